What follows belongs to an exercise in optimizing a design on an open flow for small area; a production flow would make more cautious choices. Function was checked by simulation only, so behaviour that the tests miss may differ from the original. Order is by start time. A run may have started before the one above it ended, and the first run may already hold edits. Some runs may be left out. An edit can pass the tests and still lose a function that they never use. No activity file was given, so power comes from the tool's default toggle rates.

$ cat flow/design.v
package des_key_tables_pkg;
	function automatic int pc1_table(input int i);
		case (i)
			 1: pc1_table = 57;  2: pc1_table = 49;  3: pc1_table = 41;  4: pc1_table = 33;
			 5: pc1_table = 25;  6: pc1_table = 17;  7: pc1_table =  9;  8: pc1_table =  1;
			 9: pc1_table = 58; 10: pc1_table = 50; 11: pc1_table = 42; 12: pc1_table = 34;
			13: pc1_table = 26; 14: pc1_table = 18; 15: pc1_table = 10; 16: pc1_table =  2;
			17: pc1_table = 59; 18: pc1_table = 51; 19: pc1_table = 43; 20: pc1_table = 35;
			21: pc1_table = 27; 22: pc1_table = 19; 23: pc1_table = 11; 24: pc1_table =  3;
			25: pc1_table = 60; 26: pc1_table = 52; 27: pc1_table = 44; 28: pc1_table = 36;
			29: pc1_table = 63; 30: pc1_table = 55; 31: pc1_table = 47; 32: pc1_table = 39;
			33: pc1_table = 31; 34: pc1_table = 23; 35: pc1_table = 15; 36: pc1_table =  7;
			37: pc1_table = 62; 38: pc1_table = 54; 39: pc1_table = 46; 40: pc1_table = 38;
			41: pc1_table = 30; 42: pc1_table = 22; 43: pc1_table = 14; 44: pc1_table =  6;
			45: pc1_table = 61; 46: pc1_table = 53; 47: pc1_table = 45; 48: pc1_table = 37;
			49: pc1_table = 29; 50: pc1_table = 21; 51: pc1_table = 13; 52: pc1_table =  5;
			53: pc1_table = 28; 54: pc1_table = 20; 55: pc1_table = 12; default: pc1_table = 4;
		endcase
	endfunction
	function automatic int pc2_table(input int i);
		case (i)
			 1: pc2_table = 14;  2: pc2_table = 17;  3: pc2_table = 11;  4: pc2_table = 24;
			 5: pc2_table =  1;  6: pc2_table =  5;  7: pc2_table =  3;  8: pc2_table = 28;
			 9: pc2_table = 15; 10: pc2_table =  6; 11: pc2_table = 21; 12: pc2_table = 10;
			13: pc2_table = 23; 14: pc2_table = 19; 15: pc2_table = 12; 16: pc2_table =  4;
			17: pc2_table = 26; 18: pc2_table =  8; 19: pc2_table = 16; 20: pc2_table =  7;
			21: pc2_table = 27; 22: pc2_table = 20; 23: pc2_table = 13; 24: pc2_table =  2;
			25: pc2_table = 41; 26: pc2_table = 52; 27: pc2_table = 31; 28: pc2_table = 37;
			29: pc2_table = 47; 30: pc2_table = 55; 31: pc2_table = 30; 32: pc2_table = 40;
			33: pc2_table = 51; 34: pc2_table = 45; 35: pc2_table = 33; 36: pc2_table = 48;
			37: pc2_table = 44; 38: pc2_table = 49; 39: pc2_table = 39; 40: pc2_table = 56;
			41: pc2_table = 34; 42: pc2_table = 53; 43: pc2_table = 46; 44: pc2_table = 42;
			45: pc2_table = 50; 46: pc2_table = 36; 47: pc2_table = 29; default: pc2_table = 32;
		endcase
	endfunction
	function automatic int enc_shift_table(input int r);
		case (r)
			1, 2, 9, 16: enc_shift_table = 1;
			default: enc_shift_table = 2;
		endcase
	endfunction
	function automatic int dec_shift_table(input int r);
		case (r)
			1: dec_shift_table = 0;
			2, 9, 16: dec_shift_table = 1;
			default: dec_shift_table = 2;
		endcase
	endfunction
endpackage
`timescale 1ns/1ps
module des_key_schedule
(
	input logic clk,
	input logic reset,
	input logic key_load,
	input logic key_decrypt,
	input logic [1:64] user_key,
	output logic keys_valid,
	output logic [1:768] round_keys   
);
	localparam int depth = 17;   
	function automatic int total_shift(input int r);
		total_shift = 0;
		for (int j = 1; j <= r; j++) total_shift = total_shift + des_key_tables_pkg::enc_shift_table(j);
	endfunction
	function automatic int key_src(input int r, input int i);
		if (des_key_tables_pkg::pc2_table(i) <= 28)
			key_src = (des_key_tables_pkg::pc2_table(i) - 1 + total_shift(r)) % 28 + 1;
		else
			key_src = (des_key_tables_pkg::pc2_table(i) - 29 + total_shift(r)) % 28 + 29;
	endfunction
	logic [1:56] pc1_sel;
	always_comb begin
		for (int i = 1; i <= 56; i++) pc1_sel[i] = user_key[des_key_tables_pkg::pc1_table(i)];
	end
	logic [1:56 * depth] cd_q;
	logic [0:depth - 1] dec_q;
	logic [0:depth - 1] valid_q;
	always_ff @(posedge clk) begin
		cd_q <= {pc1_sel, cd_q[1:56 * (depth - 1)]};
		dec_q <= {key_decrypt, dec_q[0:depth - 2]};
	end
	always_ff @(posedge clk) begin
		if (reset) begin
			valid_q <= '0;
		end else begin
			valid_q <= {key_load, valid_q[0:depth - 2]};
		end
	end
	logic [1:56] cd_last;
	logic dec_last;
	logic [1:56] enc_gate_n;   
	logic [1:56] dec_gate_n;   
	assign cd_last = cd_q[56 * (depth - 1) + 1:56 * depth];
	assign dec_last = dec_q[depth - 1];
	assign enc_gate_n = ~(cd_last & {56{~dec_last}});
	assign dec_gate_n = ~(cd_last & {56{dec_last}});
	always_comb begin
		for (int k = 1; k <= 16; k++) begin
			for (int i = 1; i <= 48; i++) begin
				round_keys[48 * (k - 1) + i] = ~(enc_gate_n[key_src(k, i)] & dec_gate_n[key_src(17 - k, i)]);
			end
		end
	end
	assign keys_valid = valid_q[depth - 1];
endmodule
$ cat flow/run.sh
#!/bin/bash
# synth_recipe.tcl (not shown) runs the flow's synth.tcl, then flattens the netlist and writes it again
# the make line also repeats each setting of config.mk as NAME=value (left out here)
make -C /OpenROAD-flow-scripts/flow DESIGN_CONFIG=/design/flow/config.mk WORK_HOME=/design/flow/orfs CLKGATE_MAP_FILE= SYNTH_SCRIPT=/design/flow/synth_recipe.tcl finish
$ cat flow/config.mk
export PLATFORM = sky130hd
export DESIGN_NAME = des_key_schedule
export DESIGN_NICKNAME = des_key_schedule
export VERILOG_FILES = /design/flow/design.v
export SDC_FILE = /design/flow/constraint.sdc
export NUM_CORES = 4
export LEC_CHECK = 0
export CAP_MARGIN = 20
export CORE_MARGIN = 2
export CORE_UTILIZATION = 40
export SLEW_MARGIN = 20
$ cat flow/constraint.sdc
create_clock -name core_clock -period 5.0 [get_ports {clk}]
set_input_delay 1.0000 -clock core_clock [delete_from_list [all_inputs] [get_ports {clk}]]
set_output_delay 1.0000 -clock core_clock [all_outputs]
set_load 0.01 [all_outputs]
==> impl_results.md, run 1 <==
- RSZ-0062 raised after global routing: no
- Syn Inst Count: 1965
- Fraction of registers with async set/reset: 0%
- Net Count, Synth: ~2000
- Worst IR drop on VDD: between 0.3 and 0.4 mV
- Worst Hold Slack: approximately 0.31 ns
- PD cells: between 400 and 500 nW/µm²
- Clock Sink Count: between 900 and 1000
- CP delay by family, top: buffers and inverters
- First drt pass iteration count: 5
- Synth top cells by count: dfxtp_1 (986), mux2_4 (400), mux2_2 (288)
- Synth top area cells: dfxtp_1 (64%), mux2_4 (19%), mux2_2 (11%), buf_4 (2.5%), buf_6 (1.5%)
- First-pass GRT wire length: between 100000 and 150000 µm
- Max Fclk: between 200 and 300 MHz
- Initial antenna violation count: 13
- Worst path cell trace: buf_12, buf_12, mux2_4, clkdlybuf4s50_1
- Synthesized area: 30900 µm²
- Yosys top cell area share: about 64%
- Crit path max fanout: 63
- Most used DFF post-synth: dfxtp_1
- Fill count: ~6200
- Share of cells above drive strength 1: between 30% and 40%
- Setup TNS Final: 0 ns
- Post-synthesis sequential area ratio: between 60 and 70%
- Die Width: roughly 280 µm
- FF+latch count, synth: 986
- Max-cap violations: 0
- Yosys cell types: 10
- CP peak stage delay: ~0.65 ns
- Placed Cells: around 3600
- CTS max path bufs: 3
- Chip height: 282 µm
- Synth area leader: dfxtp_1
- GRT Resource Usage Total: a little over a fifth
- Slew Viols, Final: 0
- Number of global-route vias before repair: 15930
- Final Non-Filler Cells: about 3800
- Initial Utilization: 40.5%
- Syn-to-layout area delta: 36.5%
- Top Ports: 837
- Residual DRC: 0
- DP Worst Slack: approximately 1.7 ns
- Buffers on Ports: roughly 830
- Hold Crit Class: flop to flop
- Worst setup path class: flop to output port
- Total grt overflow: 0
- Routability cong.: just over 0.8
- CP max stage cell: dfxtp_4
- Core area: about 76000 µm²
- TritonCTS buffer count: 86
- Vias/cell: 4.47
- Post-CTS Resized: 0
- Worst slew pin tran: between 1 and 1.5 ns
- Wire length per cell: around 24 µm
- Critical Path AT: 2.97 ns
- Largest net degree at the start of global routing: between 100 and 150
- Root buffer cell: clkbuf_16
- Clock latency on the worst-skew pair: 0.62 ns
- Min setup slack post-route: approximately 1.0 ns
- Period Utilization, post-route: 79.5%
- Startpoint types: flop
- Clock transition at path regs: ~0.070 ns
- Setup Fix Bufs, Post-CTS: 0
- Fin util: about 55%
- CP most frequent cell: buf_12
- Iteration-0 DRC Markers: approximately 950
- Detailed Place HPWL: 62800 µm
- Yosys warning count: 1
- # nets final: around 2700
- Number of synthesized flops with an enable pin: 0
- DIE AREA: 79400 µm²
- Worst Setup End Kind: output port
- Final min period: between 3 and 4 ns
- Top-count cell post-synth: dfxtp_1
- Static Leak: 17.8 nW
- H-tree depth: 3
- Post-route ant nets: 0
- Rel. slew slack: a little under a third
- WP data required: about 4 ns
- Cts hold-fix bufs: 0
- Final hold violations: 0
- Routed wire length: around 90000 µm
- Mean post-synth cell area: ~16 µm²
- Crit path buf inv count: 3
- DR vias: 16819
- Final setup fails: 0
- CTS tree: done
- Post-Route Skew: ~0.02 ns
- Status: no timing/DRC/antenna violations
- Cell Rows: around 100
[power by group]
group	internal, mW	switching (mW)	total (mW)	leakage, nW
Sequential	8.27	0.242	8.52	8.31
Clock	3.70	2.72	6.43	1.41
Combinational	1.41	0.986	2.40	8.03
[sequential cells by signal, indices dropped and copies added, names as in the netlist]
register and flops:
valid_q 17, cd_q 952, dec_q 17
[area by class of cell]
cell class	count	area [µm²]	share of cell area, %
sequential	986	19800	46.9
clock buffer	118	2470	5.87
multi-input combinational	705	9360	22.2
clock inverter	34	367	0.870
tap	1030	1290	3.06
timing repair buffer	891	8870	21.1
antenna	1	2.50	0.00594
[layer usage]
metal | global-route usage (%) | wire length (µm)
met5 | 0 | 0
met4 | 6.87 | 2300
met3 | 4.23 | 5340
met2 | 33.7 | 41100
met1 | 29.9 | 41600
[worst paths after layout]
check	from	end	slack, ns	cells past startpoint
hold reg to reg	cd_q[858]$_DFF_P_	cd_q[914]$_DFF_P_	0.31	0
setup reg to reg	valid_q[12]$_SDFF_PP0_	valid_q[13]$_SDFF_PP0_	4.43	1
hold / removal	cd_q[858]$_DFF_P_	cd_q[914]$_DFF_P_	0.31	0
setup / recovery	dec_q[16]$_DFF_P_	round_keys[378]	1.03	4
[cell usage in the layout (no fill, tap or decap), types with 4 or more instances in the layout]
master,Yosys,routed
inv_6,0,7
buf_12,0,9
dfxtp_1,986,964
clkinv_2,0,15
bufinv_16,0,4
clkbuf_8,0,18
clkbuf_16,0,87
clkbuf_1,117,13
dfxtp_2,0,21
mux2_4,400,400
nor2b_1,17,17
clkdlybuf4s50_1,0,828
mux2_2,288,288
buf_4,101,54
[cell families after synthesis]
family                 count (synthesis)  synth area share, %
DFF                                  986                 63.9
muxes                                688                 30.0
buffers and inverters                274                 5.75
and+or+nand+nor                       17                0.345
[through the flow]
step           area [µm²]  power [mW]
2_1_floorplan       30900        9.77
3_3_place_gp        39300        11.1
3_5_place_dp        39300        11.1
4_1_cts             42100        17.5
5_1_grt             42100        18.0
6_report            42100        17.3
==> run 2, diff against run 1 <==
--- a/flow/config.mk
+++ b/flow/config.mk
@@ -7,2 +7,3 @@
 export LEC_CHECK = 0
+export ABC_AREA = 1
 export CAP_MARGIN = 20
@@ -10,2 +11,4 @@
 export CORE_UTILIZATION = 40
+export CTS_BUF_LIST = sky130_fd_sc_hd__clkbuf_4
+export CTS_CLUSTER_SIZE = 30
 export SLEW_MARGIN = 20
==> run 2 against run 1 <==
  * Cell area fell by 16%
  * Non-clock buffer count fell by 12
  * First-iteration DRC count increased by 79%
  * Register-to-register slack gained 0.04 ns
  * Utilization up 3.5 points
  * Global-route usage grew 6.2 points
  * Worst setup slack got worse by 0.79 ns
==> impl_results.md, run 2 <==
- Status: no timing/DRC/antenna violations (unchanged)
- Post-synthesis sequential area ratio: 81.1% (was 63.9%)
- Logic pwr share: 12.4% (was 13.8%)
- Cell Rows: 90 (was 101)
- Synth area leader: dfxtp_1 (unchanged)
- TritonCTS buffer count: 214 (was 86)
- Top flop regs: cd_q (952), dec_q (17), valid_q (17) (unchanged)
- DR vias: 17223 (was 16819)
- Worst IR drop on VDD: 0.228 mV (was 0.303 mV)
- Yosys cell types: 11 (was 10)
- Core area: 60200 µm² (was 76200 µm²)
- Commonest non-fill, non-tap cell in the layout: dfxtp_1 (unchanged)
- Post-route ant nets: 0 (unchanged)
- Largest net degree at the start of global routing: 29 (was 120)
- Setup Fix Bufs, Post-CTS: 0 (unchanged)
- Net Count, Synth: 2095 (was 2033)
- Psw: 3.86 mW (was 3.95 mW)
- Crit path max fanout: 22 (was 63)
- Share of cells above drive strength 1: 14.0% (was 33.4%)
- Synthesized area: 24400 µm² (was 30900 µm²)
- Sequential power share: 51.5% (was 49.1%)
- Syn-to-layout area delta: 45.4% (was 36.5%)
- Final hold violations: 0 (unchanged)
- Worst slew pin tran: 1.06 ns (was 1.04 ns)
- WP data required: 4.00 ns (about the same)
- Initial antenna violation count: 3 (was 13)
- Root buffer cell: clkbuf_4 (was clkbuf_16)
- Static Leak: 16.8 nW (was 17.8 nW)
- Cts hold-fix bufs: 0 (unchanged)
- Number of global-route vias before repair: 16340 (was 15930)
- Clock transition at path regs: 0.07 ns (about the same)
- Top-count cell post-synth: dfxtp_1 (unchanged)
- Slew Viols, Final: 0 (unchanged)
- Chip height: 251 µm (was 282 µm)
- Fin util: 58.8% (was 55.3%)
- Largest register FFs: 952 (unchanged)
- CTS max path bufs: 3 (unchanged)
- Setup TNS Final: 0 ns (unchanged)
- Clock Sink Count: 986 (unchanged)
- Final setup fails: 0 (unchanged)
- CTS tree: done (unchanged)
- Internal power: 12.4 mW (was 13.4 mW)
- H-tree depth: 4 (was 3)
- Max Fclk: 210 MHz (was 252 MHz)
- Most frequent cells in the layout: dfxtp_1 (985), clkdlybuf4s50_1 (828), nand2_1 (763) (was dfxtp_1 (964), clkdlybuf4s50_1 (828), mux2_4 (400))
- Total grt overflow: 0 (unchanged)
- Wire length per cell: 23.5 µm (was 24.0 µm)
- Die Width: 251 µm (was 282 µm)
- Post-Route Skew: 0.0329 ns (was 0.0205 ns)
- # nets final: 2984 (was 2738)
- Buffers on Ports: 828 (unchanged)
- Number of synthesized flops with an enable pin: 0 (unchanged)
- GRT Resource Usage Total: 27.8% (was 21.5%)
- Synth top area cells: dfxtp_1 (81%), nand2_1 (12%), buf_4 (3.8%), buf_2 (1.5%), nand2_2 (0.95%) (was dfxtp_1 (64%), mux2_4 (19%), mux2_2 (11%), buf_4 (2.5%), buf_6 (1.5%))
- Worst Setup End Kind: output port (unchanged)
- Max-cap violations: 0 (unchanged)
- Top Ports: 837 (unchanged)
- Rel. slew slack: 29.5% (was 30.5%)
- Placed Cells: 3482 (was 3612)
- Initial Utilization: 40.4% (was 40.5%)
- Critical Path AT: 3.76 ns (was 2.97 ns)
- First-pass GRT wire length: 120000 µm (about the same)
- Yosys warning count: 1 (unchanged)
- Post-CTS Resized: 0 (unchanged)
- Synth top cells by count: dfxtp_1 (986), nand2_1 (763), buf_4 (122) (was dfxtp_1 (986), mux2_4 (400), mux2_2 (288))
- First drt pass iteration count: 8 (was 5)
- Fraction of registers with async set/reset: 0% (unchanged)
- Routed wire length: 90900 µm (was 90300 µm)
- Pwr Total: 16.3 mW (was 17.3 mW)
- Detailed Place HPWL: 69000 µm (was 62800 µm)
- Biggest register: cd_q (unchanged)
- Most used DFF post-synth: dfxtp_1 (unchanged)
- Period Utilization, post-route: 95.3% (was 79.5%)
- Hold Crit Class: flop to flop (unchanged)
- Sw Ratio: 23.7% (was 22.8%)
- PD cells: 459 nW/µm² (was 412 nW/µm²)
- FF+latch count, synth: 986 (unchanged)
- Worst setup path class: flop to output port (unchanged)
- RSZ-0062 raised after global routing: no (unchanged)
- Mean post-synth cell area: 12.0 µm² (was 15.7 µm²)
- Final Non-Filler Cells: 3860 (was 3765)
- Syn Inst Count: 2027 (was 1965)
- Fill count: 4942 (was 6171)
- Clock latency on the worst-skew pair: 0.85 ns (was 0.62 ns)
- Residual DRC: 0 (unchanged)
- Power share of the clock group: 36.2% (was 37.1%)
- DIE AREA: 62900 µm² (was 79400 µm²)
- Iteration-0 DRC Markers: 1694 (was 947)
- Yosys top cell area share: 81.1% (was 63.9%)
- Startpoint types: flop (unchanged)
- Vias/cell: 4.46 (was 4.47)
- Routability cong.: 0.920 (was 0.820)
- Final min period: 4.76 ns (was 3.97 ns)
[run 2: cell count changes after synthesis, moves of 3 or more]
cell	change
nor2_1	+17
mux2_2	-288
buf_6	-34
mux2_4	-400
clkbuf_1	-115
inv_1	+17
buf_8	-3
nand2_2	+37
nor2b_1	-17
buf_4	+21
buf_2	+64
nand2_1	+763
[run 2: metal layers]
metal / global-route usage, % / vias to the layer above / wire length (µm)
met5: 0 / - / 0
met4: 8.85 / 0 / 1780
met3: 10.5 / 148 / 9260
met2: 39.2 / 1021 / 37800
met1: 39.1 / 8147 / 42000
li1: - / 7907 / -
[run 2: power by group through the flow]
| stage | logic (mW) | clock network (mW) | registers (mW) |
|---|---|---|---|
| 2_1_floorplan | 0.716 | 0 | 8.51 |
| 3_3_place_gp | 1.98 | 0 | 8.55 |
| 3_5_place_dp | 1.98 | 0 | 8.55 |
| 4_1_cts | 1.99 | 6.06 | 8.38 |
| 5_1_grt | 2.07 | 6.48 | 8.41 |
| 6_report | 2.01 | 5.88 | 8.37 |
[run 2: through the flow]
| stage | instance area, µm² | hold WS, ns | setup WS [ns] |
|---|---|---|---|
| finish | 35400 | 0.302 | 0.236 |
| global route | 35400 | 0.302 | 0.0366 |
| CTS | 35400 | 0.297 | 0.147 |
| detailed placement | 32600 | 0.312 | 1.15 |
| global placement | 32600 | 0.311 | 1.17 |
| floorplan | 24400 | 0.310 | 2.84 |
[run 2: layout make-up]
type / instances / area, µm² / share of cell area, %
flip-flops and latches: 986 / 19700 / 55.7
repair buffers: 879 / 8680 / 24.5
multi-input cells: 817 / 3160 / 8.92
clock buffers: 324 / 2430 / 6.87
well taps: 782 / 978 / 2.76
clock inverters: 49 / 339 / 0.957
inverters: 18 / 67.6 / 0.191
diodes: 5 / 12.5 / 0.0353
[run 2: worst max-delay path, cell delays in order, from the launching register on]
cell             delay (ns)
dfxtp_2                0.68
inv_2                  0.26
buf_4                  0.30
buf_4                  0.22
nand2_1                0.47
buf_4                  0.30
nand2_1                0.11
clkdlybuf4s50_1        0.54
[run 2: worst paths after layout]
check,start,cells after the start,slack (ns),endpoint
setup / recovery,dec_q[16]$_DFF_P_,7,0.24,round_keys[630]
setup reg to reg,valid_q[5]$_SDFF_PP0_,2,4.47,valid_q[6]$_SDFF_PP0_
hold / removal,cd_q[112]$_DFF_P_,0,0.30,cd_q[168]$_DFF_P_
hold reg to reg,cd_q[112]$_DFF_P_,0,0.30,cd_q[168]$_DFF_P_
[run 2: kinds of logic after synthesis]
| group | after synthesis | synth area share, % |
|---|---|---|
| buffers and inverters | 224 | 5.98 |
| flip-flops | 986 | 81.1 |
| AND/OR/NAND/NOR | 817 | 13.0 |
==> run 3, diff against run 2 <==
==> flow/flow/run.sh (new file) <==
#!/bin/bash
# Standard layout, but the port buffers use the smallest buffer cell
set -e
cd "$(dirname "$0")/.."
echo "export BUFFER_PORTS_ARGS = -buffer_cell sky130_fd_sc_hd__buf_1" >> "$FLOW_CONFIG"
export BUFFER_PORTS_ARGS="-buffer_cell sky130_fd_sc_hd__buf_1"
bash standard.sh > standard.log 2>&1
==> flow/standard.sh (new file) <==
#!/bin/bash
# synth_recipe.tcl (not shown) runs the flow's synth.tcl, then flattens the netlist and writes it again
# the make line also repeats each setting of config.mk as NAME=value (left out here)
make -C /OpenROAD-flow-scripts/flow DESIGN_CONFIG=/design/flow/config.mk WORK_HOME=/design/flow/orfs CLKGATE_MAP_FILE= SYNTH_SCRIPT=/design/flow/synth_recipe.tcl "${@:-finish}"
--- a/flow/config.mk
+++ b/flow/config.mk
@@ -14 +14,2 @@
 export SLEW_MARGIN = 20
+export BUFFER_PORTS_ARGS = -buffer_cell sky130_fd_sc_hd__buf_1
removed: flow/run.sh
==> run 3 against run 2 <==
  * Largest power group unchanged
  * Critical path type unchanged
  * Sequential share of layout area up 9.9 points
  * Still clean
  * Non-clock buffer count is 23 lower
  * Cell area shrank 15%
==> impl_results.md, run 3 <==
- Top flop regs: cd_q (952), dec_q (17), valid_q (17) (unchanged)
- Core area: 60200 µm² (unchanged)
- Final hold violations: 0 (unchanged)
- CP max stage cell: nand2_1 (was dfxtp_2)
- Post-route ant nets: 0 (unchanged)
- Post-CTS Resized: 0 (unchanged)
- Wire length per cell: 23.6 µm (was 23.5 µm)
- Clock latency on the worst-skew pair: 0.85 ns (about the same)
- GRT met1 Usage: 37.8% (was 39.1%)
- Post-Route Skew: 0.0272 ns (was 0.0329 ns)
- Worst slew pin tran: 1.17 ns (was 1.06 ns)
- Cell Rows: 90 (unchanged)
- Total grt overflow: 0 (unchanged)
- Hold Crit Class: primary input to flop (was flop to flop)
- Biggest register: cd_q (unchanged)
- Worst IR drop on VDD: 0.277 mV (was 0.228 mV)
- Initial antenna violation count: 7 (was 3)
- Critical Path AT: 3.65 ns (was 3.76 ns)
- H-tree depth: 4 (unchanged)
- Synth area leader: dfxtp_1 (unchanged)
- M2 GR Usage: 36.3% (was 39.2%)
- Share of cells above drive strength 1: 13.4% (was 14.0%)
- Routed wire length: 90500 µm (was 90900 µm)
- RSZ-0062 raised after global routing: no (unchanged)
- Largest register FFs: 952 (unchanged)
- DP Worst Slack: 1.38 ns (was 1.15 ns)
- Crit path max fanout: 36 (was 22)
- Final min period: 4.65 ns (was 4.76 ns)
- GRT Resource Usage Total: 27.5% (was 27.8%)
- Iteration-0 DRC Markers: 2079 (was 1694)
- Post-synthesis simple-gate area fraction: 13.0% (unchanged)
- DR vias: 17610 (was 17223)
- Post-synthesis compound-gate area fraction: 0% (unchanged)
- Yosys top cell area share: 81.1% (unchanged)
- Top Ports: 837 (unchanged)
- Yosys warning count: 1 (unchanged)
- CP delay by family, top: simple AND/OR/NAND/NOR gates (was buffers and inverters)
- Synth top area cells: dfxtp_1 (81%), nand2_1 (12%), buf_4 (3.8%), buf_2 (1.5%), nand2_2 (0.95%) (unchanged)
- Max Fclk: 215 MHz (was 210 MHz)
- Max-cap violations: 0 (unchanged)
- Vias/cell: 4.59 (was 4.46)
- Met3 Use GR: 12.7% (was 10.5%)
- Fraction of registers with async set/reset: 0% (unchanged)
- Net Count, Synth: 2095 (unchanged)
- Worst path cell trace: inv_2, buf_4, nand2_1, nand2_1, buf_1 (was inv_2, buf_4, buf_4, nand2_1, buf_4, nand2_1, clkdlybuf4s50_1)
- Syn-to-layout area delta: 23.5% (was 45.4%)
- Detailed Place HPWL: 66300 µm (was 69000 µm)
- Most used DFF post-synth: dfxtp_1 (unchanged)
- WP data required: 4.00 ns (about the same)
- Die Width: 251 µm (unchanged)
- Rel. slew slack: 21.8% (was 29.5%)
- Status: no timing/DRC/antenna violations (unchanged)
- Slew Viols, Final: 0 (unchanged)
- Clock transition at path regs: 0.07 ns (about the same)
- CP peak stage delay: 0.90 ns (was 0.68 ns)
- Setup TNS Final: 0 ns (unchanged)
- First-pass GRT wire length: 119000 µm (was 120000 µm)
- Worst Hold Slack: 0.225 ns (was 0.302 ns)
- Number of global-route vias before repair: 16017 (was 16340)
- Top-count cell post-synth: dfxtp_1 (unchanged)
- Setup Fix Bufs, Post-CTS: 0 (unchanged)
- Xor and xnor fraction of the mapped netlist area: 0% (unchanged)
- Syn Inst Count: 2027 (unchanged)
- Buffers on Ports: 828 (unchanged)
- Initial Utilization: 40.4% (unchanged)
- Synthesized area: 24400 µm² (unchanged)
- Synth top cells by count: dfxtp_1 (986), nand2_1 (763), buf_4 (122) (unchanged)
- Largest net degree at the start of global routing: 37 (was 29)
- FF+latch count, synth: 986 (unchanged)
- Residual DRC: 0 (unchanged)
- Largest family of logic cells by synthesized area: simple AND/OR/NAND/NOR gates (unchanged)
- DIE AREA: 62900 µm² (unchanged)
- Cts hold-fix bufs: 0 (unchanged)
- Commonest non-fill, non-tap cell in the layout: dfxtp_1 (unchanged)
- Post-synthesis sequential area ratio: 81.1% (unchanged)
- Most frequent cells in the layout: dfxtp_1 (985), buf_1 (828), nand2_1 (763) (was dfxtp_1 (985), clkdlybuf4s50_1 (828), nand2_1 (763))
- Startpoint types: flop (unchanged)
- Static Leak: 14.5 nW (was 16.8 nW)
- Number of synthesized flops with an enable pin: 0 (unchanged)
- Min setup slack post-route: 0.351 ns (was 0.236 ns)
- Worst Setup End Kind: output port (unchanged)
- GRT busiest layer: met1 (was met2)
- Adder-cell share of the synthesized area: 0% (unchanged)
- Period Utilization, post-route: 93.0% (was 95.3%)
- Worst setup path class: flop to output port (unchanged)
- Yosys cell types: 11 (unchanged)
- TritonCTS buffer count: 209 (was 214)
- Clock Sink Count: 986 (unchanged)
- Chip height: 251 µm (unchanged)
- First drt pass iteration count: 10 (was 8)
- CTS tree: done (unchanged)
- Final setup fails: 0 (unchanged)
- Mux share of post-synthesis cell area: 0% (unchanged)
- Root buffer cell: clkbuf_4 (unchanged)
- CP most frequent cell: nand2_1 (was buf_4)
- # nets final: 2956 (was 2984)
- CTS max path bufs: 3 (unchanged)
- PD cells: 521 nW/µm² (was 459 nW/µm²)
- Mean post-synth cell area: 12.0 µm² (unchanged)
- Crit path buf inv count: 3 (was 5)
- Routability cong.: 0.992 (was 0.920)
## run 3: cell counts after synthesis
Identical to the previous run, type by type.
## run 3: where the power goes
part / internal [mW] / switching (mW)
sequential: 8.27 / 0.103
clock: 3.24 / 2.66
combinational: 0.305 / 1.08
total: 11.8 / 3.84
## run 3: kinds of logic (layout without fill, tap and decap cells)
| family | count (synthesis) | in the layout |
|---|---|---|
| other cells | 0 | 4 |
| buf+inv | 224 | 1246 |
| simple gates | 817 | 817 |
| flops | 986 | 986 |
## run 3: worst paths after layout
kind | start | depth (start not counted) | slack, ns | endpoint
min reg2reg | cd_q[774]$_DFF_P_ | 0 | 0.30 | cd_q[830]$_DFF_P_
max | dec_q[16]$_DFF_P_ | 5 | 0.35 | round_keys[345]
min | user_key[19] | 1 | 0.22 | cd_q[22]$_DFF_P_
max reg2reg | valid_q[0]$_SDFF_PP0_ | 2 | 4.47 | valid_q[1]$_SDFF_PP0_
## run 3: layer usage
metal | part of all wire [%] | vias to the layer above | wire (µm)
met3 | 12 | 226 | 11100
met1 | 44 | 8271 | 39900
met4 | 3.4 | 2 | 3060
li1 | - | 7850 | -
met5 | 0.093 | - | 84
met2 | 40 | 1261 | 36300
## run 3: stage by stage
stage / util [%] / cell area [µm²] / power, mW / std cells
2_1_floorplan: - / 24400 / 9.22 / 2027
3_3_place_gp: 45.3 / 27300 / 9.88 / 3459
3_5_place_dp: 45.3 / 27300 / 9.89 / 3459
4_1_cts: 49.9 / 30100 / 15.8 / 3831
5_1_grt: 49.9 / 30100 / 16.4 / 3833
6_report: 49.9 / 30100 / 15.7 / 3835
## run 3: layout make-up
type                       instances  area [µm²]
inverter                          18        67.6
tap                              782         978
fill                            5682       30200
multi-input combinational        817        3160
clock buffer                     322        2420
sequential                       986       19700
antenna                            4        10.0
clock inverter                    50         374
timing repair buffer             856        3320
==> run 4, diff against run 3 <==
--- a/flow/design.v
+++ b/flow/design.v
@@ -77,3 +77,3 @@
 	logic [0:depth - 1] dec_q;
-	logic [0:depth - 1] valid_q;
+	logic [0:depth - 1] valid_q;   
 	always_ff @(posedge clk) begin
@@ -83,6 +83,6 @@
 	always_ff @(posedge clk) begin
-		if (reset) begin
-			valid_q <= '0;
-		end else begin
-			valid_q <= {key_load, valid_q[0:depth - 2]};
+		valid_q[0] <= key_load & ~reset;
+		for (int j = 1; j < depth; j++) begin
+			if (j % 2 == 1) valid_q[j] <= ~(valid_q[j - 1] & ~reset);
+			else valid_q[j] <= ~(valid_q[j - 1] | reset);
 		end
==> flow/flow/run.sh (replaced) <==
#!/bin/bash
# The standard layout with two changes: the port buffers use the smallest
# buffer cell, and clock tree synthesis uses larger sink clusters of clkbuf_8
# and no dummy loads. Each tool's output is kept in standard.log.
set -e
cd "$(dirname "$0")/.."
cat >> "$FLOW_CONFIG" <<'CFG'
export BUFFER_PORTS_ARGS = -buffer_cell sky130_fd_sc_hd__buf_1
export CTS_ARGS = -sink_clustering_enable -repair_clock_nets -dont_use_dummy_load -buf_list sky130_fd_sc_hd__clkbuf_8 -sink_clustering_size 25 -sink_clustering_max_diameter 50
CFG
bash standard.sh > standard.log 2>&1
--- a/flow/config.mk
+++ b/flow/config.mk
@@ -10,6 +10,5 @@
 export CORE_MARGIN = 2
-export CORE_UTILIZATION = 40
-export CTS_BUF_LIST = sky130_fd_sc_hd__clkbuf_4
-export CTS_CLUSTER_SIZE = 30
+export CORE_UTILIZATION = 60
 export SLEW_MARGIN = 20
 export BUFFER_PORTS_ARGS = -buffer_cell sky130_fd_sc_hd__buf_1
+export CTS_ARGS = -sink_clustering_enable -repair_clock_nets -dont_use_dummy_load -buf_list sky130_fd_sc_hd__clkbuf_8 -sink_clustering_size 25 -sink_clustering_max_diameter 50
==> run 4 against run 3 <==
  * The flow now stops in I/O pin placement (3_2_place_iop)
  * Synthesized area fell by 0.28%
  * Synthesized cell count is 0.79% lower
==> impl_results.md, run 4 <==
- Most used DFF post-synth: dfxtp_1 (unchanged)
- Post-synthesis sequential area ratio: 81.3% (was 81.1%)
- Synth area leader: dfxtp_1 (unchanged)
- Synthesized area: 24300 µm² (was 24400 µm²)
- Number of synthesized flops with an enable pin: 0 (unchanged)
- Failing step: I/O pin placement (3_2_place_iop)
- Yosys top cell area share: 81.3% (was 81.1%)
- Initial Utilization: 61.0% (was 40.4%)
- Synth top area cells: dfxtp_1 (81%), nand2_1 (12%), buf_4 (3.8%), buf_2 (1.5%), nand2_2 (0.93%) (was dfxtp_1 (81%), nand2_1 (12%), buf_4 (3.8%), buf_2 (1.5%), nand2_2 (0.95%))
- Synth top cells by count: dfxtp_1 (986), nand2_1 (772), buf_4 (122) (was dfxtp_1 (986), nand2_1 (763), buf_4 (122))
- Mean post-synth cell area: 12.1 µm² (was 12.0 µm²)
- Top-count cell post-synth: dfxtp_1 (unchanged)
- Tool error: [ERROR PPL-0024] Number of IO pins (837) exceeds maximum number of available positions (736). Increase the die perimeter from 820.72um to 1138.32um.
- Syn Inst Count: 2011 (was 2027)
- Yosys warning count: 1 (unchanged)
- FF+latch count, synth: 986 (unchanged)
- Chip height: 205 µm (was 251 µm)
- Status: stopped before the end (was no timing/DRC/antenna violations)
- Cell Rows: 73 (was 90)
- Yosys cell types: 10 (was 11)
- Net Count, Synth: 2079 (was 2095)
- Die Width: 205 µm (was 251 µm)
- Fraction of registers with async set/reset: 0% (unchanged)
-- run 4: logic make-up after synthesis --
| family | Yosys count | share of synthesized area, % |
|---|---|---|
| buffers and inverters | 208 | 5.72 |
| and+or+nand+nor | 817 | 13.0 |
| DFF | 986 | 81.3 |
==> run 5, diff against run 4 <==
==> flow/flow/run.sh (replaced) <==
#!/bin/bash
# The standard layout with two changes: the port buffers use the smallest
# buffer cell, and clock tree synthesis uses larger sink clusters of clkbuf_4 and clkbuf_8
# and no dummy loads. Each tool's output is kept in standard.log.
set -e
cd "$(dirname "$0")/.."
cat >> "$FLOW_CONFIG" <<'CFG'
export BUFFER_PORTS_ARGS = -buffer_cell sky130_fd_sc_hd__buf_1
export CTS_ARGS = -sink_clustering_enable -repair_clock_nets -dont_use_dummy_load -buf_list {sky130_fd_sc_hd__clkbuf_4 sky130_fd_sc_hd__clkbuf_8} -sink_clustering_size 16 -sink_clustering_max_diameter 40
CFG
bash standard.sh > standard.log 2>&1
--- a/flow/config.mk
+++ b/flow/config.mk
@@ -10,5 +10,5 @@
 export CORE_MARGIN = 2
-export CORE_UTILIZATION = 60
+export CORE_UTILIZATION = 40
 export SLEW_MARGIN = 20
 export BUFFER_PORTS_ARGS = -buffer_cell sky130_fd_sc_hd__buf_1
-export CTS_ARGS = -sink_clustering_enable -repair_clock_nets -dont_use_dummy_load -buf_list sky130_fd_sc_hd__clkbuf_8 -sink_clustering_size 25 -sink_clustering_max_diameter 50
+export CTS_ARGS = -sink_clustering_enable -repair_clock_nets -dont_use_dummy_load -buf_list {sky130_fd_sc_hd__clkbuf_4 sky130_fd_sc_hd__clkbuf_8} -sink_clustering_size 16 -sink_clustering_max_diameter 40
==> run 5 against run 4 <==
  * The run now finishes clean
  * Synthesized cell count unchanged
  * Synthesized area stayed put
==> impl_results.md, run 5 <==
- Hold Crit Class: flop to flop
- CTS max path bufs: 3
- # nets final: approximately 2800
- First drt pass iteration count: 12
- Cts hold-fix bufs: 0
- Synth top area cells: dfxtp_1 (81%), nand2_1 (12%), buf_4 (3.8%), buf_2 (1.5%), nand2_2 (0.93%) (unchanged)
- Final setup fails: 0
- Worst IR drop on VDD: between 0.2 and 0.3 mV
- Fin util: a little under half
- Post-CTS Resized: 0
- First-pass GRT wire length: approximately 120000 µm
- Max-cap violations: 0
- CP peak stage delay: between 0.6 and 0.7 ns
- Largest net degree at the start of global routing: 31
- CP max stage cell: nand2_1
- Number of global-route vias before repair: between 15000 and 20000
- Crit path max fanout: 30
- Largest register FFs: approximately 950
- Top Ports: approximately 840
- Logic pwr share: between 10% and 20%
- PD cells: between 400 and 500 nW/µm²
- Rel. slew slack: between 10% and 20%
- Residual DRC: 0
- Slew Viols, Final: 0
- Commonest non-fill, non-tap cell in the layout: dfxtp_1
- Yosys top cell area share: 81.3% (unchanged)
- H-tree depth: 3
- Startpoint types: flop
- DR vias: around 17000
- Synth top cells by count: dfxtp_1 (986), nand2_1 (772), buf_4 (122) (unchanged)
- Final Non-Filler Cells: roughly 3500
- Internal power: roughly 10 mW
- Initial antenna violation count: 6
- Net Count, Synth: 2079 (unchanged)
- RSZ-0062 raised after global routing: no
- CTS tree: done
- DP Worst Slack: roughly 1.5 ns
- Final hold violations: 0
- Detailed Place HPWL: around 70000 µm
- Yosys warning count: 1 (unchanged)
- Core area: around 60000 µm²
- Period Utilization, post-route: 83.9%
- Chip height: 250 µm (was 205 µm)
- Sw Ratio: between 20% and 30%
- FF+latch count, synth: 986 (unchanged)
- Iteration-0 DRC Markers: about 1900
- Placed Cells: 3446
- Post-route ant nets: 0
- Routability cong.: between 1 and 1.5
- CP most frequent cell: nand2_1
- Psw: 3.47 mW
- DIE AREA: roughly 63000 µm²
- Synthesized area: 24300 µm² (unchanged)
- Critical Path AT: approximately 3.2 ns
- Post-synthesis sequential area ratio: 81.3% (unchanged)
- Worst setup path class: flop to output port
- Initial Utilization: 40.4% (was 61.0%)
- Cell Rows: 90 (was 73)
- Top flop regs: cd_q (952), dec_q (17), valid_q (17)
- Setup TNS Final: 0 ns
- Top-count cell post-synth: dfxtp_1 (unchanged)
- Vias/cell: approximately 4.8
- Syn-to-layout area delta: 17.1%
- Most used DFF post-synth: dfxtp_1 (unchanged)
- Power share of the clock group: 28.0%
- Setup Fix Bufs, Post-CTS: 0
- Multi-input gate area: 3160 µm²
- Mean post-synth cell area: 12.1 µm² (unchanged)
- Clock latency on the worst-skew pair: approximately 0.68 ns
- Post-Route Skew: roughly 0.054 ns
- Fill count: between 5000 and 6000
- Yosys cell types: 10 (unchanged)
- Min setup slack post-route: around 0.8 ns
- Syn Inst Count: 2011 (unchanged)
- Clock Sink Count: 986
- Biggest register: cd_q
- Worst path cell trace: inv_2, buf_12, nand2_1, nand2_1, buf_1
- WP data required: ~4.0 ns
- Total grt overflow: 0
- Share of cells above drive strength 1: between 5 and 6%
- Root buffer cell: clkbuf_8
- TritonCTS buffer count: 86
- Clock transition at path regs: around 0.09 ns
- Static Leak: ~13 nW
- Most frequent cells in the layout: dfxtp_1 (985), buf_1 (828), nand2_1 (770)
- Number of synthesized flops with an enable pin: 0 (unchanged)
- Buffers on Ports: 828
- Pwr Total: between 10 and 15 mW
- Status: no timing/DRC/antenna violations (was stopped before the end)
- GRT Resource Usage Total: between 20 and 30%
- Worst slew pin tran: ~1.3 ns
- Synth area leader: dfxtp_1 (unchanged)
- Sequential cell area: 19700 µm²
- Fraction of registers with async set/reset: 0% (unchanged)
- Max Fclk: roughly 240 MHz
- Final min period: around 4.2 ns
- Routed wire length: approximately 96000 µm
- Worst Setup End Kind: output port
- Wire length per cell: 27.2 µm
- Sequential power share: between 60% and 70%
- Die Width: 250 µm (was 205 µm)
-- run 5: cell counts after synthesis --
No cell type changed its count.
-- run 5: cell type report --
type,instances,share of cell area [%]
Sequential cell,986,69.4
Timing Repair Buffer,858,11.8
Multi-Input combinational cell,817,11.1
Clock buffer,86,4.16
Tap cell,782,3.44
Inverter,3,0.0396
Antenna cell,2,0.0176
-- run 5: stage by stage --
| step | hold slack (ns) | instance area, µm² |
|---|---|---|
| final | 0.286 | 28400 |
| after global routing | 0.293 | 28400 |
| after CTS | 0.284 | 28400 |
| after detailed placement | 0.312 | 27200 |
| after global placement | 0.310 | 27200 |
| after floorplan | 0.310 | 24300 |
-- run 5: cells by family after synthesis --
kind of cell,after synthesis,synth area share [%]
DFF,986,81.3
and+or+nand+nor,817,13.0
buffers and inverters,208,5.72
-- run 5: power groups by stage --
stage	registers [mW]	clock network [mW]	logic, mW
floorplan	8.51	0	0.715
global placement	8.53	0	1.38
detailed placement	8.54	0	1.38
CTS	8.36	3.90	1.38
global route	8.40	4.22	1.46
finish	8.36	3.80	1.42
-- run 5: worst paths after layout --
path / from / slack, ns / endpoint / cells after the start
worst max-delay path: dec_q[16]$_DFF_P_ / 0.80 / round_keys[399] / 5
worst min-delay path: cd_q[512]$_DFF_P_ / 0.29 / cd_q[568]$_DFF_P_ / 0
worst max register to register: valid_q[11]$_DFF_P_ / 4.49 / valid_q[12]$_DFF_P_ / 1
worst min register to register: cd_q[512]$_DFF_P_ / 0.29 / cd_q[568]$_DFF_P_ / 0
-- run 5: worst max-delay path: cells and delay by family, from the launching register on --
family | cells | cell delay, ns
simple gates | 2 | 1.15
flops | 1 | 0.34
buf+inv | 3 | 1.00
-- run 5: per-layer routing --
| layer | vias to the layer above | GRT usage [%] | share of wire (%) |
|---|---|---|---|
| met1 | 7988 | 35.1 | 39 |
| met3 | 288 | 10.2 | 9.5 |
| met2 | 1182 | 46.7 | 45 |
| li1 | 7343 | - | - |
| met4 | 4 | 15.4 | 5.6 |
| met5 | - | 1.70 | 0.25 |
==> run 6, diff against run 5 <==
--- a/flow/flow/run.sh
+++ b/flow/flow/run.sh
@@ -8,3 +8,3 @@
 export BUFFER_PORTS_ARGS = -buffer_cell sky130_fd_sc_hd__buf_1
-export CTS_ARGS = -sink_clustering_enable -repair_clock_nets -dont_use_dummy_load -buf_list {sky130_fd_sc_hd__clkbuf_4 sky130_fd_sc_hd__clkbuf_8} -sink_clustering_size 16 -sink_clustering_max_diameter 40
+export CTS_ARGS = -sink_clustering_enable -repair_clock_nets -dont_use_dummy_load -buf_list {sky130_fd_sc_hd__clkbuf_4 sky130_fd_sc_hd__clkbuf_8} -sink_clustering_size 20 -sink_clustering_max_diameter 50
 CFG
--- a/flow/config.mk
+++ b/flow/config.mk
@@ -13,2 +13,2 @@
 export BUFFER_PORTS_ARGS = -buffer_cell sky130_fd_sc_hd__buf_1
-export CTS_ARGS = -sink_clustering_enable -repair_clock_nets -dont_use_dummy_load -buf_list {sky130_fd_sc_hd__clkbuf_4 sky130_fd_sc_hd__clkbuf_8} -sink_clustering_size 16 -sink_clustering_max_diameter 40
+export CTS_ARGS = -sink_clustering_enable -repair_clock_nets -dont_use_dummy_load -buf_list {sky130_fd_sc_hd__clkbuf_4 sky130_fd_sc_hd__clkbuf_8} -sink_clustering_size 20 -sink_clustering_max_diameter 50
==> run 6 against run 5 <==
  * Cell area decreased by 1.3%
  * Flip-flop and latch count unchanged
  * Largest cell class unchanged
  * Via count shrank 0.65%
  * Worst hold slack got worse by 0.047 ns
  * Power decreased by 4.3%
  * Synthesized cell count stayed put
  * Register-to-register slack hardly changed
==> impl_results.md, run 6 <==
- Final min period: 4.24 ns (was 4.20 ns)
- Routability cong.: 1.04 (unchanged)
- Commonest non-fill, non-tap cell in the layout: dfxtp_1 (unchanged)
- Hold Crit Class: flop to flop (unchanged)
- Psw: 3.34 mW (was 3.47 mW)
- Post-Place Cell Area: 27200 µm² (unchanged)
- Yosys top cell area share: 81.3% (unchanged)
- CTS max path bufs: 3 (unchanged)
- Core area: 60100 µm² (unchanged)
- Largest register FFs: 952 (unchanged)
- Detailed Place HPWL: 70200 µm (unchanged)
- PD cells: 463 nW/µm² (was 477 nW/µm²)
- Setup TNS Final: 0 ns (unchanged)
- Net Count, Synth: 2079 (unchanged)
- Die Width: 250 µm (unchanged)
- Max-cap violations: 0 (unchanged)
- Largest net degree at the start of global routing: 31 (unchanged)
- Top flop regs: cd_q (952), dec_q (17), valid_q (17) (unchanged)
- Fraction of registers with async set/reset: 0% (unchanged)
- RSZ-0062 raised after global routing: no (unchanged)
- Fin util: 46.7% (was 47.3%)
- Routed wire length: 96100 µm (was 96200 µm)
- Post-route ant nets: 0 (unchanged)
- Cts hold-fix bufs: 0 (unchanged)
- Initial antenna violation count: 6 (unchanged)
- Status: no timing/DRC/antenna violations (unchanged)
- First drt pass iteration count: 7 (was 12)
- GRT Resource Usage Total: 29.2% (was 29.4%)
- Logic pwr share: 10.9% (was 10.5%)
- Chip height: 250 µm (unchanged)
- WP data required: 4.00 ns (about the same)
- Total grt overflow: 0 (unchanged)
- Synth top cells by count: dfxtp_1 (986), nand2_1 (772), buf_4 (122) (unchanged)
- Mean post-synth cell area: 12.1 µm² (unchanged)
- Iteration-0 DRC Markers: 1943 (was 1898)
- TritonCTS buffer count: 60 (was 86)
- Syn-to-layout area delta: 15.6% (was 17.1%)
- Initial Utilization: 40.4% (unchanged)
- Worst IR drop on VDD: 0.265 mV (was 0.299 mV)
- Clock Sink Count: 986 (unchanged)
- Most frequent cells in the layout: dfxtp_1 (985), buf_1 (828), nand2_1 (770) (unchanged)
- Share of cells above drive strength 1: 4.77% (was 5.67%)
- Slew Viols, Final: 0 (unchanged)
- Top Ports: 837 (unchanged)
- Sequential power share: 64.3% (was 61.6%)
- Residual DRC: 0 (unchanged)
- Period Utilization, post-route: 84.8% (was 83.9%)
- Root buffer cell: clkbuf_8 (unchanged)
- Wire length per cell: 27.4 µm (was 27.2 µm)
- Final setup fails: 0 (unchanged)
- Rel. slew slack: 16.7% (was 12.4%)
- Buffers on Ports: 828 (unchanged)
- Min setup slack post-route: 0.761 ns (was 0.804 ns)
- Internal power: 9.65 mW (was 10.1 mW)
- Sw Ratio: 25.7% (was 25.5%)
- Top-count cell post-synth: dfxtp_1 (unchanged)
- Post-Route Skew: 0.0806 ns (was 0.0539 ns)
- Syn Inst Count: 2011 (unchanged)
- Startpoint types: flop (unchanged)
- Number of synthesized flops with an enable pin: 0 (unchanged)
- Cell Rows: 90 (unchanged)
- Vias/cell: 4.76 (about the same)
- First-pass GRT wire length: 122000 µm (about the same)
- DIE AREA: 62700 µm² (unchanged)
- Final hold violations: 0 (unchanged)
- Critical Path AT: 3.24 ns (was 3.20 ns)
- Clock transition at path regs: 0.11 ns (was 0.09 ns)
- Worst slew pin tran: 1.25 ns (was 1.31 ns)
- Post-route cell area: 28100 µm² (was 28400 µm²)
- Synth top area cells: dfxtp_1 (81%), nand2_1 (12%), buf_4 (3.8%), buf_2 (1.5%), nand2_2 (0.93%) (unchanged)
- Setup Fix Bufs, Post-CTS: 0 (unchanged)
- Biggest register: cd_q (unchanged)
- Worst setup path class: flop to output port (unchanged)
- Power share of the clock group: 24.8% (was 28.0%)
- Yosys warning count: 1 (unchanged)
- Crit path max fanout: 30 (unchanged)
- Synth area leader: dfxtp_1 (unchanged)
- Number of global-route vias before repair: 14870 (was 15101)
- Most used DFF post-synth: dfxtp_1 (unchanged)
- Synthesized area: 24300 µm² (unchanged)
- DR vias: 16695 (was 16805)
- # nets final: 2794 (was 2820)
- DP Worst Slack: 1.55 ns (unchanged)
- H-tree depth: 2 (was 3)
- Worst Setup End Kind: output port (unchanged)
- Clock latency on the worst-skew pair: 0.69 ns (was 0.68 ns)
- CTS tree: done (unchanged)
- Post-CTS Resized: 0 (unchanged)
- Static Leak: 13.3 nW (was 13.5 nW)
- FF+latch count, synth: 986 (unchanged)
- Yosys cell types: 10 (unchanged)
- Post-synthesis sequential area ratio: 81.3% (unchanged)
- Max Fclk: 236 MHz (was 238 MHz)
## run 6: cell types whose count changed in the layout (fill, tap and decap cells not counted)
cell      before  now
clkbuf_8      86   60
diode_2        2    1
## run 6: cell families after synthesis
kind of cell	after synthesis	share of synthesized area [%]
flip-flops	986	81.3
AND/OR/NAND/NOR	817	13.0
buffers and inverters	208	5.72
## run 6: final timing paths
check	to	cells past startpoint	start	slack, ns
worst max register to register	valid_q[12]$_DFF_P_	1	valid_q[11]$_DFF_P_	4.49
worst min register to register	cd_q[62]$_DFF_P_	0	cd_q[6]$_DFF_P_	0.24
worst max-delay path	round_keys[735]	5	dec_q[16]$_DFF_P_	0.76
worst min-delay path	cd_q[62]$_DFF_P_	0	cd_q[6]$_DFF_P_	0.24
## run 6: power by group through the flow
stage | Clock (mW) | Sequential [mW] | Combinational (mW)
2_1_floorplan | 0 | 8.51 | 0.715
3_3_place_gp | 0 | 8.53 | 1.38
3_5_place_dp | 0 | 8.54 | 1.38
4_1_cts | 3.32 | 8.36 | 1.38
5_1_grt | 3.59 | 8.40 | 1.46
6_report | 3.22 | 8.36 | 1.42
## run 6: through the flow
step,power [mW],instances,hold WS [ns]
6_report,13.0,3507,0.239
5_1_grt,13.5,3507,0.236
4_1_cts,13.1,3506,0.237
3_5_place_dp,9.92,3446,0.312
3_3_place_gp,9.91,3446,0.310
2_1_floorplan,9.22,2011,0.310
## run 6: final cells by class
type / instances / area, µm²
flip-flops and latches: 986 / 19700
fillers: 5635 / 32100
clock buffers: 60 / 826
repair buffers: 858 / 3360
multi-input cells: 817 / 3160
diodes: 1 / 2.50
inverters: 3 / 11.3
well taps: 782 / 978
## run 6: worst max-delay path: stages (launching register included)
cell and delay [ns]:
dfxtp_2 0.35, inv_2 0.51, buf_12 0.30, nand2_1 0.58, nand2_1 0.44, buf_1 0.32
## run 6: routing by layer
metal,global-route usage (%),vias up,share of wire [%]
li1,-,7282,-
met1,36.0,7983,40
met2,46.9,1166,46
met3,9.05,262,9.3
met4,13.5,2,5.1
met5,0.0772,-,0.0094
==> run 7, diff against run 6 <==
--- a/flow/config.mk
+++ b/flow/config.mk
@@ -11,2 +11,3 @@
 export CORE_UTILIZATION = 40
+export GPL_TIMING_DRIVEN = 0
 export SLEW_MARGIN = 20
==> run 7 against run 6 <==
  * Combinational power rose by 12%
  * Flip-flop and latch count did not move
  * Largest cell class unchanged
  * Sequential share of layout area fell by 3.1 points
==> impl_results.md, run 7 <==
- Status: no timing/DRC/antenna violations (unchanged)
- Syn Inst Count: 2011 (unchanged)
- Number of global-route vias before repair: 16277 (was 14870)
- Yosys cell types: 10 (unchanged)
- Iteration-0 DRC Markers: 1772 (was 1943)
- GRT busiest layer: met2 (unchanged)
- Crit path max fanout: 10 (was 30)
- Wire length per cell: 28.6 µm (was 27.4 µm)
- Cts hold-fix bufs: 0 (unchanged)
- Chip height: 250 µm (unchanged)
- M2 GR Usage: 50.9% (was 46.9%)
- Fill count: 5667 (was 5635)
- FF+latch count, synth: 986 (unchanged)
- Most used DFF post-synth: dfxtp_1 (unchanged)
- Min setup slack post-route: 0.932 ns (was 0.761 ns)
- GRT met1 Usage: 38.3% (was 36.0%)
- RSZ-0062 raised after global routing: no (unchanged)
- Number of synthesized flops with an enable pin: 0 (unchanged)
- Mean post-synth cell area: 12.1 µm² (unchanged)
- Synth area leader: dfxtp_1 (unchanged)
- Detailed Place HPWL: 82400 µm (was 70200 µm)
- Residual DRC: 0 (unchanged)
- Psw: 3.55 mW (was 3.34 mW)
- Slew Viols, Final: 0 (unchanged)
- Post-route ant nets: 0 (unchanged)
- Setup TNS Final: 0 ns (unchanged)
- Rel. slew slack: 14.6% (was 16.7%)
- Setup Fix Bufs, Post-CTS: 0 (unchanged)
- TritonCTS buffer count: 73 (was 60)
- First-pass GRT wire length: 135000 µm (was 122000 µm)
- Synth top area cells: dfxtp_1 (81%), nand2_1 (12%), buf_4 (3.8%), buf_2 (1.5%), nand2_2 (0.93%) (unchanged)
- Post-route cell area: 29400 µm² (was 28100 µm²)
- CP peak stage delay: 0.95 ns (was 0.58 ns)
- Final hold violations: 0 (unchanged)
- Share of cells above drive strength 1: 10.7% (was 4.77%)
- Worst Hold Slack: 0.260 ns (was 0.239 ns)
- Fraction of registers with async set/reset: 0% (unchanged)
- Worst setup path class: flop to output port (unchanged)
- Commonest non-fill, non-tap cell in the layout: dfxtp_1 (unchanged)
- Total grt overflow: 0 (unchanged)
- Worst slew pin tran: 1.28 ns (was 1.25 ns)
- Power share of the clock group: 26.4% (was 24.8%)
- WP data required: 4.00 ns (about the same)
- Yosys top cell area share: 81.3% (unchanged)
- CP most frequent cell: nand2_1 (unchanged)
- Worst path cell trace: buf_6, nand2_1, clkbuf_1, nand2_1, buf_4, buf_1 (was inv_2, buf_12, nand2_1, nand2_1, buf_1)
- Post-Place Cell Area: 28400 µm² (was 27200 µm²)
- Worst Setup End Kind: output port (unchanged)
- Sw Ratio: 26.3% (was 25.7%)
- Largest register FFs: 952 (unchanged)
- Routed wire length: 106000 µm (was 96100 µm)
- PD cells: 460 nW/µm² (was 463 nW/µm²)
- Max-cap violations: 0 (unchanged)
- Clock transition at path regs: 0.11 ns (about the same)
- Die Width: 250 µm (unchanged)
- Final setup fails: 0 (unchanged)
- Worst IR drop on VDD: 0.205 mV (was 0.265 mV)
- Top-count cell post-synth: dfxtp_1 (unchanged)
- CTS tree: done (unchanged)
- Reg-to-Reg Start: cd_q[48]$_DFF_P_ (was valid_q[11]$_DFF_P_)
- Initial Utilization: 40.4% (unchanged)
- # nets final: 2981 (was 2794)
- Post-Route Skew: 0.0739 ns (was 0.0806 ns)
- Vias/cell: 4.75 (was 4.76)
- CTS max path bufs: 3 (unchanged)
- Net Count, Synth: 2079 (unchanged)
- Pwr Total: 13.5 mW (was 13.0 mW)
- Final min period: 4.07 ns (was 4.24 ns)
- H-tree depth: 3 (was 2)
- Syn-to-layout area delta: 21.0% (was 15.6%)
- Startpoint types: flop (unchanged)
- Clock latency on the worst-skew pair: 0.68 ns (was 0.69 ns)
- Max Fclk: 246 MHz (was 236 MHz)
- Synthesized area: 24300 µm² (unchanged)
- Buffers on Ports: 827 (was 828)
- HP Start: dec_q[3]$_DFF_P_ (was cd_q[6]$_DFF_P_)
- Initial antenna violation count: 2 (was 6)
- Biggest register: cd_q (unchanged)
- Yosys warning count: 1 (unchanged)
- Internal power: 9.97 mW (was 9.65 mW)
- Top Ports: 837 (unchanged)
- Hold Crit Class: flop to flop (unchanged)
- Static Leak: 14.1 nW (was 13.3 nW)
- Logic pwr share: 11.7% (was 10.9%)
- DIE AREA: 62700 µm² (unchanged)
- Routability cong.: 1.05 (was 1.04)
- Critical Path AT: 3.07 ns (was 3.24 ns)
- GRT Resource Usage Total: 32.5% (was 29.2%)
- DP Worst Slack: 1.72 ns (was 1.55 ns)
- Largest net degree at the start of global routing: 21 (was 31)
- Post-synthesis sequential area ratio: 81.3% (unchanged)
- Synth top cells by count: dfxtp_1 (986), nand2_1 (772), buf_4 (122) (unchanged)
- Most frequent cells in the layout: dfxtp_1 (986), buf_1 (827), nand2_1 (772) (was dfxtp_1 (985), buf_1 (828), nand2_1 (770))
- Met3 Use GR: 11.8% (was 9.05%)
- CP max stage cell: clkbuf_1 (was nand2_1)
- First drt pass iteration count: 8 (was 7)
- Top flop regs: cd_q (952), dec_q (17), valid_q (17) (unchanged)
- Sequential power share: 61.9% (was 64.3%)
- Core area: 60100 µm² (unchanged)
- Cell Rows: 90 (unchanged)
- Post-CTS Resized: 0 (unchanged)
- Crit path from: dec_q[16]$_DFF_P_ (unchanged)
- Root buffer cell: clkbuf_8 (unchanged)
- Period Utilization, post-route: 81.4% (was 84.8%)
- Clock Sink Count: 986 (unchanged)
- DR vias: 17536 (was 16695)
## run 7: cell count changes in the layout (fill, tap and decap cells not counted), moves of 3 or more
cell,delta
buf_2,+72
clkbuf_1,+3
buf_4,+94
buf_6,+8
clkbuf_8,+13
## run 7: final timing paths
kind,end,slack [ns],depth (start not counted)
setup / recovery,round_keys[372],0.93,6
hold / removal,dec_q[4]$_DFF_P_,0.26,0
setup reg to reg,cd_q[104]$_DFF_P_,4.48,0
hold reg to reg,dec_q[4]$_DFF_P_,0.26,0
## run 7: cell type report
type / count / area, µm² / share of cell area, %
antenna: 1 / 2.50 / 0.00852
buffer: 205 / 1380 / 4.69
clock buffer: 73 / 1000 / 3.42
inverter: 3 / 11.3 / 0.0383
multi-input combinational: 817 / 3160 / 10.7
sequential: 986 / 19700 / 67.2
tap: 782 / 978 / 3.33
timing repair buffer: 827 / 3100 / 10.6
## run 7: critical path: cells and delay by family (launching register included)
family / cells / cell delay [ns]
and+or+nand+nor: 2 / 0.57
DFF: 1 / 0.34
buffers and inverters: 4 / 1.49
## run 7: cells by family after synthesis
logic type,synth area share [%]
simple gates,13.0
buf+inv,5.72
flops,81.3
## run 7: power by group through the flow
stage	Clock, mW	Combinational [mW]	Sequential, mW
2_1_floorplan	0	0.715	8.51
3_3_place_gp	0	1.55	8.54
3_5_place_dp	0	1.55	8.55
4_1_cts	3.64	1.56	8.37
5_1_grt	3.92	1.64	8.40
6_report	3.57	1.59	8.37
## run 7: stage by stage
| step | utilization [%] | cells |
|---|---|---|
| CTS | 48.8 | 3693 |
| floorplan | - | 2011 |
| global placement | 47.2 | 3620 |
| global route | 48.8 | 3694 |
| finish | 48.8 | 3694 |
| detailed placement | 47.2 | 3620 |
## run 7: routing by layer
layer	vias up	wire, µm
li1	7662	-
met1	8511	40900
met2	1106	47500
met3	257	10500
met4	0	6760
met5	-	0
==> run 8, diff against run 7 <==
--- a/flow/config.mk
+++ b/flow/config.mk
@@ -8,7 +8,6 @@
 export ABC_AREA = 1
-export CAP_MARGIN = 20
+export CAP_MARGIN = 0
 export CORE_MARGIN = 2
 export CORE_UTILIZATION = 40
-export GPL_TIMING_DRIVEN = 0
-export SLEW_MARGIN = 20
+export SLEW_MARGIN = 0
 export BUFFER_PORTS_ARGS = -buffer_cell sky130_fd_sc_hd__buf_1
==> run 8 against run 7 <==
  * Still clean on timing, DRC and antenna
  * Flip-flop and latch count did not move
  * Via count shrank 4.9%
  * Maximum frequency is 7.4% lower
  * Cell area decreased by 4.4%
  * Routed wire length decreased by 9.1%
  * Sequential share of layout area is 3.1 points higher
  * Combinational power is 11% lower
  * Register-to-register slack hardly changed
  * Final cell count fell by 5.1%
  * Synthesized area stayed put
  * Critical path depth is 2 lower
  * Critical path type unchanged
  * Critical endpoint is now round_keys[350]
  * Largest cell class unchanged
  * Largest power group unchanged
==> impl_results.md, run 8 <==
- Clock transition at path regs: 0.11 ns (about the same)
- Wire length per cell: 27.4 µm (was 28.6 µm)
- Routed wire length: 96100 µm (was 106000 µm)
- # nets final: 2794 (was 2981)
- Cts hold-fix bufs: 0 (unchanged)
- Post-synthesis sequential area ratio: 81.3% (unchanged)
- Mean post-synth cell area: 12.1 µm² (unchanged)
- Synth top area cells: dfxtp_1 (81%), nand2_1 (12%), buf_4 (3.8%), buf_2 (1.5%), nand2_2 (0.93%) (unchanged)
- Reg-to-Reg Start: valid_q[11]$_DFF_P_ (was cd_q[48]$_DFF_P_)
- Fraction of registers with async set/reset: 0% (unchanged)
- Iteration-0 DRC Markers: 1908 (was 1772)
- Most used DFF post-synth: dfxtp_1 (unchanged)
- Hold path cells: 0 (unchanged)
- Multi-input gate area: 3160 µm² (unchanged)
- Syn-to-layout area delta: 15.6% (was 21.0%)
- Synthesized area: 24300 µm² (unchanged)
- Slew Viols, Final: 0 (unchanged)
- DIE AREA: 62700 µm² (unchanged)
- Largest register FFs: 952 (unchanged)
- Fin util: 46.7% (was 48.8%)
- Number of synthesized flops with an enable pin: 0 (unchanged)
- FF+latch count, synth: 986 (unchanged)
- Fill count: 5633 (was 5667)
- Top flop regs: cd_q (952), dec_q (17), valid_q (17) (unchanged)
- TritonCTS buffer count: 60 (was 73)
- DR vias: 16670 (was 17536)
- Final hold violations: 0 (unchanged)
- Crit path max fanout: 28 (was 10)
- HP Start: cd_q[6]$_DFF_P_ (was dec_q[3]$_DFF_P_)
- M2 GR Usage: 46.9% (was 50.9%)
- Worst IR drop on VDD: 0.263 mV (was 0.205 mV)
- GRT Resource Usage Total: 29.2% (was 32.5%)
- Met3 Use GR: 9.05% (was 11.8%)
- Post-Route Skew: 0.0818 ns (was 0.0739 ns)
- Rel. slew slack: 5.37% (was 14.6%)
- Biggest register: cd_q (unchanged)
- WP data required: 4.00 ns (about the same)
- Buffers on Ports: 828 (was 827)
- Period Utilization, post-route: 87.9% (was 81.4%)
- GRT met1 Usage: 36.0% (was 38.3%)
- Initial antenna violation count: 6 (was 2)
- Vias/cell: 4.75 (about the same)
- R2R cell count: 1 (was 0)
- H-tree depth: 2 (was 3)
- Commonest non-fill, non-tap cell in the layout: dfxtp_1 (unchanged)
- CTS tree: done (unchanged)
- Largest net degree at the start of global routing: 31 (was 21)
- Post-route cell area: 28100 µm² (was 29400 µm²)
- RSZ-0062 raised after global routing: no (unchanged)
- Pwr Total: 13.0 mW (was 13.5 mW)
- Number of global-route vias before repair: 14862 (was 16277)
- CTS max path bufs: 3 (unchanged)
- Worst Hold Slack: 0.238 ns (was 0.260 ns)
- Yosys warning count: 1 (unchanged)
- Post-route ant nets: 0 (unchanged)
- Max-cap violations: 0 (unchanged)
- Critical Path AT: 3.39 ns (was 3.07 ns)
- Most frequent cells in the layout: dfxtp_1 (985), buf_1 (828), nand2_1 (772) (was dfxtp_1 (986), buf_1 (827), nand2_1 (772))
- Sequential cell area: 19700 µm² (about the same)
- PD cells: 463 nW/µm² (was 460 nW/µm²)
- Worst slew pin tran: 1.42 ns (was 1.28 ns)
- Slack of the worst reg-to-reg path: 4.49 ns (was 4.48 ns)
- Syn Inst Count: 2011 (unchanged)
- Synth area leader: dfxtp_1 (unchanged)
- Yosys cell types: 10 (unchanged)
- Share of cells above drive strength 1: 4.70% (was 10.7%)
- Worst Setup End Kind: output port (unchanged)
- Hold Path Sink: cd_q[62]$_DFF_P_ (was dec_q[4]$_DFF_P_)
- First-pass GRT wire length: 122000 µm (was 135000 µm)
- GRT busiest layer: met2 (unchanged)
- Chip height: 250 µm (unchanged)
- Status: no timing/DRC/antenna violations (unchanged)
- Root buffer cell: clkbuf_8 (unchanged)
- Startpoint types: flop (unchanged)
- Top-count cell post-synth: dfxtp_1 (unchanged)
- Max Fclk: 228 MHz (was 246 MHz)
- Detailed Place HPWL: 70100 µm (was 82400 µm)
- Net Count, Synth: 2079 (unchanged)
- Hold Crit Class: flop to flop (unchanged)
- Post-Place Cell Area: 27200 µm² (was 28400 µm²)
- Static Leak: 13.3 nW (was 14.1 nW)
- Residual DRC: 0 (unchanged)
- Die Width: 250 µm (unchanged)
- First drt pass iteration count: 8 (unchanged)
- Final setup fails: 0 (unchanged)
- Post-CTS Resized: 0 (unchanged)
- Routability cong.: 1.04 (was 1.05)
- Total grt overflow: 0 (unchanged)
- Core area: 60100 µm² (unchanged)
- Final min period: 4.39 ns (was 4.07 ns)
- Setup Fix Bufs, Post-CTS: 0 (unchanged)
- Initial Utilization: 40.4% (unchanged)
- Synth top cells by count: dfxtp_1 (986), nand2_1 (772), buf_4 (122) (unchanged)
- Setup TNS Final: 0 ns (unchanged)
- Top Ports: 837 (unchanged)
- Cell Rows: 90 (unchanged)
- Worst setup path class: flop to output port (unchanged)
- Reg2Reg Capture Point: valid_q[12]$_DFF_P_ (was cd_q[104]$_DFF_P_)
- Clock latency on the worst-skew pair: 0.69 ns (was 0.68 ns)
- Yosys top cell area share: 81.3% (unchanged)
- Clock Sink Count: 986 (unchanged)
-- run 8: cell counts after synthesis --
Identical to the previous run, type by type.
-- run 8: critical path, cell delays in order, from the launching register on --
cell,delay [ns]
dfxtp_2,0.37
buf_4,0.36
nand2_1,0.94
nand2_1,0.57
buf_1,0.44
-- run 8: how the worst max path moves through the flow --
stage / startpoint / end / slack, ns / depth (start not counted)
after floorplan: dec_q[16]$_DFF_P_ / round_keys[27] / 2.84 / 7
after global placement: dec_q[16]$_DFF_P_ / round_keys[254] / 1.38 / 6
after detailed placement: dec_q[16]$_DFF_P_ / round_keys[546] / 1.34 / 6
after CTS: dec_q[16]$_DFF_P_ / round_keys[546] / 0.54 / 6
after global routing: dec_q[16]$_DFF_P_ / round_keys[546] / 0.53 / 6
final: dec_q[16]$_DFF_P_ / round_keys[350] / 0.61 / 4
-- run 8: area by class of cell --
cell class,instances,share of cell area (%)
multi-input combinational,817,11.2
sequential,986,70.3
timing repair buffer,858,12.0
antenna,1,0.00891
clock buffer,60,2.94
tap,782,3.49
inverter,3,0.0401
-- run 8: per-layer routing --
layer	up-vias	routed length (µm)
met5	-	9
met4	2	4790
met3	244	8940
met2	1152	44000
met1	7984	38400
li1	7288	-
-- run 8: cell families after synthesis --
logic type | synth area share, %
DFF | 81.3
buffers and inverters | 5.72
and+or+nand+nor | 13.0
-- run 8: power by group --
part / total, mW / internal [mW] / switching, mW
Sequential: 8.36 / 8.27 / 0.0917
Combinational: 1.42 / 0.309 / 1.11
Clock: 3.22 / 1.08 / 2.15
-- run 8: through the flow --
step                setup slack (ns)  cells
floorplan                       2.84   2011
global placement                1.38   3446
detailed placement              1.34   3446
CTS                            0.543   3506
global route                   0.529   3507
finish                         0.607   3507
==> run 9, diff against run 8 <==
==> flow/flow/run.sh (replaced) <==
#!/bin/bash
# The standard layout with these changes:
#  - the port buffers use the smallest buffer cell;
#  - global placement does not keep the resizer's early buffering;
#  - NAND gates that synthesis upsized go back to size 1 before floorplan;
#  - clock tree synthesis uses larger sink clusters of clkbuf_4 and clkbuf_8
#    and no dummy loads.
# Each tool's output goes to a log file of its own in this folder.
set -e
cd "$(dirname "$0")/.."
cat >> "$FLOW_CONFIG" <<'CFG'
export BUFFER_PORTS_ARGS = -buffer_cell sky130_fd_sc_hd__buf_1
export GPL_KEEP_OVERFLOW = 0
export CTS_ARGS = -sink_clustering_enable -repair_clock_nets -dont_use_dummy_load -buf_list {sky130_fd_sc_hd__clkbuf_4 sky130_fd_sc_hd__clkbuf_8} -sink_clustering_size 20 -sink_clustering_max_diameter 50
CFG
bash standard.sh synth > synth.log 2>&1
SYNTH_ODB=orfs/results/sky130hd/des_key_schedule/base/1_synth.odb openroad -no_init -exit flow/downsize.tcl > downsize.log 2>&1
bash standard.sh > standard.log 2>&1
==> flow/flow/downsize.tcl (new file) <==
# Synthesis upsizes a few high-fanout NAND gates; timing has ample slack, so
# give them back their smallest size before placement (the resizer adds
# buffers later where a net needs them).
set f $::env(SYNTH_ODB)
read_db $f
set small [[ord::get_db] findMaster sky130_fd_sc_hd__nand2_1]
set n 0
foreach i [[ord::get_db_block] getInsts] {
  if {[[$i getMaster] getName] eq "sky130_fd_sc_hd__nand2_2"} {
    $i swapMaster $small
    incr n
  }
}
puts "downsized $n instances"
write_db $f
--- a/flow/config.mk
+++ b/flow/config.mk
@@ -8,7 +8,8 @@
 export ABC_AREA = 1
-export CAP_MARGIN = 0
+export CAP_MARGIN = 20
 export CORE_MARGIN = 2
 export CORE_UTILIZATION = 40
-export SLEW_MARGIN = 0
+export SLEW_MARGIN = 20
 export BUFFER_PORTS_ARGS = -buffer_cell sky130_fd_sc_hd__buf_1
+export GPL_KEEP_OVERFLOW = 0
 export CTS_ARGS = -sink_clustering_enable -repair_clock_nets -dont_use_dummy_load -buf_list {sky130_fd_sc_hd__clkbuf_4 sky130_fd_sc_hd__clkbuf_8} -sink_clustering_size 20 -sink_clustering_max_diameter 50
==> run 9 against run 8 <==
  * Synthesized cell count unchanged
  * Utilization decreased by 0.51 points
  * Routed wire length decreased by 12%
  * Via count increased by 0.35%
  * Power decreased by 1.4%
  * Largest cell class unchanged
  * Die area decreased by 0.36%
  * Critical path type unchanged
  * Non-clock buffer count decreased by 29
  * Flip-flop and latch count unchanged
  * Sequential power about the same
  * Critical path depth unchanged
  * Worst hold slack improved by 0.028 ns
  * Clock skew decreased by 0.031 ns
==> impl_results.md, run 9 <==
- H-tree depth: 2 (unchanged)
- Sequential power share: 65.2% (was 64.3%)
- Post-Route Skew: 0.0505 ns (was 0.0818 ns)
- PD cells: 462 nW/µm² (was 463 nW/µm²)
- Number of global-route vias before repair: 14268 (was 14862)
- Total grt overflow: 0 (unchanged)
- Min setup slack post-route: 0.314 ns (was 0.607 ns)
- Multi-input gate area: 3090 µm² (was 3160 µm²)
- Commonest non-fill, non-tap cell in the layout: dfxtp_1 (unchanged)
- Synth top cells by count: dfxtp_1 (986), nand2_1 (772), buf_4 (122) (unchanged)
- Die Width: 250 µm (about the same)
- Cell Rows: 90 (unchanged)
- Largest net degree at the start of global routing: 58 (was 31)
- Chip height: 250 µm (about the same)
- Yosys top cell area share: 81.3% (unchanged)
- Iteration-0 DRC Markers: 2224 (was 1908)
- Sw Ratio: 25.1% (was 25.8%)
- WP data required: 4.00 ns (about the same)
- Reg2Reg Capture Point: valid_q[15]$_DFF_P_ (was valid_q[12]$_DFF_P_)
- Clock transition at path regs: 0.11 ns (about the same)
- Detailed Place HPWL: 61100 µm (was 70100 µm)
- Synth area leader: dfxtp_1 (unchanged)
- Core area: 60100 µm² (unchanged)
- Psw: 3.22 mW (was 3.35 mW)
- Power share of the clock group: 24.3% (was 24.8%)
- Critical Path AT: 3.69 ns (was 3.39 ns)
- # nets final: 2763 (was 2794)
- Status: no timing/DRC/antenna violations (unchanged)
- Share of cells above drive strength 1: 2.67% (was 4.70%)
- DR vias: 16728 (was 16670)
- DP Worst Slack: 1.02 ns (was 1.34 ns)
- Hold Crit Class: flop to flop (unchanged)
- Crit path max fanout: 57 (was 28)
- Clock Sink Count: 986 (unchanged)
- GRT Resource Usage Total: 25.3% (was 29.2%)
- HP Start: cd_q[696]$_DFF_P_ (was cd_q[6]$_DFF_P_)
- Sequential cell area: 19700 µm² (about the same)
- Max-cap violations: 0 (unchanged)
- Most used DFF post-synth: dfxtp_1 (unchanged)
- Max Fclk: 213 MHz (was 228 MHz)
- Mean post-synth cell area: 12.0 µm² (was 12.1 µm²)
- Biggest register: cd_q (unchanged)
- Setup Fix Bufs, Post-CTS: 0 (unchanged)
- Top-count cell post-synth: dfxtp_1 (unchanged)
- RSZ-0062 raised after global routing: no (unchanged)
- Slack of the worst reg-to-reg path: 4.50 ns (was 4.49 ns)
- Pwr Total: 12.8 mW (was 13.0 mW)
- FF+latch count, synth: 986 (unchanged)
- TritonCTS buffer count: 58 (was 60)
- R2R cell count: 1 (unchanged)
- Hold path cells: 0 (unchanged)
- Cts hold-fix bufs: 0 (unchanged)
- Logic pwr share: 10.4% (was 10.9%)
- Worst slew pin tran: 1.19 ns (was 1.42 ns)
- CTS max path bufs: 3 (unchanged)
- Initial Utilization: 40.2% (was 40.4%)
- Root buffer cell: clkbuf_8 (unchanged)
- Worst IR drop on VDD: 0.252 mV (was 0.263 mV)
- Hold Path Sink: cd_q[752]$_DFF_P_ (was cd_q[62]$_DFF_P_)
- Slew Viols, Final: 0 (unchanged)
- Synthesized area: 24200 µm² (was 24300 µm²)
- Residual DRC: 0 (unchanged)
- Reg-to-Reg Start: valid_q[14]$_DFF_P_ (was valid_q[11]$_DFF_P_)
- CTS tree: done (unchanged)
- Wire length per cell: 24.3 µm (was 27.4 µm)
- Post-route ant nets: 0 (unchanged)
- Top flop regs: cd_q (952), dec_q (17), valid_q (17) (unchanged)
- Most frequent cells in the layout: dfxtp_1 (985), buf_1 (828), nand2_1 (797) (was dfxtp_1 (985), buf_1 (828), nand2_1 (772))
- Static Leak: 13.1 nW (was 13.3 nW)
- Rel. slew slack: 20.3% (was 5.37%)
- Syn Inst Count: 2011 (unchanged)
- Routability cong.: 0.998 (was 1.04)
- First-pass GRT wire length: 109000 µm (was 122000 µm)
- First drt pass iteration count: 13 (was 8)
- Post-synthesis sequential area ratio: 81.3% (unchanged)
- Yosys cell types: 10 (unchanged)
- Chip area in the Yosys report: approximately 24000 µm²
- Fraction of registers with async set/reset: 0% (unchanged)
- DIE AREA: 62500 µm² (was 62700 µm²)
- Final hold violations: 0 (unchanged)
- Largest register FFs: 952 (unchanged)
- Period Utilization, post-route: 93.7% (was 87.9%)
- Number of synthesized flops with an enable pin: 0 (unchanged)
- Routed wire length: 84700 µm (was 96100 µm)
- Worst Hold Slack: 0.267 ns (was 0.238 ns)
- Post-CTS Resized: 0 (unchanged)
- Startpoint types: flop (unchanged)
- Buffers on Ports: 828 (unchanged)
- Initial antenna violation count: 4 (was 6)
- Top Ports: 837 (unchanged)
- Final setup fails: 0 (unchanged)
- Setup TNS Final: 0 ns (unchanged)
- Net Count, Synth: 2079 (unchanged)
- Worst Setup End Kind: output port (unchanged)
- Final min period: 4.69 ns (was 4.39 ns)
- Internal power: 9.60 mW (was 9.65 mW)
- Fill count: 5645 (was 5633)
- Syn-to-layout area delta: 14.8% (was 15.6%)
- Clock latency on the worst-skew pair: 0.65 ns (was 0.69 ns)
- Worst setup path class: flop to output port (unchanged)
- Vias/cell: 4.81 (was 4.75)
- Synth top area cells: dfxtp_1 (81%), nand2_1 (12%), buf_4 (3.8%), buf_2 (1.5%), nand2_2 (0.93%) (unchanged)
- Yosys warning count: 1 (unchanged)
## run 9: cell counts after synthesis
Identical to the previous run, type by type.
## run 9: power groups by stage
stage               combinational (mW)  clock (mW)  sequential [mW]
global placement                  1.27           0             8.54
CTS                               1.28        3.22             8.37
global route                      1.38        3.50             8.41
floorplan                        0.709           0             8.50
finish                            1.34        3.12             8.36
detailed placement                1.28           0             8.55
## run 9: cells by family after synthesis
kind of cell / share of synthesized area, %
buf+inv: 5.72
flops: 81.3
simple gates: 13.0
## run 9: metrics by stage
| stage | instance area, µm² | utilization, % | std cells |
|---|---|---|---|
| 2_1_floorplan | 24200 | - | 2011 |
| 6_report | 27800 | 46.2 | 3481 |
| 5_1_grt | 27800 | 46.2 | 3476 |
| 3_3_place_gp | 26900 | 44.7 | 3416 |
| 4_1_cts | 27700 | 46.1 | 3475 |
| 3_5_place_dp | 26900 | 44.8 | 3417 |
## run 9: area by class of cell
class	instances	share of cell area, %
sequential	986	71.1
timing repair buffer	829	11.2
multi-input combinational	817	11.1
tap	782	3.52
clock buffer	58	2.88
antenna	6	0.0541
inverter	3	0.0496
## run 9: worst max path at each step
stage | end | slack, ns | startpoint | depth (start not counted)
after floorplan | round_keys[20] | 2.84 | dec_q[16]$_DFF_P_ | 7
final | round_keys[423] | 0.31 | dec_q[16]$_DFF_P_ | 4
after global placement | round_keys[741] | -1.02 | dec_q[16]$_DFF_P_ | 4
after CTS | round_keys[727] | 0.29 | dec_q[16]$_DFF_P_ | 4
after global routing | round_keys[756] | 0.11 | dec_q[16]$_DFF_P_ | 4
after detailed placement | round_keys[727] | 1.02 | dec_q[16]$_DFF_P_ | 4
## run 9: critical path, stage by stage, from the launching register on
cell and delay [ns]:
dfxtp_4 0.86, inv_4 0.44, nand2_1 0.98, nand2_1 0.47
buf_1 0.25
## run 9: routing by layer
metal  wire length (µm)  track usage (%)  vias to the layer above
li1                   -                -                     7233
met4               3370             8.85                        6
met3              12900             14.9                      330
met5                271            0.463                        -
met2              33600             34.7                     1422
met1              34500             32.7                     7737

## separate check: timing with driven ports
The flow's constraints put no driver on any port. The routed layouts listed below were extracted and timed again, unchanged, in two steps.
Step 1 assumes that a clkbuf_16 drives the clock port and a buf_2 every other input.
Step 2 times the ports against the registers' clock, not the clock port: input delays grow and output delays shrink by t, the midpoint of the rising clock arrivals with the driver on.
Three values: ideal, step 1, step 2; two values: the first two.
| run | t (ns) | setup slack, ns | slew at the worst register clock pin (ns) | worst slew at a driven data input, ns | cell pins on the clock port's net |
|---|---|---|---|---|---|
| run 1 | 0.669 | 1.026 / 0.967 / 1.636 | 0.07 / 0.07 | 0.09 | 1 |
| run 2 | 0.897 | 0.236 / 0.179 / 1.075 | 0.07 / 0.07 | 0.10 | 1 |
| run 3 | 0.901 | 0.351 / 0.295 / 1.196 | 0.08 / 0.08 | 0.09 | 1 |
| run 5 | 0.682 | 0.804 / 0.746 / 1.428 | 0.09 / 0.09 | 0.09 | 1 |
| run 6 | 0.677 | 0.761 / 0.707 / 1.384 | 0.11 / 0.11 | 0.09 | 1 |
| run 7 | 0.707 | 0.932 / 0.873 / 1.580 | 0.11 / 0.11 | 0.07 | 1 |
| run 8 | 0.679 | 0.607 / 0.552 / 1.231 | 0.11 / 0.11 | 0.09 | 1 |
| run 9 | 0.685 | 0.314 / 0.268 / 0.953 | 0.11 / 0.11 | 0.06 | 1 |
After both steps every run listed still meets setup and hold.
